This design comes from an exercise in tuning for small area, a short achievable clock period and few clock cycles on the open sky130 flow, not from production work. The RTL was checked by simulation tests, not by an equivalence proof against the original design. Order is by start time. A run may have started before the one above it ended, and the first run may already hold edits. Not every run is shown, and edits may drop behaviour that the tests do not exercise. Power is estimated from default activity; no workload was simulated.

[flow/run.sh]
#!/bin/bash
# synth_recipe.tcl (not shown) runs the flow's synth.tcl, then flattens the netlist and writes it again
# the make line also repeats each setting of config.mk as NAME=value (left out here)
make -C /OpenROAD-flow-scripts/flow DESIGN_CONFIG=/design/flow/config.mk WORK_HOME=/design/flow/orfs CLKGATE_MAP_FILE= SYNTH_SCRIPT=/design/flow/synth_recipe.tcl finish
[flow/config.mk]
export PLATFORM = sky130hd
export DESIGN_NAME = cnn_engine
export DESIGN_NICKNAME = cnn_engine
export VERILOG_FILES = /design/flow/design.v
export SDC_FILE = /design/flow/constraint.sdc
export NUM_CORES = 4
export LEC_CHECK = 0
export CAP_MARGIN = 40
export CORE_MARGIN = 2
export CORE_UTILIZATION = 40
export SLEW_MARGIN = 20
[flow/constraint.sdc]
create_clock -name core_clock -period 10.0 [get_ports {clk}]
set_input_delay 2.0000 -clock core_clock [delete_from_list [all_inputs] [get_ports {clk}]]
set_output_delay 2.0000 -clock core_clock [all_outputs]
set_load 0.01 [all_outputs]
[flow/design.v]
`default_nettype none
package cnn_cfg_pkg;
	localparam int lanes      = 4;   
	localparam int lane_w     = 2;   
	localparam int data_w     = 8;   
	localparam int acc_w      = 20;  
	localparam int fm_depth   = 16;  
	localparam int fm_addr_w  = 4;
	localparam int bank_depth = 16;  
	localparam int wt_depth   = 48;  
	localparam int wt_addr_w  = 6;
	localparam int layer_count = 3;
	localparam int layer_w     = 2;  
	localparam logic [1:0] op_mac_relu = 2'd0;  
	localparam logic [1:0] op_mac      = 2'd1;  
	localparam logic [1:0] op_max      = 2'd2;  
	localparam int cfg_w = 8;
	function automatic logic [cfg_w-1:0] layer_table(input logic [layer_w-1:0] n);
		case (n)
			2'd0:    layer_table = {op_mac_relu, 4'd8,  2'd0};  
			2'd1:    layer_table = {op_mac,      4'd15, 2'd1};  
			default: layer_table = {op_max,      4'd8,  2'd2};  
		endcase
	endfunction
endpackage
`default_nettype wire
`default_nettype none
module layer_sequencer (
	input  wire                              clk,
	input  wire                              reset,
	input  wire                              start,        
	input  wire                              layer_ready,  
	output wire                              layer_go,
	output wire [cnn_cfg_pkg::cfg_w-1:0]     layer_cfg,    
	output reg  [cnn_cfg_pkg::layer_w-1:0]   layer_num,
	output wire                              busy,
	output wire                              done
);
	localparam logic [1:0] seq_idle = 2'd0;
	localparam logic [1:0] seq_go   = 2'd1;  
	localparam logic [1:0] seq_wait = 2'd2;  
	localparam logic [1:0] seq_done = 2'd3;  
	reg  [1:0] state;
	wire       last_layer;
	assign last_layer = (layer_num == cnn_cfg_pkg::layer_w'(cnn_cfg_pkg::layer_count - 1));
	always @(posedge clk) begin
		if (reset) begin
			state     <= seq_idle;
			layer_num <= '0;
		end else begin
			case (state)
				seq_idle: begin
					if (start) begin  
						layer_num <= '0;
						state     <= seq_go;
					end
				end
				seq_go: begin
					state <= seq_wait;  
				end
				seq_wait: begin
					if (layer_ready) begin
						if (last_layer) begin
							state <= seq_done;
						end else begin
							layer_num <= layer_num + 1'b1;  
							state     <= seq_go;
						end
					end
				end
				seq_done: begin
					state <= seq_idle;
				end
				default: begin
					state <= seq_idle;
				end
			endcase
		end
	end
	assign layer_cfg = cnn_cfg_pkg::layer_table(layer_num);
	assign layer_go = (state == seq_go);
	assign busy     = (state != seq_idle);  
	assign done     = (state == seq_done);
endmodule
`default_nettype wire
`default_nettype none
module sample_feeder (
	input  wire                              clk,
	input  wire                              reset,
	input  wire                              fm_we,
	input  wire [cnn_cfg_pkg::fm_addr_w-1:0] fm_addr,
	input  wire [cnn_cfg_pkg::data_w-1:0]    fm_data,
	input  wire                              layer_go,
	input  wire [cnn_cfg_pkg::fm_addr_w-1:0] taps_m1,
	output reg                               smp_valid,
	output reg                               smp_first,
	output reg                               smp_last,  
	output reg  [cnn_cfg_pkg::fm_addr_w-1:0] smp_tap,
	output reg  [cnn_cfg_pkg::data_w-1:0]    smp_data
);
	reg [cnn_cfg_pkg::data_w-1:0]    fm_mem [0:cnn_cfg_pkg::fm_depth-1];
	reg                              running;   
	reg [cnn_cfg_pkg::fm_addr_w-1:0] tap;       
	always @(posedge clk) begin
		if (fm_we)
			fm_mem[fm_addr] <= fm_data;
	end
	always @(posedge clk) begin
		if (reset) begin
			running   <= 1'b0;
			tap       <= '0;
			smp_valid <= 1'b0;
		end else begin
			smp_valid <= running;
			if (layer_go) begin
				running <= 1'b1;
				tap     <= '0;  
			end else if (running) begin
				if (tap == taps_m1)
					running <= 1'b0;
				else
					tap <= tap + 1'b1;
			end
		end
	end
	always @(posedge clk) begin
		smp_data  <= fm_mem[tap];
		smp_tap   <= tap;
		smp_first <= (tap == '0);
		smp_last  <= (tap == taps_m1);
	end
endmodule
`default_nettype wire
`default_nettype none
module mac_lane #(
	parameter int lane_index = 0
) (
	input  wire                                 clk,
	input  wire                                 reset,
	input  wire                                 wt_we,
	input  wire [cnn_cfg_pkg::lane_w-1:0]       wt_lane,  
	input  wire [cnn_cfg_pkg::wt_addr_w-1:0]    wt_addr,
	input  wire [cnn_cfg_pkg::data_w-1:0]       wt_data,
	input  wire [1:0]                           op,
	input  wire [cnn_cfg_pkg::layer_w-1:0]      bank,
	input  wire                                 smp_valid,
	input  wire                                 smp_first,
	input  wire                                 smp_last,
	input  wire [cnn_cfg_pkg::fm_addr_w-1:0]    smp_tap,
	input  wire [cnn_cfg_pkg::data_w-1:0]       smp_data,
	output reg                                  out_valid,
	output reg  [cnn_cfg_pkg::acc_w-1:0]        out_value
);
	reg  signed [cnn_cfg_pkg::data_w-1:0]   wt_mem [0:cnn_cfg_pkg::wt_depth-1];
	wire        [cnn_cfg_pkg::wt_addr_w-1:0] rd_addr;
	reg  signed [cnn_cfg_pkg::data_w-1:0]   w_q;      
	reg  signed [cnn_cfg_pkg::data_w-1:0]   d_q;      
	reg                                     valid_q;
	reg                                     first_q;
	reg                                     last_q;
	wire signed [2*cnn_cfg_pkg::data_w-1:0] prod;
	wire signed [cnn_cfg_pkg::acc_w-1:0]    prod_ext;
	reg  signed [cnn_cfg_pkg::acc_w-1:0]    acc;
	reg  signed [cnn_cfg_pkg::acc_w-1:0]    acc_next;
	always @(posedge clk) begin
		if (wt_we && (wt_lane == cnn_cfg_pkg::lane_w'(lane_index)))
			wt_mem[wt_addr] <= wt_data;
	end
	assign rd_addr = cnn_cfg_pkg::wt_addr_w'(bank)
		* cnn_cfg_pkg::wt_addr_w'(cnn_cfg_pkg::bank_depth)
		+ cnn_cfg_pkg::wt_addr_w'(smp_tap);
	always @(posedge clk) begin
		if (reset)
			valid_q <= 1'b0;
		else
			valid_q <= smp_valid;
	end
	always @(posedge clk) begin
		w_q     <= wt_mem[rd_addr];
		d_q     <= smp_data;
		first_q <= smp_first;
		last_q  <= smp_last;
	end
	assign prod     = d_q * w_q;
	assign prod_ext = prod;  
	always @(*) begin
		if (first_q)
			acc_next = prod_ext;  
		else if (op == cnn_cfg_pkg::op_max)
			acc_next = (prod_ext > acc) ? prod_ext : acc;
		else
			acc_next = acc + prod_ext;
	end
	always @(posedge clk) begin
		if (valid_q)
			acc <= acc_next;
		if (valid_q && last_q) begin
			if ((op == cnn_cfg_pkg::op_mac_relu) && acc_next[cnn_cfg_pkg::acc_w-1])
				out_value <= '0;  
			else
				out_value <= acc_next;
		end
	end
	always @(posedge clk) begin
		if (reset)
			out_valid <= 1'b0;
		else
			out_valid <= valid_q && last_q;
	end
endmodule
`default_nettype wire
`default_nettype none
module result_collector (
	input  wire                                          clk,
	input  wire                                          reset,
	input  wire                                          lane_valid,  
	input  wire [cnn_cfg_pkg::lanes*cnn_cfg_pkg::acc_w-1:0] lane_values,  
	input  wire [cnn_cfg_pkg::layer_w-1:0]               layer_num,
	output reg                                           res_valid,
	output reg  [cnn_cfg_pkg::layer_w-1:0]               res_layer,
	output reg  [cnn_cfg_pkg::lane_w-1:0]                res_lane,
	output reg  [cnn_cfg_pkg::acc_w-1:0]                 res_value,
	output reg                                           layer_ready
);
	reg [cnn_cfg_pkg::acc_w-1:0]  hold [0:cnn_cfg_pkg::lanes-1];  
	reg                           sending;
	reg [cnn_cfg_pkg::lane_w-1:0] idx;      
	always @(posedge clk) begin
		if (reset) begin
			sending     <= 1'b0;
			idx         <= '0;
			res_valid   <= 1'b0;
			layer_ready <= 1'b0;
		end else begin
			res_valid <= sending;
			layer_ready <= res_valid
				&& (res_lane == cnn_cfg_pkg::lane_w'(cnn_cfg_pkg::lanes - 1));
			if (lane_valid) begin
				sending <= 1'b1;
				idx     <= '0;
			end else if (sending) begin
				if (idx == cnn_cfg_pkg::lane_w'(cnn_cfg_pkg::lanes - 1))
					sending <= 1'b0;
				idx <= idx + 1'b1;
			end
		end
	end
	integer i;
	always @(posedge clk) begin
		if (lane_valid) begin
			for (i = 0; i < cnn_cfg_pkg::lanes; i = i + 1)
				hold[i] <= lane_values[i*cnn_cfg_pkg::acc_w +: cnn_cfg_pkg::acc_w];
		end
		res_layer <= layer_num;  
		res_lane  <= idx;
		res_value <= hold[idx];
	end
endmodule
`default_nettype wire
`default_nettype none
module cnn_engine (
	input  wire        clk,
	input  wire        reset,
	input  wire        start,  
	input  wire [12:0] fm_wr,
	input  wire [16:0] wt_wr,
	output wire [24:0] res,
	output wire        busy,
	output wire        done
);
	localparam int acc_w = cnn_cfg_pkg::acc_w;
	wire                                   layer_go;
	wire [cnn_cfg_pkg::cfg_w-1:0]          layer_cfg;  
	wire [cnn_cfg_pkg::layer_w-1:0]        layer_num;
	wire                                   layer_ready;
	wire                                   smp_valid;  
	wire                                   smp_first;
	wire                                   smp_last;
	wire [cnn_cfg_pkg::fm_addr_w-1:0]      smp_tap;
	wire [cnn_cfg_pkg::data_w-1:0]         smp_data;
	wire [cnn_cfg_pkg::lanes-1:0]          lane_valid;
	wire [cnn_cfg_pkg::lanes*acc_w-1:0]    lane_values;
	wire                                   res_valid;
	wire [cnn_cfg_pkg::layer_w-1:0]        res_layer;
	wire [cnn_cfg_pkg::lane_w-1:0]         res_lane;
	wire [acc_w-1:0]                       res_value;
	layer_sequencer i_layer_sequencer (
		.clk         (clk),
		.reset       (reset),
		.start       (start),
		.layer_ready (layer_ready),
		.layer_go    (layer_go),
		.layer_cfg   (layer_cfg),
		.layer_num   (layer_num),
		.busy        (busy),
		.done        (done)
	);
	sample_feeder i_sample_feeder (
		.clk       (clk),
		.reset     (reset),
		.fm_we     (fm_wr[12]),
		.fm_addr   (fm_wr[11:8]),
		.fm_data   (fm_wr[7:0]),
		.layer_go  (layer_go),
		.taps_m1   (layer_cfg[5:2]),
		.smp_valid (smp_valid),
		.smp_first (smp_first),
		.smp_last  (smp_last),
		.smp_tap   (smp_tap),
		.smp_data  (smp_data)
	);
	genvar g;
	generate
		for (g = 0; g < cnn_cfg_pkg::lanes; g = g + 1) begin : g_lane
			mac_lane #(
				.lane_index (g)
			) i_mac_lane (
				.clk       (clk),
				.reset     (reset),
				.wt_we     (wt_wr[16]),
				.wt_lane   (wt_wr[15:14]),
				.wt_addr   (wt_wr[13:8]),
				.wt_data   (wt_wr[7:0]),
				.op        (layer_cfg[7:6]),
				.bank      (layer_cfg[1:0]),
				.smp_valid (smp_valid),
				.smp_first (smp_first),
				.smp_last  (smp_last),
				.smp_tap   (smp_tap),
				.smp_data  (smp_data),
				.out_valid (lane_valid[g]),
				.out_value (lane_values[g*acc_w +: acc_w])
			);
		end
	endgenerate
	result_collector i_result_collector (
		.clk         (clk),
		.reset       (reset),
		.lane_valid  (lane_valid[0]),
		.lane_values (lane_values),
		.layer_num   (layer_num),
		.res_valid   (res_valid),
		.res_layer   (res_layer),
		.res_lane    (res_lane),
		.res_value   (res_value),
		.layer_ready (layer_ready)  
	);
	assign res = {res_valid, res_layer, res_lane, res_value};
endmodule
`default_nettype wire
==> results of run 1 <==
metrics by stage:
step                      util [%]  hold WS (ns)  area (um^2)  worst slack, ns  instances
final                        45.55        0.3183       103800            1.328       8900
after CTS                    45.24        0.3195       103100            1.303       8827
after global routing         45.55        0.3281       103800           0.7922       8899
after floorplan                  -        0.3096        91900            2.173       5519
after global placement       42.08        0.3163        95930            1.228       8415
after detailed placement     42.31        0.3121        96430            1.324       8455
routing by layer:
metal	share of wire, %	global-route usage, %
met3	6.6	3.464
met5	0.0037	0
met2	48	29.96
met4	2.2	4.439
met1	43	25.98
cells by family (layout without fill, tap and decap cells):
logic type	Yosys count	count (layout)	synth area share [%]
DFF	2001	2001	64.33
muxes	550	550	13.08
and+or+nand+nor	1048	1048	5.599
buffers and inverters	774	1143	3.187
xor gates and xnor gates	132	132	1.258
AOI/OAI and AO/OA	504	504	3.778
adders and majority gates	510	510	8.774
other	0	3	0
cells in the mapped netlist (6+ instances only):
master and number:
nand4_1 14, nor2b_1 63, buf_1 49, and3_1 10, o31a_1 6, mux2i_1 26
o21ai_1 10, a31oi_1 40, a22oi_1 17, o21a_1 11, xnor2_1 102, nor2_1 354
a222oi_1 30, o21bai_1 21, a221oi_1 11, dfxtp_1 97, edfxtp_1 1904, mux4_2 520
xor2_1 30, o21ai_0 56, inv_1 538, and2_1 211, o211ai_1 13, o22ai_1 24
nand3_1 22, a21o_1 24, nor3b_1 10, or3_1 15, clkbuf_1 178, o41ai_1 6
nand2_1 218, nand2b_1 41, ha_1 286, nor4_1 7, nor3_1 47, o31ai_1 13
o221ai_1 11, nand3b_1 7, a211oi_1 25, a2111oi_0 6, fa_1 224, a21oi_1 125
layout make-up:
class	instances	area, um^2
fill	19400	124100
sequential	2001	59140
multi-input combinational	2744	29890
clock buffer	237	5174
tap	3009	3765
timing repair buffer	231	2307
inverter	540	2027
clock inverter	135	1514
antenna	3	7.507
state kept, by name, indices dropped and copies added (netlist names), 4 cells and up:
register and flops:
g_lane.i_mac_lane.acc 80, g_lane.i_mac_lane.d_q 8, g_lane.i_mac_lane.out_value 80, g_lane.i_mac_lane.w_q 32
g_lane.i_mac_lane.wt_mem 1536, i_result_collector.hold 80, i_result_collector.res_value 20, i_sample_feeder.fm_mem 128
i_sample_feeder.smp_data 8, i_sample_feeder.smp_tap 4, i_sample_feeder.tap 4
final timing paths:
| kind | from | to | slack, ns | depth (start not counted) |
|---|---|---|---|---|
| setup reg to reg | g_lane[2].i_mac_lane.d_q[1] | g_lane[3].i_mac_lane.out_value[14] | 1.33 | 26 |
| hold reg to reg | i_sample_feeder.smp_data[7] | g_lane[2].i_mac_lane.d_q[7] | 0.32 | 0 |
| setup / recovery | g_lane[2].i_mac_lane.d_q[1] | g_lane[3].i_mac_lane.out_value[14] | 1.33 | 26 |
| hold / removal | i_sample_feeder.smp_data[7] | g_lane[2].i_mac_lane.d_q[7] | 0.32 | 0 |
==> qor.yml, run 1 <==
synthArstFlopShare_pct: 0
gp_congestion: 0.8302
cts.sinks: 2001
port_buffers: 59
synth_nets: 6062
wl_per_cell_um: 24.48
rsz0062_at_grt: "no"
worstSetupPathType: "reg -> reg"
dp_hpwl_um: 146100
cts-resized-gates: 0
min_path_type: "reg -> reg"
grt_pass1_wl_um: 325900
gr-total-overflow: 0
final_common_cell: "edfxtp_1"
clk_pin_slew_ns: 0.06
fmax_ghz: 0.1153
synth_edf_count: 1904
finalSetupTns_ns: 0
post-route-period-util_pct: 86.72
fin_crit_ns: 8.672
vias: 48150
cts_setup_buffers: 0
die_x_um: 483.3
cp_top_family: "simple AND/OR/NAND/NOR gates"
hold_buffers: 0
std_cell_rows: 175
antenna_found_initial: 3
endpoint_kind: "register"
seq_area_frac_synth_pct: 64.33
worstMarginPinSlew_ns: 0.9307
ios: 60
ant_nets: 0
die_area_um2: 233600
numCtsBuffers: 199
slew_violations: 0
cts_max_path_buffers: 3
setup_viol: 0
synth_flop_cell: "edfxtp_1"
worst_path_most_repeated_cell: "fa_1"
yosysWarningCount: 8
drive_gt1_share_pct: 17.43
drc: 0
die_y_um: 483.3
tritoncts: "done"
clock_skew_ns: 0.07844
synth_top_cell_by_area: "edfxtp_1"
grt_max_degree: 108
status: "finished clean"
slowest_stage: "dfxtp_1"
synth_cells: 5519
cts_max_level: 4
synth.distinct_cells: 80
drt-initial-drc-count: 4757
drv_cap: 0
finalHoldViolCount: 0
ys_seq_elements: 2001
wirelength_um: 217900
synth_top_area_share_pct: 62.22
syn_area_per_cell_um2: 16.65
cp_num_buf_inv: 4
slew_headroom_pct: 37.96
cp-start-kind: "register"
grtUsageTotal_pct: 18.53
cpPeakStageDelay_ns: 0.73
grt_pass1_vias: 49050
clk_latency_ns: 0.88
layout_common_cells: "1,904 x edfxtp_1, 538 x inv_1, 520 x mux4_2"
drtPass1Iterations: 7
fin_nets: 6260
cp_max_fo: 17
core_area_um2: 227900
area_growth_pct: 12.98
via_per_inst: 5.410
worstPathRequired_ns: 10.53
start_util_pct: 40.32
netlist_area_um2: 91900
clockRootBuffer: "clkbuf_16"
yosys-top-cells-area: "edfxtp_1 62%, mux4_2 13%, fa_1 4.9%, ha_1 3.9%, inv_1 2.2%"
cp.arrival_ns: 9.20
Testbench counts, summed over its fixed seeds: cycles 7,776.
Power of run 1 is left out: the tool's default activity adds up to more than one toggle a clock period on the data nets, which glitch-free logic cannot reach.
==> inputs of run 2 (changes only) <==
==> flow/design.v (replaced) <==
`default_nettype none
package cnn_cfg_pkg;
	localparam int lanes      = 4;   
	localparam int lane_w     = 2;   
	localparam int data_w     = 8;   
	localparam int acc_w      = 20;  
	localparam int fm_depth   = 16;  
	localparam int fm_addr_w  = 4;
	localparam int bank_depth = 16;  
	localparam int wt_depth   = 48;  
	localparam int wt_addr_w  = 6;
	localparam int layer_count = 3;
	localparam int layer_w     = 2;  
	localparam logic [1:0] op_mac_relu = 2'd0;  
	localparam logic [1:0] op_mac      = 2'd1;  
	localparam logic [1:0] op_max      = 2'd2;  
	localparam int cfg_w = 8;
	function automatic logic [cfg_w-1:0] layer_table(input logic [layer_w-1:0] n);
		case (n)
			2'd0:    layer_table = {op_mac_relu, 4'd8,  2'd0};  
			2'd1:    layer_table = {op_mac,      4'd15, 2'd1};  
			default: layer_table = {op_max,      4'd8,  2'd2};  
		endcase
	endfunction
endpackage
`default_nettype wire
`default_nettype none
module cnn_engine (
	input  wire        clk,
	input  wire        reset,
	input  wire        start,
	input  wire [12:0] fm_wr,
	input  wire [16:0] wt_wr,
	output wire [24:0] res,
	output wire        busy,
	output wire        done
);
	reg        fw_q;
	reg [3:0]  fa_q;
	reg [7:0]  fd_q;
	reg        ww_q;
	reg [1:0]  wl_q;
	reg [5:0]  wa_q;
	reg [7:0]  wd_q;
	always @(posedge clk) begin
		fw_q <= fm_wr[12];
		fa_q <= fm_wr[11:8];
		fd_q <= fm_wr[7:0];
		ww_q <= wt_wr[16];
		wl_q <= wt_wr[15:14];
		wa_q <= wt_wr[13:8];
		wd_q <= wt_wr[7:0];
	end
	reg [7:0] fm [0:15];
	always @(posedge clk) begin
		if (fw_q)
			fm[fa_q] <= fd_q;
	end
	reg        sv;       
	reg [3:0]  cnt;      
	reg        busy_q;
	reg        mphase;   
	reg        mdone;    
	reg        out_act;
	reg        ostart;   
	reg [3:0]  oc;       
	reg        done_q;
	reg        res_v;
	reg [3:0]  res_ll;   
	reg [19:0] res_val;
	wire sum_wt  = ww_q && (((wa_q[5:4] == 2'd0) && (wa_q[3:0] < 4'd9)) || (wa_q[5:4] == 2'd1));
	wire restart = reset || sum_wt;
	wire accept  = start && !busy_q && !reset;
	wire incl      = sv || (fa_q < cnt);  
	wire iss_delta = !restart && fw_q && incl;
	wire iss_rec   = !restart && !fw_q && !sv;
	wire iss_max   = !restart && !fw_q && sv && busy_q && !mdone;
	wire ymax      = !fw_q && sv && busy_q;  
	always @(posedge clk) begin
		if (restart) begin
			sv  <= 1'b0;
			cnt <= 4'd0;
		end else if (iss_rec) begin
			cnt <= cnt + 4'd1;
			if (cnt == 4'd15)
				sv <= 1'b1;
		end else if (iss_max) begin
			cnt <= cnt + 4'd1;
		end else if (accept && sv) begin
			cnt <= 4'd0;
		end
	end
	always @(posedge clk) begin
		if (reset || accept) begin
			mphase <= 1'b0;
			mdone  <= 1'b0;
		end else if (iss_max) begin
			mphase <= 1'b1;
			if (cnt == 4'd7)
				mdone <= 1'b1;
		end
	end
	wire [7:0] f_d = fm[fa_q];
	wire [7:0] f_c = fm[cnt];
	wire [3:0] idx = fw_q ? fa_q : cnt;
	wire [8:0] x0_n = fw_q ? ({fd_q[7], fd_q} - {f_d[7], f_d}) : {f_c[7], f_c};
	wire [8:0] x1_n = ymax ? {fm[8][7], fm[8]} : x0_n;
	reg signed [8:0] x0_q;
	reg signed [8:0] x1_q;
	reg       t1_v0, t1_v1, t1_mx, t1_first;
	reg       t2_v0, t2_v1, t2_mx, t2_first;
	always @(posedge clk) begin
		x0_q <= x0_n;
		x1_q <= x1_n;
		t1_first <= (cnt == 4'd0);
		t2_first <= t1_first;
		if (restart) begin
			t1_v0 <= 1'b0;
			t1_v1 <= 1'b0;
			t1_mx <= 1'b0;
			t2_v0 <= 1'b0;
			t2_v1 <= 1'b0;
			t2_mx <= 1'b0;
		end else begin
			t1_v0 <= (iss_delta && (fa_q < 4'd9)) || (iss_rec && (cnt < 4'd9));
			t1_v1 <= iss_delta || iss_rec;
			t1_mx <= iss_max;
			t2_v0 <= t1_v0;
			t2_v1 <= t1_v1;
			t2_mx <= t1_mx;
		end
	end
	wire [19:0] s0   [0:3];
	wire [19:0] s1   [0:3];
	wire [15:0] mx   [0:3];
	wire [19:0] s0n0;
	wire [15:0] mxn0;
	genvar g;
	generate
		for (g = 0; g < 4; g = g + 1) begin : g_lane
			reg [7:0] w0 [0:8];
			reg [7:0] w1 [0:15];
			reg [7:0] w2 [0:8];
			wire wsel = ww_q && (wl_q == g);
			always @(posedge clk) begin
				if (wsel && (wa_q[5:4] == 2'd0) && (wa_q[3:0] < 4'd9))
					w0[wa_q[3:0]] <= wd_q;
				if (wsel && (wa_q[5:4] == 2'd1))
					w1[wa_q[3:0]] <= wd_q;
				if (wsel && (wa_q[5:4] == 2'd2) && (wa_q[3:0] < 4'd9))
					w2[wa_q[3:0]] <= wd_q;
			end
			reg signed [7:0] y0_q;
			reg signed [7:0] y1_q;
			always @(posedge clk) begin
				y0_q <= ymax ? w2[cnt[2:0]] : w0[idx];
				y1_q <= ymax ? w2[8] : w1[idx];
			end
			reg signed [15:0] p0_q;
			reg signed [15:0] p1_q;
			always @(posedge clk) begin
				p0_q <= x0_q * y0_q;
				p1_q <= x1_q * y1_q;
			end
			reg signed [19:0] s0_q;
			reg signed [19:0] s1_q;
			reg signed [15:0] mx_q;
			wire signed [15:0] cmp_b = t2_first ? p1_q : mx_q;
			wire signed [15:0] mx_n  = (p0_q > cmp_b) ? p0_q : cmp_b;
			wire signed [19:0] s0_n  = s0_q + p0_q;
			always @(posedge clk) begin
				if (restart) begin
					s0_q <= 20'sd0;
					s1_q <= 20'sd0;
				end else begin
					if (t2_v0)
						s0_q <= s0_n;
					if (t2_v1)
						s1_q <= s1_q + p1_q;
				end
				if (t2_mx)
					mx_q <= mx_n;
			end
			assign s0[g] = s0_q;
			assign s1[g] = s1_q;
			assign mx[g] = mx_q;
			if (g == 0) begin : g_byp
				assign s0n0 = t2_v0 ? s0_n : s0_q;
				assign mxn0 = t2_mx ? mx_n : mx_q;
			end
		end
	endgenerate
	wire sums_ready = sv && !fw_q && !t1_v0 && !t1_v1 && !restart;
	wire go         = busy_q && !ostart && sums_ready && mphase;
	reg [19:0] sel_val;
	always @(*) begin
		case (oc[3:2])
			2'd0:    sel_val = s0[oc[1:0]][19] ? 20'd0 : s0[oc[1:0]];
			2'd1:    sel_val = s1[oc[1:0]];
			default: sel_val = (oc[1:0] == 2'd0) ? {{4{mxn0[15]}}, mxn0}
				: {{4{mx[oc[1:0]][15]}}, mx[oc[1:0]]};
		endcase
	end
	always @(posedge clk) begin
		if (reset) begin
			busy_q  <= 1'b0;
			out_act <= 1'b0;
			done_q  <= 1'b0;
			res_v   <= 1'b0;
			oc      <= 4'd0;
			ostart  <= 1'b0;
		end else begin
			if (accept)
				ostart <= 1'b0;
			else if (go)
				ostart <= 1'b1;
			if (accept)
				busy_q <= 1'b1;
			else if (done_q)
				busy_q <= 1'b0;
			done_q <= out_act && (oc == 4'd11);
			res_v  <= go || out_act;
			if (go) begin
				out_act <= 1'b1;
				oc      <= 4'd1;
			end else if (out_act) begin
				oc <= oc + 4'd1;
				if (oc == 4'd11)
					out_act <= 1'b0;
			end
		end
	end
	always @(posedge clk) begin
		if (go) begin
			res_ll  <= 4'd0;
			res_val <= s0n0[19] ? 20'd0 : s0n0;
		end else begin
			res_ll  <= oc;
			res_val <= sel_val;
		end
	end
	assign res  = {res_v, res_ll, res_val};
	assign busy = busy_q;
	assign done = done_q;
endmodule
`default_nettype wire
==> qor.yml, run 2 <==
antenna_found_initial: 14  # was 3
worstPathRequired_ns: 10.75  # was 10.53 ns
ios: 60  # unchanged
netlist_area_um2: 94240  # was 91,900 um^2
seqCellArea_um2: 47380  # was 59,140 um^2
cp_max_fo: 21  # was 17
core_area_um2: 234700  # was 227,900 um^2
largest_register_ff_count: 512  # was 1,536
holdPathStages: 0  # unchanged
die_x_um: 489.4  # was 483.3 um
tritoncts: "done"  # unchanged
place_inst: 10420  # was 8,455
wirelength_um: 240900  # was 217,900 um
min_path_type: "reg -> reg"  # unchanged
cp-start-kind: "register"  # unchanged
layout_common_cells: "1,264 x edfxtp_1, 751 x inv_1, 628 x nand2_1"  # was 1,904 x edfxtp_1, 538 x inv_1, 520 x mux4_2
hold_buffers: 0  # unchanged
fin_crit_ns: 5.021  # was 8.672 ns
synth_cells: 7442  # was 5,519
status: "finished clean"  # unchanged
ys_seq_elements: 1732  # was 2,001
die_y_um: 489.4  # was 483.3 um
finalPower_mw: 29.12
finalSetupTns_ns: 0  # unchanged
highest_layer: "met4"  # was met5
synth_top_cell_by_area: "edfxtp_1"  # unchanged
numCtsBuffers: 185  # was 199
p_sw_mw: 10.93
worst_r2r_path_depth: 19  # was 26
gp_congestion: 0.9011  # was 0.8302
start_util_pct: 40.15  # was 40.32%
synth-compound-area-share_pct: 6.599  # was 3.778%
final_core_util_pct: 44.92  # was 45.55%
wl_met2_um: 113000  # was 105,100 um
synthArstFlopShare_pct: 0  # unchanged
placed_area_um2: 98640  # was 96,430 um^2
slew_headroom_pct: 35.21  # was 37.96%
static-leakage-power_nw: 40.64
clkPwrFrac_pct: 24.3
final_common_cell: "edfxtp_1"  # unchanged
p_int_mw: 18.19
drive_gt1_share_pct: 11.43  # was 17.43%
clock_skew_ns: 0.08631  # was 0.07844 ns
synth_comb_area_leader: "adder cells"  # was multiplexers
cts_max_path_buffers: 3  # unchanged
setup_ws_ns: 4.979  # was 1.328 ns
syn_area_per_cell_um2: 12.66  # was 16.65 um^2
rsz0062_at_grt: "no"  # unchanged
wl_per_cell_um: 22.28  # was 24.48 um
gr-total-overflow: 0  # unchanged
ant_nets: 0  # unchanged
via_per_inst: 5.328  # was 5.410
synth_flop_cell: "edfxtp_1"  # unchanged
n_fill_cell: 21160  # was 19,400
drtPass1Iterations: 8  # was 7
synthAdderAreaFrac_pct: 16.22  # was 8.774%
endpoint_kind: "register"  # unchanged
pwr-share-seq_pct: 31.6
die_area_um2: 239500  # was 233,600 um^2
met1Wirelength_um: 105500  # was 93,420 um
vias: 57590  # was 48,150
fin_cells: 10810  # was 8,900
synth_top_area_share_pct: 40.28  # was 62.22%
yosysWarningCount: 1  # was 8
ir_worst_vdd_v: 0.0001927
fin_nets: 8468  # was 6,260
grt_pass1_wl_um: 364000  # was 325,900 um
setup_viol: 0  # unchanged
muxShareOfSynthArea_pct: 10.91  # was 13.08%
post-route-period-util_pct: 50.21  # was 86.72%
clockRootBuffer: "clkbuf_16"  # unchanged
fmax_ghz: 0.1992  # was 0.1153 GHz
netSwitchingFraction_pct: 37.53
cts_max_level: 4  # unchanged
combPwrFrac_pct: 44.1
drv_cap: 0  # unchanged
yosysMostFrequentCell: "edfxtp_1"  # unchanged
synth_edf_count: 1264  # was 1,904
worstSetupPathType: "reg -> reg"  # unchanged
std_cell_rows: 178  # was 175
cts-resized-gates: 0  # unchanged
port_buffers: 59  # unchanged
clk_latency_ns: 0.85  # was 0.88 ns
cts.sinks: 1732  # was 2,001
slew_violations: 0  # unchanged
synth_simple_gate_area_share_pct: 9.249  # was 5.599%
cts_setup_buffers: 0  # unchanged
power_density_nw_per_um2: 276.2
grtUsageTotal_pct: 20.09  # was 18.53%
grt_max_degree: 135  # was 108
seq_area_frac_synth_pct: 50.22  # was 64.33%
drt-initial-drc-count: 4968  # was 4,757
area_growth_pct: 11.90  # was 12.98%
yosys-top-cells-area: "edfxtp_1 40%, fa_1 10%, dfxtp_1 9.9%, mux4_2 8.0%, ha_1 6.2%"  # was edfxtp_1 62%, mux4_2 13%, fa_1 4.9%, ha_1 3.9%, inv_1 2.2%
dp_hpwl_um: 167600  # was 146,100 um
grt_pass1_vias: 58230  # was 49,050
multi_input_area_um2: 42820  # was 29,890 um^2
clk_pin_slew_ns: 0.07  # was 0.06 ns
synth-xor-area-share_pct: 2.333  # was 1.258%
cp.arrival_ns: 5.77  # was 9.20 ns
synth_commonest_cells: "1,264 x edfxtp_1, 751 x inv_1, 629 x nand2_1"  # was 1,904 x edfxtp_1, 538 x inv_1, 520 x mux4_2
whs_ns: 0.3339  # was 0.3183 ns
synth_nets: 8413  # was 6,062
route.met3.wl_um: 14690  # was 14,490 um
finalHoldViolCount: 0  # unchanged
dpl_worst_slack_ns: 5.030  # was 1.324 ns
worstMarginPinSlew_ns: 0.9617  # was 0.9307 ns
drc: 0  # unchanged
final_area_um2: 105400  # was 103,800 um^2
synth.distinct_cells: 85  # was 80
[run 2: final timing paths]
path	from	end	slack, ns
worst max-delay path	x0_q[5]	g_lane[2].p0_q[14]	4.98
worst min-delay path	t1_first	t2_first	0.33
worst max register to register	x0_q[5]	g_lane[2].p0_q[14]	4.98
worst min register to register	t1_first	t2_first	0.33
[run 2: layer usage]
layer,vias up,track usage [%]
met1,29180,27.89
met4,0,6.370
met2,1718,32.48
met3,308,2.964
met5,-,0
li1,26380,-
[run 2: power groups by stage]
stage | registers (mW) | clock network (mW) | logic, mW
finish | 9.21 | 7.08 | 12.8
detailed placement | 9.38 | 0 | 12.8
global route | 9.22 | 7.49 | 14.7
global placement | 9.37 | 0 | 12.5
floorplan | 8.75 | 0 | 10.0
CTS | 9.22 | 7.22 | 12.9
[run 2: logic make-up after synthesis]
family / count (synthesis)
compound gates: 937
xor+xnor: 251
fa+ha+maj: 938
buf+inv: 1101
flops: 1732
mux: 605
simple gates: 1878
[run 2: worst max-delay path, cell delays in order (launching register included)]
cell	delay, ns
dfxtp_1	0.55
buf_4	0.34
nand2_1	0.12
fa_1	0.52
fa_1	0.55
inv_1	0.05
fa_1	0.47
inv_1	0.05
fa_1	0.47
inv_1	0.04
ha_1	0.31
o21ai_0	0.12
a21boi_0	0.16
o21ai_0	0.25
a21boi_0	0.16
o21a_1	0.20
o21ai_0	0.18
nand2b_1	0.08
a21oi_1	0.18
xnor2_1	0.13
[run 2: cell type report]
class / instances / area share [%]
diodes: 3 / 0.007119
clock buffers: 233 / 4.813
clock inverters: 112 / 1.232
inverters: 753 / 2.680
multi-input cells: 4609 / 40.60
flip-flops and latches: 1732 / 44.93
well taps: 3150 / 3.738
repair buffers: 216 / 1.992
Testbench counts for the RTL of run 2, summed over its fixed seeds: cycles 2,976.
==> inputs of run 3 (changes only) <==
--- a/flow/design.v
+++ b/flow/design.v
@@ -26,4 +26,139 @@
 `default_nettype wire
 `default_nettype none
+module booth_enc (
+	input  wire [7:0]  y,
+	output wire [15:0] d  
+);
+	wire [8:0] yb = {y, 1'b0};
+	genvar i;
+	generate
+		for (i = 0; i < 4; i = i + 1) begin : g_d
+			wire b0 = yb[2*i];
+			wire b1 = yb[2*i+1];
+			wire b2 = yb[2*i+2];
+			assign d[4*i+0] = ~b2 & (b1 ^ b0);
+			assign d[4*i+1] = ~b2 & b1 & b0;
+			assign d[4*i+2] = b2 & (b1 ^ b0);
+			assign d[4*i+3] = b2 & ~b1 & ~b0;
+		end
+	endgenerate
+endmodule
+module bmul (
+	input  wire [8:0]  x,
+	input  wire [8:0]  xn,
+	input  wire [15:0] d,
+	output wire [15:0] p
+);
+	wire [9:0] xp1 = {x[8], x};
+	wire [9:0] xp2 = {x, 1'b0};
+	wire [9:0] xm1 = {xn[8], xn};
+	wire [9:0] xm2 = {xn, 1'b0};
+	wire [9:0] pp [0:3];
+	genvar i;
+	generate
+		for (i = 0; i < 4; i = i + 1) begin : g_pp
+			assign pp[i] = ({10{d[4*i+0]}} & xp1) | ({10{d[4*i+1]}} & xp2)
+				| ({10{d[4*i+2]}} & xm1) | ({10{d[4*i+3]}} & xm2);
+		end
+	endgenerate
+	wire [15:0] r0 = {4'd0, ~pp[0][9], pp[0][9], pp[0][9], pp[0][8:0]};
+	wire [15:0] r1 = {3'd0, 1'b1, ~pp[1][9], pp[1][8:0], 2'd0};
+	wire [15:0] r2 = {1'd0, 1'b1, ~pp[2][9], pp[2][8:0], 4'd0};
+	wire [15:0] r3 = {~pp[3][9], pp[3][8:0], 6'd0};
+	wire [15:0] s1 = r0 ^ r1 ^ r2;
+	wire [15:0] c1 = ((r0 & r1) | (r0 & r2) | (r1 & r2)) << 1;
+	wire [15:0] s2 = s1 ^ c1 ^ r3;
+	wire [15:0] c2 = ((s1 & c1) | (s1 & r3) | (c1 & r3)) << 1;
+	assign p = s2 + c2;
+endmodule
+module mac_lane #(
+	parameter int lane_index = 0
+) (
+	input  wire        clk,
+	input  wire        rst,       
+	input  wire        wt_we,
+	input  wire [1:0]  wt_lane,
+	input  wire [5:0]  wt_addr,
+	input  wire [7:0]  wt_data,
+	input  wire [3:0]  idx,       
+	input  wire        ymax,      
+	input  wire [8:0]  x0,
+	input  wire [8:0]  xn0,
+	input  wire [8:0]  x1,
+	input  wire [8:0]  xn1,
+	input  wire        v0,        
+	input  wire        v1,
+	input  wire        vmx,       
+	input  wire        first,
+	output wire [19:0] s0,
+	output wire [19:0] s1,
+	output wire [15:0] mx,
+	output wire [19:0] s0n,       
+	output wire [15:0] mxn        
+);
+	reg [7:0] w0 [0:8];
+	reg [7:0] w1 [0:15];
+	reg [7:0] w2 [0:8];
+	wire wsel = wt_we && (wt_lane == lane_index);
+	always @(posedge clk) begin
+		if (wsel && (wt_addr[5:4] == 2'd0) && (wt_addr[3:0] < 4'd9))
+			w0[wt_addr[3:0]] <= wt_data;
+		if (wsel && (wt_addr[5:4] == 2'd1))
+			w1[wt_addr[3:0]] <= wt_data;
+		if (wsel && (wt_addr[5:4] == 2'd2) && (wt_addr[3:0] < 4'd9))
+			w2[wt_addr[3:0]] <= wt_data;
+	end
+	wire [7:0]  y0 = ymax ? w2[idx[2:0]] : w0[idx];
+	wire [7:0]  y1 = ymax ? w2[8] : w1[idx];
+	wire [15:0] d0;
+	wire [15:0] d1;
+	reg  [15:0] d0_q;
+	reg  [15:0] d1_q;
+	booth_enc i_e0 (.y(y0), .d(d0));
+	booth_enc i_e1 (.y(y1), .d(d1));
+	always @(posedge clk) begin
+		d0_q <= d0;
+		d1_q <= d1;
+	end
+	wire [15:0] p0;
+	wire [15:0] p1;
+	reg  [15:0] p0_q;
+	reg  [15:0] p1_q;
+	bmul i_m0 (.x(x0), .xn(xn0), .d(d0_q), .p(p0));
+	bmul i_m1 (.x(x1), .xn(xn1), .d(d1_q), .p(p1));
+	always @(posedge clk) begin
+		p0_q <= p0;
+		p1_q <= p1;
+	end
+	reg  [19:0] s0_q;
+	reg  [19:0] s1_q;
+	reg  [15:0] mx_q;
+	wire [19:0] p0e   = {{4{p0_q[15]}}, p0_q};
+	wire [19:0] p1e   = {{4{p1_q[15]}}, p1_q};
+	wire [15:0] cmp_b = first ? p1_q : mx_q;
+	wire [16:0] diff  = {cmp_b[15], cmp_b} - {p0_q[15], p0_q};  
+	wire [15:0] mx_n  = diff[16] ? p0_q : cmp_b;
+	wire [19:0] s0_n  = s0_q + p0e;
+	always @(posedge clk) begin
+		if (rst) begin
+			s0_q <= 20'd0;
+			s1_q <= 20'd0;
+		end else begin
+			if (v0)
+				s0_q <= s0_n;
+			if (v1)
+				s1_q <= s1_q + p1e;
+		end
+		if (vmx)
+			mx_q <= mx_n;
+	end
+	assign s0  = s0_q;
+	assign s1  = s1_q;
+	assign mx  = mx_q;
+	assign s0n = v0 ? s0_n : s0_q;
+	assign mxn = vmx ? mx_n : mx_q;
+endmodule
+`default_nettype wire
+`default_nettype none
 module cnn_engine (
 	input  wire        clk,
@@ -43,17 +178,21 @@
 	reg [5:0]  wa_q;
 	reg [7:0]  wd_q;
+	reg        rst_q;
 	always @(posedge clk) begin
-		fw_q <= fm_wr[12];
-		fa_q <= fm_wr[11:8];
-		fd_q <= fm_wr[7:0];
-		ww_q <= wt_wr[16];
-		wl_q <= wt_wr[15:14];
-		wa_q <= wt_wr[13:8];
-		wd_q <= wt_wr[7:0];
+		fw_q  <= fm_wr[12];
+		fa_q  <= fm_wr[11:8];
+		fd_q  <= fm_wr[7:0];
+		ww_q  <= wt_wr[16];
+		wl_q  <= wt_wr[15:14];
+		wa_q  <= wt_wr[13:8];
+		wd_q  <= wt_wr[7:0];
+		rst_q <= reset;
 	end
-	reg [7:0] fm [0:15];
+	reg [127:0] fm;
+	integer k;
 	always @(posedge clk) begin
-		if (fw_q)
-			fm[fa_q] <= fd_q;
+		for (k = 0; k < 16; k = k + 1)
+			if (fw_q && (fa_q == k))
+				fm[8*k +: 8] <= fd_q;
 	end
 	reg        sv;       
@@ -70,5 +209,5 @@
 	reg [19:0] res_val;
 	wire sum_wt  = ww_q && (((wa_q[5:4] == 2'd0) && (wa_q[3:0] < 4'd9)) || (wa_q[5:4] == 2'd1));
-	wire restart = reset || sum_wt;
+	wire restart = rst_q || sum_wt;
 	wire accept  = start && !busy_q && !reset;
 	wire incl      = sv || (fa_q < cnt);  
@@ -76,18 +215,21 @@
 	wire iss_rec   = !restart && !fw_q && !sv;
 	wire iss_max   = !restart && !fw_q && sv && busy_q && !mdone;
-	wire ymax      = !fw_q && sv && busy_q;  
+	reg [3:0] cnt_n;
+	always @(*) begin
+		cnt_n = cnt;
+		if (restart)
+			cnt_n = 4'd0;
+		else if (iss_rec || iss_max)
+			cnt_n = cnt + 4'd1;
+		else if (accept && sv)
+			cnt_n = 4'd0;
+	end
+	wire sv_n   = restart ? 1'b0 : ((iss_rec && (cnt == 4'd15)) ? 1'b1 : sv);
+	wire busy_n = reset ? 1'b0 : (accept ? 1'b1 : (done_q ? 1'b0 : busy_q));
+	reg ymax;
 	always @(posedge clk) begin
-		if (restart) begin
-			sv  <= 1'b0;
-			cnt <= 4'd0;
-		end else if (iss_rec) begin
-			cnt <= cnt + 4'd1;
-			if (cnt == 4'd15)
-				sv <= 1'b1;
-		end else if (iss_max) begin
-			cnt <= cnt + 4'd1;
-		end else if (accept && sv) begin
-			cnt <= 4'd0;
-		end
+		cnt  <= cnt_n;
+		sv   <= sv_n;
+		ymax <= !fm_wr[12] && sv_n && busy_n;
 	end
 	always @(posedge clk) begin
@@ -101,16 +243,26 @@
 		end
 	end
-	wire [7:0] f_d = fm[fa_q];
-	wire [7:0] f_c = fm[cnt];
-	wire [3:0] idx = fw_q ? fa_q : cnt;
-	wire [8:0] x0_n = fw_q ? ({fd_q[7], fd_q} - {f_d[7], f_d}) : {f_c[7], f_c};
-	wire [8:0] x1_n = ymax ? {fm[8][7], fm[8]} : x0_n;
-	reg signed [8:0] x0_q;
-	reg signed [8:0] x1_q;
+	wire [3:0] idx_n = fm_wr[12] ? fm_wr[11:8] : cnt_n;
+	reg  [3:0] idx_q;
+	reg  [7:0] f_q;  
+	always @(posedge clk) begin
+		idx_q <= idx_n;
+		f_q   <= (fw_q && (fa_q == idx_n)) ? fd_q : fm[8*idx_n +: 8];
+	end
+	wire [8:0] fr9 = {f_q[7], f_q};
+	wire [8:0] fd9 = {fd_q[7], fd_q};
+	wire [8:0] f89 = {fm[71], fm[71:64]};
+	wire [8:0] x0_n  = fw_q ? (fd9 - fr9) : fr9;
+	wire [8:0] xn0_n = fw_q ? (fr9 - fd9) : (9'd0 - fr9);
+	wire [8:0] x1_n  = ymax ? f89 : x0_n;
+	wire [8:0] xn1_n = ymax ? (9'd0 - f89) : xn0_n;
+	reg [8:0] x0_q, xn0_q, x1_q, xn1_q;
 	reg       t1_v0, t1_v1, t1_mx, t1_first;
 	reg       t2_v0, t2_v1, t2_mx, t2_first;
 	always @(posedge clk) begin
-		x0_q <= x0_n;
-		x1_q <= x1_n;
+		x0_q  <= x0_n;
+		xn0_q <= xn0_n;
+		x1_q  <= x1_n;
+		xn1_q <= xn1_n;
 		t1_first <= (cnt == 4'd0);
 		t2_first <= t1_first;
@@ -131,66 +283,43 @@
 		end
 	end
-	wire [19:0] s0   [0:3];
-	wire [19:0] s1   [0:3];
-	wire [15:0] mx   [0:3];
-	wire [19:0] s0n0;
-	wire [15:0] mxn0;
+	wire [19:0] s0 [0:3];
+	wire [19:0] s1 [0:3];
+	wire [15:0] mx [0:3];
+	wire [19:0] s0n [0:3];
+	wire [15:0] mxn [0:3];
 	genvar g;
 	generate
 		for (g = 0; g < 4; g = g + 1) begin : g_lane
-			reg [7:0] w0 [0:8];
-			reg [7:0] w1 [0:15];
-			reg [7:0] w2 [0:8];
-			wire wsel = ww_q && (wl_q == g);
-			always @(posedge clk) begin
-				if (wsel && (wa_q[5:4] == 2'd0) && (wa_q[3:0] < 4'd9))
-					w0[wa_q[3:0]] <= wd_q;
-				if (wsel && (wa_q[5:4] == 2'd1))
-					w1[wa_q[3:0]] <= wd_q;
-				if (wsel && (wa_q[5:4] == 2'd2) && (wa_q[3:0] < 4'd9))
-					w2[wa_q[3:0]] <= wd_q;
-			end
-			reg signed [7:0] y0_q;
-			reg signed [7:0] y1_q;
-			always @(posedge clk) begin
-				y0_q <= ymax ? w2[cnt[2:0]] : w0[idx];
-				y1_q <= ymax ? w2[8] : w1[idx];
-			end
-			reg signed [15:0] p0_q;
-			reg signed [15:0] p1_q;
-			always @(posedge clk) begin
-				p0_q <= x0_q * y0_q;
-				p1_q <= x1_q * y1_q;
-			end
-			reg signed [19:0] s0_q;
-			reg signed [19:0] s1_q;
-			reg signed [15:0] mx_q;
-			wire signed [15:0] cmp_b = t2_first ? p1_q : mx_q;
-			wire signed [15:0] mx_n  = (p0_q > cmp_b) ? p0_q : cmp_b;
-			wire signed [19:0] s0_n  = s0_q + p0_q;
-			always @(posedge clk) begin
-				if (restart) begin
-					s0_q <= 20'sd0;
-					s1_q <= 20'sd0;
-				end else begin
-					if (t2_v0)
-						s0_q <= s0_n;
-					if (t2_v1)
-						s1_q <= s1_q + p1_q;
-				end
-				if (t2_mx)
-					mx_q <= mx_n;
-			end
-			assign s0[g] = s0_q;
-			assign s1[g] = s1_q;
-			assign mx[g] = mx_q;
-			if (g == 0) begin : g_byp
-				assign s0n0 = t2_v0 ? s0_n : s0_q;
-				assign mxn0 = t2_mx ? mx_n : mx_q;
-			end
+			mac_lane #(
+				.lane_index (g)
+			) i_mac_lane (
+				.clk     (clk),
+				.rst     (restart),
+				.wt_we   (ww_q),
+				.wt_lane (wl_q),
+				.wt_addr (wa_q),
+				.wt_data (wd_q),
+				.idx     (idx_q),
+				.ymax    (ymax),
+				.x0      (x0_q),
+				.xn0     (xn0_q),
+				.x1      (x1_q),
+				.xn1     (xn1_q),
+				.v0      (t2_v0),
+				.v1      (t2_v1),
+				.vmx     (t2_mx),
+				.first   (t2_first),
+				.s0      (s0[g]),
+				.s1      (s1[g]),
+				.mx      (mx[g]),
+				.s0n     (s0n[g]),
+				.mxn     (mxn[g])
+			);
 		end
 	endgenerate
 	wire sums_ready = sv && !fw_q && !t1_v0 && !t1_v1 && !restart;
 	wire go         = busy_q && !ostart && sums_ready && mphase;
+	wire [19:0] s0n0 = s0n[0];
+	wire [15:0] mxn0 = mxn[0];
 	reg [19:0] sel_val;
 	always @(*) begin
--- a/flow/config.mk
+++ b/flow/config.mk
@@ -8,4 +8,4 @@
 export CAP_MARGIN = 40
 export CORE_MARGIN = 2
-export CORE_UTILIZATION = 40
+export CORE_UTILIZATION = 60
 export SLEW_MARGIN = 20
==> qor.yml, run 3 <==
status: "finished clean"  # unchanged
worstSetupPathType: "in -> reg"  # was reg -> reg
dp_hpwl_um: 158300  # was 167,600 um
cp_top_family: "buffers and inverters"  # was adder cells
synth_top_cell_by_area: "edfxtp_1"  # unchanged
clockRootBuffer: "clkbuf_16"  # unchanged
syn_area_per_cell_um2: 12.98  # was 12.66 um^2
cp-start-kind: "input pin"  # was register
final_area_um2: 97910  # was 105,400 um^2
synthArstFlopShare_pct: 0  # unchanged
rsz0062_at_grt: "no"  # unchanged
synth_edf_count: 1264  # unchanged
cp_num_buf_inv: 2  # was 4
setup_ws_ns: 5.190  # was 4.979 ns
finalPower_mw: 25.94  # was 29.12 mW
yosysMostFrequentCell: "edfxtp_1"  # unchanged
tritoncts: "done"  # unchanged
final_core_util_pct: 66.23  # was 44.92%
whs_ns: 0.3834  # was 0.3339 ns
ant_nets: 0  # unchanged
drc: 0  # unchanged
drv_cap: 0  # unchanged
synth_nets: 7428  # was 8,413
antenna_found_initial: 5  # was 14
clk_latency_ns: 0.82  # was 0.85 ns
synth_flop_cell: "edfxtp_1"  # unchanged
synth_top_area_share_pct: 42.49  # was 40.28%
die_x_um: 389.9  # was 489.4 um
fin_crit_ns: 4.810  # was 5.021 ns
slew_headroom_pct: 23.02  # was 35.21%
dpl_worst_slack_ns: 4.379  # was 5.030 ns
yosys-top-cells-area: "edfxtp_1 42%, dfxtp_1 12%, mux4_2 7.9%, ha_1 5.1%, fa_1 3.3%"  # was edfxtp_1 40%, fa_1 10%, dfxtp_1 9.9%, mux4_2 8.0%, ha_1 6.2%
endpoint_kind: "register"  # unchanged
via_per_inst: 6.395  # was 5.328
ys_seq_elements: 1814  # was 1,732
numCtsBuffers: 181  # was 185
die_y_um: 389.9  # was 489.4 um
area_growth_pct: 9.598  # was 11.90%
worst_r2r_path_depth: 17  # was 19
synth.distinct_cells: 92  # was 85
cts_max_path_buffers: 3  # unchanged
core_area_um2: 147800  # was 234,700 um^2
clock_skew_ns: 0.07667  # was 0.08631 ns
ios: 60  # unchanged
synth_cells: 6882  # was 7,442
largest_register_ff_count: 512  # unchanged
fmax_ghz: 0.2079  # was 0.1992 GHz
grt_pass1_vias: 54280  # was 58,230
crit_chain: "clkdlybuf4s50_1 -> nand4bb_1 -> nand2_1 -> nor2_1 -> a21oi_2 -> o31ai_4 -> buf_4 -> mux4_2 -> a22o_1 -> a221oi_1 -> mux2i_1"  # was buf_4 -> nand2_1 -> fa_1 -> fa_1 -> inv_1 -> fa_1 -> inv_1 -> fa_1 -> inv_1 -> ha_1 -> o21ai_0 -> a21boi_0 -> o21ai_0 -> a21boi_0 -> o21a_1 -> o21ai_0 -> nand2b_1 -> a21oi_1 -> xnor2_1
slowest_stage: "clkdlybuf4s50_1"  # was dfxtp_1
grt_max_degree: 131  # was 135
crit_cells: 11  # was 19
ir_worst_vdd_v: 0.0001791  # was 0.0001927 V
start_util_pct: 60.43  # was 40.15%
clk_pin_slew_ns: 0.06  # was 0.07 ns
fin_cells: 8911  # was 10,810
cts_max_level: 4  # unchanged
place_inst: 8533  # was 10,420
synth_commonest_cells: "1,264 x edfxtp_1, 584 x nor2_1, 550 x dfxtp_1"  # was 1,264 x edfxtp_1, 751 x inv_1, 629 x nand2_1
netlist_area_um2: 89340  # was 94,240 um^2
cpPeakStageDelay_ns: 0.89  # was 0.55 ns
fin_nets: 7379  # was 8,468
seq_area_frac_synth_pct: 54.81  # was 50.22%
slew_violations: 0  # unchanged
cp.arrival_ns: 5.49  # was 5.77 ns
port_buffers: 59  # unchanged
final_common_cell: "edfxtp_1"  # unchanged
holdPathStages: 0  # unchanged
hold_buffers: 0  # unchanged
cp_max_fo: 34  # was 21
die_area_um2: 152000  # was 239,500 um^2
worstPathRequired_ns: 10.68  # was 10.75 ns
post-route-period-util_pct: 48.10  # was 50.21%
placed_area_um2: 91570  # was 98,640 um^2
grtUsageTotal_pct: 30.23  # was 20.09%
cts_setup_buffers: 0  # unchanged
yosysWarningCount: 6  # was 1
finalSetupTns_ns: 0  # unchanged
drt-initial-drc-count: 6207  # was 4,968
drive_gt1_share_pct: 13.25  # was 11.43%
static-leakage-power_nw: 35.53  # was 40.64 nW
cts-resized-gates: 0  # unchanged
grt_pass1_wl_um: 344800  # was 364,000 um
wl_per_cell_um: 25.85  # was 22.28 um
finalHoldViolCount: 0  # unchanged
min_path_type: "reg -> reg"  # unchanged
vias: 56990  # was 57,590
power_density_nw_per_um2: 264.9  # was 276.2 nW/um^2
diodes: 0  # was 3
layout_common_cells: "1,264 x edfxtp_1, 584 x nor2_1, 533 x dfxtp_1"  # was 1,264 x edfxtp_1, 751 x inv_1, 628 x nand2_1
std_cell_rows: 141  # was 178
setup_viol: 0  # unchanged
gr-total-overflow: 0  # unchanged
cts.sinks: 1814  # was 1,732
drtPass1Iterations: 9  # was 8
gp_congestion: 0.9548  # was 0.9011
wirelength_um: 230400  # was 240,900 um
worstMarginPinSlew_ns: 1.155  # was 0.9617 ns
-- run 3: changes by cell type in the layout (fill, tap and decap cells not counted), moves of 142 or more --
cell      previous run  this run
inv_1              751       398
nand2_1            628       372
and2_1             340        28
fa_1               473       146
a22oi_1              2       157
a221oi_1             7       149
-- run 3: path summary, 6_finish.rpt --
| check | slack (ns) | startpoint | endpoint |
|---|---|---|---|
| setup / recovery | 5.19 | reset | f_q[5] |
| hold / removal | 0.38 | t1_first | t2_first |
| setup reg to reg | 5.63 | xn1_q[0] | g_lane[3].i_mac_lane.p1_q[14] |
| hold reg to reg | 0.38 | t1_first | t2_first |
-- run 3: worst reg2reg max path, delay by kind of cell (launching register included) --
| family | cells | cell delay (ns) |
|---|---|---|
| flops | 1 | 0.30 |
| buf+inv | 3 | 0.43 |
| compound gates | 8 | 1.83 |
| simple gates | 2 | 0.21 |
| fa+ha+maj | 4 | 1.46 |
-- run 3: layout make-up --
| cell class | count | area (um^2) |
|---|---|---|
| clock buffer | 246 | 4959 |
| clock inverter | 85 | 962.2 |
| fill | 10950 | 49930 |
| inverter | 399 | 1498 |
| multi-input combinational | 4221 | 37070 |
| sequential | 1814 | 49030 |
| tap | 1930 | 2415 |
| timing repair buffer | 216 | 1978 |
-- run 3: per-layer routing --
layer	global-route usage [%]	share of wire, %	vias up
met4	14.03	5.1	4
met5	0	0.015	-
met1	42.86	42	28280
met2	46.95	46	2294
li1	-	-	26010
met3	3.909	7.0	402
-- run 3: cells by family after synthesis --
logic type / Yosys count / synth area share [%]
and+or+nand+nor: 1384 / 6.952
adders and majority gates: 513 / 8.412
AOI/OAI and AO/OA: 1452 / 11.79
DFF: 1814 / 54.81
buffers and inverters: 847 / 3.737
xor gates and xnor gates: 217 / 2.127
muxes: 655 / 12.17
-- run 3: power breakdown --
group	total [mW]	switching (mW)	internal [mW]
combinational	9.64	5.48	4.16
sequential	9.62	0.947	8.67
clock	6.68	2.89	3.79
Testbench counts for the RTL of run 3, summed over its fixed seeds: cycles 2,976.
==> inputs of run 4 (changes only) <==
==> flow/flow/run.sh (new file) <==
#!/bin/bash
set -o pipefail
cp standard.sh standard_sh_copy.txt
sed -i '/SETUP_SLACK_MARGIN/d' config.mk
echo "export SETUP_SLACK_MARGIN = 6.2" >> config.mk
cp config.mk config_used.txt
bash standard.sh > standard.log 2>&1
==> flow/standard.sh (new file) <==
#!/bin/bash
# synth_recipe.tcl (not shown) runs the flow's synth.tcl, then flattens the netlist and writes it again
# the make line also repeats each setting of config.mk as NAME=value (left out here)
make -C /OpenROAD-flow-scripts/flow DESIGN_CONFIG=/design/flow/config.mk WORK_HOME=/design/flow/orfs CLKGATE_MAP_FILE= SYNTH_SCRIPT=/design/flow/synth_recipe.tcl "${@:-finish}"
--- a/flow/config.mk
+++ b/flow/config.mk
@@ -10,2 +10,3 @@
 export CORE_UTILIZATION = 60
 export SLEW_MARGIN = 20
+export SETUP_SLACK_MARGIN = 6.2
removed: flow/run.sh
==> qor.yml, run 4 <==
clk_pin_slew_ns: 0.06  # about the same
holdPathStages: 0  # unchanged
status: "finished clean"  # unchanged
drv_cap: 0  # unchanged
die_x_um: 389.9  # unchanged
slew_violations: 0  # unchanged
ys_seq_elements: 1814  # unchanged
cts.sinks: 1814  # unchanged
port_buffers: 59  # unchanged
static-leakage-power_nw: 36.59  # was 35.53 nW
final_common_cell: "edfxtp_1"  # unchanged
start_util_pct: 60.43  # unchanged
ir_worst_vdd_v: 0.0002145  # was 0.0001791 V
drt-initial-drc-count: 6570  # was 6,207
finalPower_mw: 27.43  # was 25.94 mW
worstPathRequired_ns: 10.67  # was 10.68 ns
rsz0062_at_grt: "yes"  # was no
via_per_inst: 6.464  # was 6.395
vias: 58310  # was 56,990
clk_latency_ns: 0.83  # was 0.82 ns
synth_nets: 7428  # unchanged
ant_nets: 0  # unchanged
grt_pass1_wl_um: 351800  # was 344,800 um
yosysMostFrequentCell: "edfxtp_1"  # unchanged
seqCellArea_um2: 49110  # was 49,030 um^2
gr-total-overflow: 0  # unchanged
cts_max_level: 4  # unchanged
worst_r2r_path_depth: 15  # was 17
die_y_um: 389.9  # unchanged
hold_buffers: 0  # unchanged
gp_congestion: 0.9722  # was 0.9548
worstMarginPinSlew_ns: 1.165  # was 1.155 ns
endpoint_kind: "register"  # unchanged
post-route-period-util_pct: 37.83  # was 48.10%
min_path_type: "reg -> reg"  # unchanged
worstReg2RegStart: "x1_q[1]"  # was xn1_q[0]
yosysWarningCount: 6  # unchanged
n_fill_cell: 10590  # was 10,950
synth_flop_cell: "edfxtp_1"  # unchanged
finalSetupTns_ns: 0  # unchanged
drive_gt1_share_pct: 17.38  # was 13.25%
finalHoldViolCount: 0  # unchanged
hold_start: "t1_first"  # unchanged
grtUsageTotal_pct: 30.85  # was 30.23%
setup_viol: 0  # unchanged
synth_edf_count: 1264  # unchanged
cp-startpoint: "x1_q[1]"  # was reset
grt_pass1_vias: 55430  # was 54,280
seq_area_frac_synth_pct: 54.81  # unchanged
tritoncts: "done"  # unchanged
antenna_found_initial: 9  # was 5
layout_common_cells: "1,264 x edfxtp_1, 582 x nor2_1, 493 x dfxtp_1"  # was 1,264 x edfxtp_1, 584 x nor2_1, 533 x dfxtp_1
yosys-top-cells-area: "edfxtp_1 42%, dfxtp_1 12%, mux4_2 7.9%, ha_1 5.1%, fa_1 3.3%"  # unchanged
syn_area_per_cell_um2: 12.98  # unchanged
clock_skew_ns: 0.05897  # was 0.07667 ns
synth_commonest_cells: "1,264 x edfxtp_1, 584 x nor2_1, 550 x dfxtp_1"  # unchanged
core_area_um2: 147800  # unchanged
drtPass1Iterations: 10  # was 9
wirelength_um: 240600  # was 230,400 um
worstSetupPathType: "reg -> reg"  # was in -> reg
cp.arrival_ns: 4.46  # was 5.49 ns
synth_top_area_share_pct: 42.49  # unchanged
clockRootBuffer: "clkbuf_16"  # unchanged
cp_max_fo: 28  # was 34
power_density_nw_per_um2: 272.8  # was 264.9 nW/um^2
cts_max_path_buffers: 3  # unchanged
numCtsBuffers: 184  # was 181
synth_cells: 6882  # unchanged
std_cell_rows: 141  # unchanged
synthArstFlopShare_pct: 0  # unchanged
ios: 60  # unchanged
fin_crit_ns: 3.783  # was 4.810 ns
grt_max_degree: 116  # was 131
fin_nets: 7476  # was 7,379
largest_register_ff_count: 512  # unchanged
drc: 0  # unchanged
multi_input_area_um2: 38100  # was 37,070 um^2
synth_top_cell_by_area: "edfxtp_1"  # unchanged
area_growth_pct: 12.55  # was 9.598%
slew_headroom_pct: 22.34  # was 23.02%
synth.distinct_cells: 92  # unchanged
die_area_um2: 152000  # unchanged
wl_per_cell_um: 26.67  # was 25.85 um
cp-start-kind: "register"  # was input pin
dp_hpwl_um: 159400  # was 158,300 um
netlist_area_um2: 89340  # unchanged
fmax_ghz: 0.2644  # was 0.2079 GHz
==> run 4: power by group <==
part	internal, mW	leakage, nW	total (mW)	switching [mW]
Clock	3.85	2.91	6.78	2.93
Combinational	4.96	17.7	10.9	5.98
Sequential	8.68	15.9	9.72	1.04
Total	17.5	36.6	27.4	9.94
==> run 4: cells by family after synthesis <==
kind of cell               synth area share, %
adders and majority gates                8.412
and+or+nand+nor                          6.952
AOI/OAI and AO/OA                        11.79
xor gates and xnor gates                 2.127
buffers and inverters                    3.737
muxes                                    12.17
DFF                                      54.81
==> run 4: per-stage QoR <==
step	setup slack, ns	hold WS (ns)	util, %	cell area [um^2]	cells
final	6.217	0.3737	68.01	100500	9021
after global routing	6.039	0.4030	68.01	100500	9018
after CTS	6.197	0.3815	66.80	98750	8921
after detailed placement	4.713	0.3868	62.07	91760	8547
after global placement	4.696	0.3923	61.80	91360	8512
after floorplan	5.872	0.3096	-	89410	6882
==> run 4: layer usage <==
layer / wire (um) / part of all wire [%] / global-route usage [%]
met3: 17440 / 7.2 / 4.367
met4: 12870 / 5.3 / 14.59
met5: 41 / 0.017 / 0
met1: 98640 / 41 / 43.10
met2: 111600 / 46 / 48.18
==> run 4: cell type report <==
type	count	area share, %
Antenna cell	3	0.007466
Timing Repair Buffer	309	3.398
Clock buffer	243	5.007
Multi-Input combinational cell	4222	37.89
Inverter	399	1.490
Sequential cell	1814	48.84
Clock inverter	101	0.9644
Tap cell	1930	2.402
==> run 4: critical path, stage by stage (launching register included) <==
cell	delay, ns
dfxtp_1	0.32
buf_8	0.18
a22o_1	0.23
a221oi_2	0.21
fa_1	0.47
inv_2	0.07
fa_1	0.46
ha_4	0.29
a21oi_4	0.16
o21ai_2	0.07
a21oi_2	0.17
nor2b_2	0.07
o2111ai_2	0.18
nand3_1	0.13
o41a_1	0.42
xor2_2	0.20
==> run 4: final timing paths <==
| path | to | slack (ns) |
|---|---|---|
| worst min register to register | t2_first | 0.37 |
| worst max register to register | g_lane[3].i_mac_lane.p1_q[15] | 6.22 |
| worst min-delay path | t2_first | 0.37 |
| worst max-delay path | g_lane[3].i_mac_lane.p1_q[15] | 6.22 |
==> run 4: timing repair <==
action	in CTS	in global routing
setup endpoints to repair	169	98
pin swaps	38	116
cloned	5	11
gates resized for setup	163	217
setup buffers	25	41
==> inputs of run 5 (changes only) <==
--- a/flow/design.v
+++ b/flow/design.v
@@ -131,30 +131,28 @@
 		p1_q <= p1;
 	end
-	reg  [19:0] s0_q;
+	reg  [18:0] s0_q;
 	reg  [19:0] s1_q;
 	reg  [15:0] mx_q;
-	wire [19:0] p0e   = {{4{p0_q[15]}}, p0_q};
-	wire [19:0] p1e   = {{4{p1_q[15]}}, p1_q};
+	wire [18:0] p0e   = v0 ? {{3{p0_q[15]}}, p0_q} : 19'd0;
+	wire [19:0] p1e   = v1 ? {{4{p1_q[15]}}, p1_q} : 20'd0;
 	wire [15:0] cmp_b = first ? p1_q : mx_q;
 	wire [16:0] diff  = {cmp_b[15], cmp_b} - {p0_q[15], p0_q};  
 	wire [15:0] mx_n  = diff[16] ? p0_q : cmp_b;
-	wire [19:0] s0_n  = s0_q + p0e;
+	wire [18:0] s0_n  = s0_q + p0e;
 	always @(posedge clk) begin
 		if (rst) begin
-			s0_q <= 20'd0;
+			s0_q <= 19'd0;
 			s1_q <= 20'd0;
 		end else begin
-			if (v0)
-				s0_q <= s0_n;
-			if (v1)
-				s1_q <= s1_q + p1e;
+			s0_q <= s0_n;
+			s1_q <= s1_q + p1e;
 		end
 		if (vmx)
 			mx_q <= mx_n;
 	end
-	assign s0  = s0_q;
+	assign s0  = {s0_q[18], s0_q};
 	assign s1  = s1_q;
 	assign mx  = mx_q;
-	assign s0n = v0 ? s0_n : s0_q;
+	assign s0n = {s0_n[18], s0_n};
 	assign mxn = vmx ? mx_n : mx_q;
 endmodule
@@ -174,8 +172,5 @@
 	reg [3:0]  fa_q;
 	reg [7:0]  fd_q;
-	reg        ww_q;
-	reg [1:0]  wl_q;
-	reg [5:0]  wa_q;
-	reg [7:0]  wd_q;
+	reg        sum_wt_q;  
 	reg        rst_q;
 	always @(posedge clk) begin
@@ -183,8 +178,6 @@
 		fa_q  <= fm_wr[11:8];
 		fd_q  <= fm_wr[7:0];
-		ww_q  <= wt_wr[16];
-		wl_q  <= wt_wr[15:14];
-		wa_q  <= wt_wr[13:8];
-		wd_q  <= wt_wr[7:0];
+		sum_wt_q <= wt_wr[16] && (((wt_wr[13:12] == 2'd0) && (wt_wr[11:8] < 4'd9))
+			|| (wt_wr[13:12] == 2'd1));
 		rst_q <= reset;
 	end
@@ -208,6 +201,5 @@
 	reg [3:0]  res_ll;   
 	reg [19:0] res_val;
-	wire sum_wt  = ww_q && (((wa_q[5:4] == 2'd0) && (wa_q[3:0] < 4'd9)) || (wa_q[5:4] == 2'd1));
-	wire restart = rst_q || sum_wt;
+	wire restart = rst_q || sum_wt_q;
 	wire accept  = start && !busy_q && !reset;
 	wire incl      = sv || (fa_q < cnt);  
@@ -296,8 +288,8 @@
 				.clk     (clk),
 				.rst     (restart),
-				.wt_we   (ww_q),
-				.wt_lane (wl_q),
-				.wt_addr (wa_q),
-				.wt_data (wd_q),
+				.wt_we   (wt_wr[16]),
+				.wt_lane (wt_wr[15:14]),
+				.wt_addr (wt_wr[13:8]),
+				.wt_data (wt_wr[7:0]),
 				.idx     (idx_q),
 				.ymax    (ymax),
--- a/flow/config.mk
+++ b/flow/config.mk
@@ -9,4 +9,6 @@
 export CORE_MARGIN = 2
 export CORE_UTILIZATION = 60
+export CTS_CLUSTER_DIAMETER = 80
+export CTS_CLUSTER_SIZE = 20
 export SLEW_MARGIN = 20
 export SETUP_SLACK_MARGIN = 6.2
==> qor.yml, run 5 <==
finalPower_mw: 23.34  # was 27.43 mW
gp_congestion: 0.9033  # was 0.9722
status: "finished clean"  # unchanged
cts_max_level: 3  # was 4
synth_simple_gate_area_share_pct: 7.259  # was 6.952%
synth_cells: 6608  # was 6,882
fin_cells: 8562  # was 9,021
static-leakage-power_nw: 35.05  # was 36.59 nW
netlist_area_um2: 87460  # was 89,340 um^2
route.met3.wl_um: 16110  # was 17,440 um
slew_headroom_pct: 33.76  # was 22.34%
synth_nets: 7150  # was 7,428
finalSetupTns_ns: 0  # unchanged
muxShareOfSynthArea_pct: 11.48  # was 12.17%
seq_area_frac_synth_pct: 55.53  # was 54.81%
die_x_um: 385.8  # was 389.9 um
dp_hpwl_um: 155200  # was 159,400 um
endpoint_kind: "register"  # unchanged
worstMarginPinSlew_ns: 0.9893  # was 1.165 ns
antenna_found_initial: 11  # was 9
clockRootBuffer: "clkbuf_16"  # unchanged
drive_gt1_share_pct: 17.99  # was 17.38%
hold_buffers: 0  # unchanged
cp-start-kind: "input pin"  # was register
clk_latency_ns: 0.78  # was 0.83 ns
grtUsageTotal_pct: 30.44  # was 30.85%
layout_common_cells: "1,264 x edfxtp_1, 506 x dfxtp_1, 395 x nor2_1"  # was 1,264 x edfxtp_1, 582 x nor2_1, 493 x dfxtp_1
fin_nets: 7088  # was 7,476
rsz0062_at_grt: "yes"  # unchanged
via_per_inst: 6.428  # was 6.464
wirelength_um: 234100  # was 240,600 um
synth.distinct_cells: 88  # was 92
die_y_um: 385.8  # was 389.9 um
drt-initial-drc-count: 6612  # was 6,570
drv_cap: 0  # unchanged
worstSetupPathType: "in -> reg"  # was reg -> reg
setup_viol: 0  # unchanged
std_cell_rows: 140  # was 141
post-route-period-util_pct: 38.71  # was 37.83%
synthAdderAreaFrac_pct: 8.535  # was 8.412%
worstPathRequired_ns: 10.40  # was 10.67 ns
cp_max_fo: 8  # was 28
grt_pass1_wl_um: 337800  # was 351,800 um
largest_register_ff_count: 512  # unchanged
synth-xor-area-share_pct: 2.413  # was 2.127%
synth_comb_area_leader: "multiplexers"  # unchanged
clk_pin_slew_ns: 0.08  # was 0.06 ns
area_growth_pct: 11.09  # was 12.55%
synth-compound-area-share_pct: 11.22  # was 11.79%
highest_layer: "met4"  # was met5
ios: 60  # unchanged
yosys-top-cells-area: "edfxtp_1 43%, dfxtp_1 12%, mux4_2 7.7%, ha_1 5.2%, fa_1 3.3%"  # was edfxtp_1 42%, dfxtp_1 12%, mux4_2 7.9%, ha_1 5.1%, fa_1 3.3%
syn_area_per_cell_um2: 13.24  # was 12.98 um^2
vias: 55030  # was 58,310
core_area_um2: 145200  # was 147,800 um^2
fmax_ghz: 0.2583  # was 0.2644 GHz
synthArstFlopShare_pct: 0  # unchanged
gr-total-overflow: 0  # unchanged
drc: 0  # unchanged
min_path_type: "reg -> reg"  # unchanged
die_area_um2: 148800  # was 152,000 um^2
finalHoldViolCount: 0  # unchanged
ant_nets: 0  # unchanged
yosysWarningCount: 6  # unchanged
grt_pass1_vias: 51590  # was 55,430
synth_edf_count: 1264  # unchanged
cts_max_path_buffers: 3  # unchanged
port_buffers: 59  # unchanged
tritoncts: "done"  # unchanged
cts.sinks: 1794  # was 1,814
cp.arrival_ns: 4.28  # was 4.46 ns
clock_skew_ns: 0.06611  # was 0.05897 ns
synth_flop_cell: "edfxtp_1"  # unchanged
wl_met2_um: 107300  # was 111,600 um
slew_violations: 0  # unchanged
synth_commonest_cells: "1,264 x edfxtp_1, 530 x dfxtp_1, 506 x nor2_1"  # was 1,264 x edfxtp_1, 584 x nor2_1, 550 x dfxtp_1
grt_max_degree: 89  # was 116
ys_seq_elements: 1794  # was 1,814
synth_top_area_share_pct: 43.40  # was 42.49%
fin_crit_ns: 3.871  # was 3.783 ns
drtPass1Iterations: 12  # was 10
synth_top_cell_by_area: "edfxtp_1"  # unchanged
met1Wirelength_um: 99640  # was 98,640 um
final_common_cell: "edfxtp_1"  # unchanged
power_density_nw_per_um2: 240.2  # was 272.8 nW/um^2
place_inst: 8245  # was 8,547
ir_worst_vdd_v: 0.0002076  # was 0.0002145 V
wl_per_cell_um: 27.35  # was 26.67 um
start_util_pct: 60.23  # was 60.43%
yosysMostFrequentCell: "edfxtp_1"  # unchanged
numCtsBuffers: 109  # was 184
[run 5: area by class of cell]
| type | count | area (um^2) |
|---|---|---|
| Antenna cell | 2 | 5.005 |
| Timing Repair Buffer | 267 | 3254 |
| Multi-Input combinational cell | 4028 | 38110 |
| Clock buffer | 181 | 3097 |
| Inverter | 346 | 1299 |
| Sequential cell | 1794 | 48640 |
| Tap cell | 1917 | 2399 |
| Clock inverter | 27 | 354.1 |
| Fill cell | 10420 | 48050 |
[run 5: power breakdown]
| part | internal, mW | total, mW | switching, mW |
|---|---|---|---|
| Sequential | 8.53 | 9.35 | 0.811 |
| Clock | 2.18 | 4.72 | 2.54 |
| Combinational | 4.27 | 9.27 | 5.00 |
| Total | 15.0 | 23.3 | 8.35 |
[run 5: per-layer routing]
metal  global-route usage, %  up-vias
li1                        -    24840
met1                   45.00    27390
met2                   46.60     2405
met3                   3.402      398
met4                   11.79        0
met5                 0.09747        -
[run 5: logic make-up (layout without fill, tap and decap cells)]
kind of cell               count (synthesis)  after routing
DFF                                     1794           1794
and+or+nand+nor                         1351           1352
AOI/OAI and AO/OA                       1333           1333
buffers and inverters                    787            821
muxes                                    593            593
adders and majority gates                509            509
xor gates and xnor gates                 241            241
other                                      0              2
[run 5: worst paths after layout]
| path | end | slack [ns] | cells past startpoint | start |
|---|---|---|---|---|
| min | t2_first | 0.37 | 0 | t1_first |
| max | g_lane[3].i_mac_lane.w1[12][3] | 6.13 | 4 | wt_wr[9] |
| max reg2reg | g_lane[0].i_mac_lane.p1_q[15] | 6.17 | 17 | xn1_q[1] |
| min reg2reg | t2_first | 0.37 | 0 | t1_first |
[run 5: timing repair]
item                       4_1_cts  5_1_grt
setup buffers                   17       57
gates cloned                     3       16
pin swaps                       39      167
gates resized for setup        236      349
setup endpoints to repair      847      977
[run 5: per-stage QoR]
step / hold WS (ns) / utilization, % / instance area (um^2) / worst slack [ns]
floorplan: 0.3096 / - / 87620 / 5.935
global placement: 0.3547 / 61.60 / 89450 / 4.688
detailed placement: 0.3386 / 61.85 / 89810 / 4.627
CTS: 0.3599 / 65.09 / 94520 / 5.958
global route: 0.3700 / 66.91 / 97160 / 6.024
finish: 0.3692 / 66.91 / 97160 / 6.129
[run 5: worst max-delay path: stages]
cell and delay [ns]:
clkdlybuf4s50_1 0.59, nor2_1 0.34, nand3_1 0.67, nor2_2 0.66
Testbench counts for the RTL of run 5, summed over its fixed seeds: cycles 2,976.
==> inputs of run 6 (changes only) <==
==> flow/flow/run.sh (replaced) <==
#!/bin/bash
set -o pipefail
cp standard.sh standard_sh_copy.txt
sed -i '/SETUP_SLACK_MARGIN/d; /BUFFER_PORTS_ARGS/d' config.mk
echo "export SETUP_SLACK_MARGIN = 6.4" >> config.mk
echo "export BUFFER_PORTS_ARGS = -buffer_cell sky130_fd_sc_hd__buf_4" >> config.mk
cp config.mk config_used.txt
bash standard.sh > standard.log 2>&1
--- a/flow/config.mk
+++ b/flow/config.mk
@@ -9,6 +9,5 @@
 export CORE_MARGIN = 2
 export CORE_UTILIZATION = 60
-export CTS_CLUSTER_DIAMETER = 80
-export CTS_CLUSTER_SIZE = 20
 export SLEW_MARGIN = 20
-export SETUP_SLACK_MARGIN = 6.2
+export SETUP_SLACK_MARGIN = 6.4
+export BUFFER_PORTS_ARGS = -buffer_cell sky130_fd_sc_hd__buf_4
==> qor.yml, run 6 <==
fmax_ghz: 0.2654  # was 0.2583 GHz
synth.distinct_cells: 88  # unchanged
rsz0062_at_grt: "yes"  # unchanged
fin_nets: 7254  # was 7,088
core_area_um2: 145200  # unchanged
clk_latency_ns: 0.83  # was 0.78 ns
worstMarginPinSlew_ns: 0.9038  # was 0.9893 ns
yosysMostFrequentCell: "edfxtp_1"  # unchanged
finalSetupTns_ns: 0  # unchanged
ir_worst_vdd_v: 0.0002184  # was 0.0002076 V
dpl_worst_slack_ns: 5.185  # was 4.627 ns
slew_violations: 0  # unchanged
start_util_pct: 60.23  # unchanged
cts.sinks: 1794  # unchanged
clock_skew_ns: 0.07684  # was 0.06611 ns
synth_nets: 7150  # unchanged
cp_num_buf_inv: 2  # was 1
die_y_um: 385.8  # unchanged
cts_max_path_buffers: 3  # unchanged
cp-start-kind: "register"  # was input pin
synth_top_area_share_pct: 43.40  # unchanged
yosysWarningCount: 6  # unchanged
gp_congestion: 0.9134  # was 0.9033
synthArstFlopShare_pct: 0  # unchanged
std_cell_rows: 140  # unchanged
tritoncts: "done"  # unchanged
grt_pass1_vias: 53300  # was 51,590
finalHoldViolCount: 0  # unchanged
antenna_found_initial: 12  # was 11
finalPower_mw: 26.38  # was 23.34 mW
grt_max_degree: 90  # was 89
slowest_stage: "fa_1"  # was nand3_1
multi_input_area_um2: 38350  # was 38,110 um^2
synth_top_cell_by_area: "edfxtp_1"  # unchanged
syn_area_per_cell_um2: 13.24  # unchanged
layout_common_cells: "1,264 x edfxtp_1, 501 x dfxtp_1, 421 x nor2_1"  # was 1,264 x edfxtp_1, 506 x dfxtp_1, 395 x nor2_1
area_growth_pct: 15.27  # was 11.09%
n_fill_cell: 9993  # was 10,420
seqCellArea_um2: 48660  # was 48,640 um^2
yosys-top-cells-area: "edfxtp_1 43%, dfxtp_1 12%, mux4_2 7.7%, ha_1 5.2%, fa_1 3.3%"  # unchanged
dp_hpwl_um: 152600  # was 155,200 um
power_density_nw_per_um2: 261.7  # was 240.2 nW/um^2
numCtsBuffers: 182  # was 109
clockRootBuffer: "clkbuf_16"  # unchanged
cts_max_level: 4  # was 3
endpoint_kind: "register"  # unchanged
post-route-period-util_pct: 37.68  # was 38.71%
slew_headroom_pct: 39.75  # was 33.76%
die_x_um: 385.8  # unchanged
synth_commonest_cells: "1,264 x edfxtp_1, 530 x dfxtp_1, 506 x nor2_1"  # unchanged
die_area_um2: 148800  # unchanged
ys_seq_elements: 1794  # unchanged
drive_gt1_share_pct: 21.47  # was 17.99%
wirelength_um: 238500  # was 234,100 um
synth_cells: 6608  # unchanged
cp.arrival_ns: 4.42  # was 4.28 ns
wl_per_cell_um: 27.12  # was 27.35 um
netlist_area_um2: 87460  # unchanged
final_common_cell: "edfxtp_1"  # unchanged
worstSetupPathType: "reg -> reg"  # was in -> reg
worstPathRequired_ns: 10.66  # was 10.40 ns
setup_ws_ns: 6.232  # was 6.129 ns
drt-initial-drc-count: 6214  # was 6,612
static-leakage-power_nw: 37.06  # was 35.05 nW
clk_pin_slew_ns: 0.06  # was 0.08 ns
vias: 56400  # was 55,030
drv_cap: 0  # unchanged
cpPeakStageDelay_ns: 0.46  # was 0.67 ns
grt_pass1_wl_um: 340600  # was 337,800 um
cp_max_fo: 14  # was 8
synth_edf_count: 1264  # unchanged
fin_crit_ns: 3.768  # was 3.871 ns
setup_viol: 0  # unchanged
drtPass1Iterations: 12  # unchanged
cp_top_family: "compound AO/OA/AOI/OAI gates"  # was simple AND/OR/NAND/NOR gates
seq_area_frac_synth_pct: 55.53  # unchanged
gr-total-overflow: 0  # unchanged
status: "finished clean"  # unchanged
via_per_inst: 6.414  # was 6.428
crit_chain: "buf_12 -> a22o_1 -> a221oi_2 -> fa_1 -> inv_2 -> ha_4 -> ha_1 -> a21o_1 -> a21oi_4 -> o21bai_1 -> a21oi_2 -> nor2b_2 -> o2111ai_2 -> nand3_2 -> o41ai_2 -> xor2_1"  # was clkdlybuf4s50_1 -> nor2_1 -> nand3_1 -> nor2_2
port_buffers: 59  # unchanged
ant_nets: 0  # unchanged
min_path_type: "reg -> reg"  # unchanged
drc: 0  # unchanged
largest_register_ff_count: 512  # unchanged
grtUsageTotal_pct: 30.65  # was 30.44%
synth_flop_cell: "edfxtp_1"  # unchanged
ios: 60  # unchanged
[run 6: cell types whose count changed in the layout (fill, tap and decap cells not counted), moves of 10 or more]
cell             before  now
clkdlybuf4s50_1      48    0
mux2_4               14   45
ha_1                329  311
clkinv_1              2   35
clkbuf_16           127  204
buf_4               127  243
clkinv_2              1   39
buf_12               33   44
clkbuf_1             64   38
nor2_1              395  421
ha_4                 27   46
nor2_4               90   70
mux2_2              121   90
buf_6                16   26
[run 6: kinds of logic (layout without fill, tap and decap cells)]
logic type	count (synthesis)	after routing	synth area share, %
buf+inv	787	1049	3.569
other cells	0	6	0
simple gates	1351	1351	7.259
mux	593	593	11.48
xor+xnor	241	241	2.413
flops	1794	1794	55.53
compound gates	1333	1333	11.22
fa+ha+maj	509	509	8.535
[run 6: per-stage QoR]
stage / cells / hold WS, ns / utilization, % / area [um^2]
after floorplan: 6608 / 0.3095 / - / 88460
after global placement: 8223 / 0.3558 / 62.03 / 90080
after detailed placement: 8249 / 0.3590 / 62.29 / 90450
after CTS: 8641 / 0.3637 / 67.48 / 97990
after global routing: 8787 / 0.3584 / 69.42 / 100800
final: 8793 / 0.3500 / 69.43 / 100800
[run 6: metal layers]
| metal | GRT usage, % | part of all wire [%] | vias to the layer above |
|---|---|---|---|
| li1 | - | - | 25250 |
| met4 | 13.63 | 5.4 | 6 |
| met3 | 4.788 | 7.9 | 564 |
| met1 | 43.40 | 41 | 27970 |
| met5 | 0 | 0.017 | - |
| met2 | 47.18 | 46 | 2610 |
[run 6: cell type report]
type | count | share of cell area [%]
tap | 1917 | 2.379
timing repair buffer | 361 | 4.109
inverter | 346 | 1.292
antenna | 6 | 0.01489
multi-input combinational | 4027 | 38.04
clock buffer | 236 | 4.933
sequential | 1794 | 48.26
clock inverter | 106 | 0.9680
[run 6: power by group]
| group | total [mW] | internal [mW] | switching [mW] |
|---|---|---|---|
| Combinational | 10.3 | 4.99 | 5.28 |
| Sequential | 9.41 | 8.55 | 0.864 |
| Clock | 6.70 | 3.75 | 2.95 |
[run 6: final timing paths]
| path | start | endpoint | slack [ns] | cells past startpoint |
|---|---|---|---|---|
| max reg2reg | x1_q[2] | g_lane[1].i_mac_lane.p1_q[15] | 6.23 | 16 |
| min | t1_first | t2_first | 0.35 | 0 |
| max | x1_q[2] | g_lane[1].i_mac_lane.p1_q[15] | 6.23 | 16 |
| min reg2reg | t1_first | t2_first | 0.35 | 0 |
[run 6: what timing repair did]
item	CTS	global route
pin swaps	83	184
cloned	10	19
setup buffers	40	114
resized for setup	186	250
endpoints found under the setup margin	191	302
hold buffers	0	0
[run 6: worst reg2reg max path, delay by kind of cell (launching register included)]
| kind | cells | cell delay, ns |
|---|---|---|
| fa+ha+maj | 3 | 0.95 |
| xor+xnor | 1 | 0.27 |
| flops | 1 | 0.37 |
| compound gates | 8 | 1.60 |
| simple gates | 2 | 0.19 |
| buf+inv | 2 | 0.24 |
==> inputs of run 7 (changes only) <==
==> flow/flow/run.sh (replaced) <==
#!/bin/bash
set -o pipefail
cp standard.sh standard_sh_copy.txt
sed -i '/SETUP_SLACK_MARGIN/d; /BUFFER_PORTS_ARGS/d' config.mk
echo "export SETUP_SLACK_MARGIN = 6.3" >> config.mk
echo "export BUFFER_PORTS_ARGS = -buffer_cell sky130_fd_sc_hd__buf_4" >> config.mk
cp config.mk config_used.txt
bash standard.sh > standard.log 2>&1
--- a/flow/config.mk
+++ b/flow/config.mk
@@ -9,5 +9,7 @@
 export CORE_MARGIN = 2
 export CORE_UTILIZATION = 60
+export CTS_CLUSTER_DIAMETER = 80
+export CTS_CLUSTER_SIZE = 20
 export SLEW_MARGIN = 20
-export SETUP_SLACK_MARGIN = 6.4
+export SETUP_SLACK_MARGIN = 6.3
 export BUFFER_PORTS_ARGS = -buffer_cell sky130_fd_sc_hd__buf_4
==> qor.yml, run 7 <==
cp_top_family: "compound AO/OA/AOI/OAI gates"  # unchanged
power_density_nw_per_um2: 240.7  # was 261.7 nW/um^2
yosysWarningCount: 6  # unchanged
vias: 55040  # was 56,400
endpoint_kind: "register"  # unchanged
hold_buffers: 0  # unchanged
fin_crit_ns: 3.787  # was 3.768 ns
drive_gt1_share_pct: 18.33  # was 21.47%
cp_num_buf_inv: 2  # unchanged
worstMarginPinSlew_ns: 0.9328  # was 0.9038 ns
syn_area_per_cell_um2: 13.24  # unchanged
ios: 60  # unchanged
finalHoldViolCount: 0  # unchanged
multi_input_area_um2: 37430  # was 38,350 um^2
pwr-share-seq_pct: 40.5  # was 35.7%
clkPwrFrac_pct: 19.9  # was 25.4%
rsz0062_at_grt: "yes"  # unchanged
clk_pin_slew_ns: 0.09  # was 0.06 ns
tritoncts: "done"  # unchanged
setup_viol: 0  # unchanged
hold_start: "t1_first"  # unchanged
grtUsageTotal_pct: 30.37  # was 30.65%
fmax_ghz: 0.2640  # was 0.2654 GHz
numCtsBuffers: 109  # was 182
die_area_um2: 148800  # unchanged
ir_worst_vdd_v: 0.0002047  # was 0.0002184 V
gr-total-overflow: 0  # unchanged
p_sw_mw: 8.265  # was 9.095 mW
p_int_mw: 14.91  # was 17.29 mW
cp-startpoint: "xn0_q[3]"  # was x1_q[2]
grt_max_degree: 82  # was 90
synth_flop_cell: "edfxtp_1"  # unchanged
worstSetupPathType: "reg -> reg"  # unchanged
cp-start-kind: "register"  # unchanged
setup_ws_ns: 6.213  # was 6.232 ns
grt_pass1_vias: 52430  # was 53,300
ant_nets: 0  # unchanged
die_y_um: 385.8  # unchanged
seqCellArea_um2: 48670  # was 48,660 um^2
synth_top_cell_by_area: "edfxtp_1"  # unchanged
seq_area_frac_synth_pct: 55.53  # unchanged
largest_register_ff_count: 512  # unchanged
dp_hpwl_um: 153500  # was 152,600 um
drt-initial-drc-count: 6328  # was 6,214
final_common_cell: "edfxtp_1"  # unchanged
cp.arrival_ns: 4.43  # was 4.42 ns
fin_nets: 7107  # was 7,254
clockRootBuffer: "clkbuf_16"  # unchanged
die_x_um: 385.8  # unchanged
cts.sinks: 1794  # unchanged
cpPeakStageDelay_ns: 0.48  # was 0.46 ns
netSwitchingFraction_pct: 35.66  # was 34.47%
synth.distinct_cells: 88  # unchanged
grt_pass1_wl_um: 337800  # was 340,600 um
antenna_found_initial: 4  # was 12
drc: 0  # unchanged
worstPathRequired_ns: 10.65  # was 10.66 ns
synthArstFlopShare_pct: 0  # unchanged
area_growth_pct: 10.09  # was 15.27%
cts_max_level: 3  # was 4
ys_seq_elements: 1794  # unchanged
gp_congestion: 0.8871  # was 0.9134
netlist_area_um2: 87460  # unchanged
combPwrFrac_pct: 39.5  # was 38.9%
post-route-period-util_pct: 37.87  # was 37.68%
yosysMostFrequentCell: "edfxtp_1"  # unchanged
yosys-top-cells-area: "edfxtp_1 43%, dfxtp_1 12%, mux4_2 7.7%, ha_1 5.2%, fa_1 3.3%"  # unchanged
synth_edf_count: 1264  # unchanged
synth_nets: 7150  # unchanged
layout_common_cells: "1,264 x edfxtp_1, 491 x dfxtp_1, 431 x nor2_1"  # was 1,264 x edfxtp_1, 501 x dfxtp_1, 421 x nor2_1
worstReg2RegStart: "xn0_q[3]"  # was x1_q[2]
drv_cap: 0  # unchanged
clk_latency_ns: 0.79  # was 0.83 ns
synth_cells: 6608  # unchanged
slew_headroom_pct: 37.16  # was 39.75%
std_cell_rows: 140  # unchanged
slew_violations: 0  # unchanged
synth_top_area_share_pct: 43.40  # unchanged
start_util_pct: 60.23  # unchanged
drtPass1Iterations: 8  # was 12
slowest_stage: "fa_1"  # unchanged
cts_max_path_buffers: 3  # unchanged
via_per_inst: 6.437  # was 6.414
finalSetupTns_ns: 0  # unchanged
static-leakage-power_nw: 35.03  # was 37.06 nW
wl_per_cell_um: 27.03  # was 27.12 um
core_area_um2: 145200  # unchanged
port_buffers: 59  # unchanged
status: "finished clean"  # unchanged
wirelength_um: 231100  # was 238,500 um
dpl_worst_slack_ns: 5.192  # was 5.185 ns
n_fill_cell: 10670  # was 9,993
synth_commonest_cells: "1,264 x edfxtp_1, 530 x dfxtp_1, 506 x nor2_1"  # unchanged
clock_skew_ns: 0.06805  # was 0.07684 ns
cp_max_fo: 32  # was 14
min_path_type: "reg -> reg"  # unchanged
crit_chain: "buf_6 -> a222oi_1 -> fa_1 -> inv_1 -> ha_1 -> ha_2 -> fa_2 -> a21o_1 -> a21oi_2 -> o21bai_1 -> a21oi_2 -> o21bai_1 -> a21oi_2 -> o21bai_1 -> a21oi_1 -> xnor2_1"  # was buf_12 -> a22o_1 -> a221oi_2 -> fa_1 -> inv_2 -> ha_4 -> ha_1 -> a21o_1 -> a21oi_4 -> o21bai_1 -> a21oi_2 -> nor2b_2 -> o2111ai_2 -> nand3_2 -> o41ai_2 -> xor2_1
run 7: cell counts after synthesis:
Identical to the previous run, type by type.
run 7: power groups by stage:
stage | Sequential [mW] | Combinational (mW) | Clock (mW)
6_report | 9.40 | 9.16 | 4.61
5_1_grt | 9.39 | 10.0 | 4.95
4_1_cts | 9.34 | 8.29 | 4.70
3_5_place_dp | 9.50 | 7.54 | 0
3_3_place_gp | 9.50 | 7.42 | 0
2_1_floorplan | 8.85 | 5.89 | 0
run 7: through the flow:
step / hold WS, ns / cells / utilization (%) / instance area [um^2] / total power [mW]
after detailed placement: 0.3492 / 8253 / 61.87 / 89850 / 17.04
after global routing: 0.3699 / 8546 / 66.30 / 96280 / 24.36
after CTS: 0.3657 / 8465 / 65.09 / 94520 / 22.33
after floorplan: 0.3095 / 6608 / - / 87900 / 14.74
after global placement: 0.3574 / 8230 / 61.69 / 89580 / 16.92
final: 0.3693 / 8550 / 66.31 / 96290 / 23.17
run 7: per-layer routing:
metal | vias up | wire [um] | GRT usage [%]
met5 | - | 0 | 0
met4 | 0 | 12370 | 13.19
met3 | 431 | 14990 | 3.638
met2 | 2297 | 106900 | 47.56
met1 | 27490 | 96780 | 43.18
li1 | 24820 | - | -
run 7: worst reg2reg max path: stages (launching register included):
cell,delay (ns)
dfxtp_1,0.32
buf_6,0.21
a222oi_1,0.44
fa_1,0.48
inv_1,0.07
ha_1,0.23
ha_2,0.19
fa_2,0.35
a21o_1,0.20
a21oi_2,0.17
o21bai_1,0.10
a21oi_2,0.18
o21bai_1,0.11
a21oi_2,0.16
o21bai_1,0.09
a21oi_1,0.19
xnor2_1,0.20
run 7: cells by family (layout without fill, tap and decap cells):
family | after synthesis | after routing | share of synthesized area, %
adder cells (fa/ha/maj) | 509 | 509 | 8.535
buffers and inverters | 787 | 808 | 3.569
flip-flops | 1794 | 1794 | 55.53
AO/OA/AOI/OAI | 1333 | 1333 | 11.22
multiplexers | 593 | 593 | 11.48
AND/OR/NAND/NOR | 1351 | 1351 | 7.259
XOR/XNOR | 241 | 241 | 2.413
other | 0 | 4 | 0
run 7: layout make-up:
class,count,share of cell area (%)
clock inverters,29,0.4366
multi-input cells,4027,38.88
well taps,1917,2.491
inverters,346,1.349
flip-flops and latches,1794,50.54
diodes,4,0.01040
repair buffers,287,3.284
clock buffers,146,3.010
run 7: what timing repair did:
action                     CTS  global route
cloned                       6            13
setup buffers               31            52
resized for setup          193           160
pin swaps                   68           118
setup endpoints to repair  218           338
run 7: worst paths after layout:
check,to,slack [ns],cells after the start
max,g_lane[1].i_mac_lane.p0_q[14],6.21,16
min,t2_first,0.37,0
max reg2reg,g_lane[1].i_mac_lane.p0_q[14],6.21,16
min reg2reg,t2_first,0.37,0
==> inputs of run 8 (changes only) <==
==> flow/flow/run.sh (replaced) <==
#!/bin/bash
set -o pipefail
cp standard.sh standard_sh_copy.txt
sed -i '/SETUP_SLACK_MARGIN/d; /BUFFER_PORTS_ARGS/d' config.mk
echo "export SETUP_SLACK_MARGIN = 6.15" >> config.mk
echo "export BUFFER_PORTS_ARGS = -buffer_cell sky130_fd_sc_hd__buf_4" >> config.mk
cp config.mk config_used.txt
bash standard.sh > standard.log 2>&1
--- a/flow/config.mk
+++ b/flow/config.mk
@@ -12,4 +12,4 @@
 export CTS_CLUSTER_SIZE = 20
 export SLEW_MARGIN = 20
-export SETUP_SLACK_MARGIN = 6.3
+export SETUP_SLACK_MARGIN = 6.15
 export BUFFER_PORTS_ARGS = -buffer_cell sky130_fd_sc_hd__buf_4
==> qor.yml, run 8 <==
seq_area_frac_synth_pct: 55.53  # unchanged
cts_max_level: 3  # unchanged
core_area_um2: 145200  # unchanged
final_common_cell: "edfxtp_1"  # unchanged
synth_edf_count: 1264  # unchanged
drt-initial-drc-count: 6031  # was 6,328
std_cell_rows: 140  # unchanged
slew_violations: 0  # unchanged
rsz0062_at_grt: "yes"  # unchanged
crit_chain: "buf_4 -> nand4bb_4 -> and2_4 -> mux2i_4 -> o31ai_4 -> buf_8 -> mux4_2 -> mux2i_1 -> nand3_1 -> o221a_2"  # was buf_6 -> a222oi_1 -> fa_1 -> inv_1 -> ha_1 -> ha_2 -> fa_2 -> a21o_1 -> a21oi_2 -> o21bai_1 -> a21oi_2 -> o21bai_1 -> a21oi_2 -> o21bai_1 -> a21oi_1 -> xnor2_1
finalHoldViolCount: 0  # unchanged
cts.sinks: 1794  # unchanged
synth_cells: 6608  # unchanged
n_fill_cell: 10750  # was 10,670
min_path_type: "reg -> reg"  # unchanged
grtUsageTotal_pct: 30.17  # was 30.37%
static-leakage-power_nw: 34.56  # was 35.03 nW
post-route-period-util_pct: 37.88  # was 37.87%
grt_pass1_wl_um: 336100  # was 337,800 um
yosysWarningCount: 6  # unchanged
area_growth_pct: 8.529  # was 10.09%
clock_skew_ns: 0.04975  # was 0.06805 ns
drc: 0  # unchanged
slowest_stage: "mux4_2"  # was fa_1
synth.distinct_cells: 88  # unchanged
final_core_util_pct: 65.37  # was 66.31%
ir_worst_vdd_v: 0.0002197  # was 0.0002047 V
drive_gt1_share_pct: 15.63  # was 18.33%
clk_latency_ns: 0.79  # about the same
fmax_ghz: 0.2640  # about the same
synth_top_area_share_pct: 43.40  # unchanged
slew_headroom_pct: 36.85  # was 37.16%
wirelength_um: 228500  # was 231,100 um
worstMarginPinSlew_ns: 0.9473  # was 0.9328 ns
grt_max_degree: 111  # was 82
numCtsBuffers: 111  # was 109
cp.arrival_ns: 4.44  # was 4.43 ns
fin_crit_ns: 3.788  # was 3.787 ns
setup_viol: 0  # unchanged
ant_nets: 0  # unchanged
antenna_found_initial: 7  # was 4
cts_max_path_buffers: 3  # unchanged
largest_register_ff_count: 512  # unchanged
netlist_area_um2: 87460  # unchanged
grt_pass1_vias: 52140  # was 52,430
fin_nets: 7046  # was 7,107
synth_commonest_cells: "1,264 x edfxtp_1, 530 x dfxtp_1, 506 x nor2_1"  # unchanged
finalPower_mw: 22.65  # was 23.17 mW
cp-start-kind: "input pin"  # was register
synth_flop_cell: "edfxtp_1"  # unchanged
start_util_pct: 60.23  # unchanged
synth_nets: 7150  # unchanged
drtPass1Iterations: 9  # was 8
drv_cap: 0  # unchanged
placed_area_um2: 89640  # was 89,850 um^2
syn_area_per_cell_um2: 13.24  # unchanged
final_area_um2: 94920  # was 96,290 um^2
ys_seq_elements: 1794  # unchanged
via_per_inst: 6.424  # was 6.437
finalSetupTns_ns: 0  # unchanged
synthArstFlopShare_pct: 0  # unchanged
endpoint_kind: "register"  # unchanged
clockRootBuffer: "clkbuf_16"  # unchanged
tritoncts: "done"  # unchanged
ios: 60  # unchanged
cp_max_fo: 52  # was 32
worstPathRequired_ns: 10.65  # about the same
yosysMostFrequentCell: "edfxtp_1"  # unchanged
synth_top_cell_by_area: "edfxtp_1"  # unchanged
port_buffers: 59  # unchanged
gr-total-overflow: 0  # unchanged
vias: 54540  # was 55,040
clk_pin_slew_ns: 0.08  # was 0.09 ns
die_area_um2: 148800  # unchanged
worstSetupPathType: "in -> reg"  # was reg -> reg
gp_congestion: 0.9241  # was 0.8871
hold_buffers: 0  # unchanged
power_density_nw_per_um2: 238.7  # was 240.7 nW/um^2
status: "finished clean"  # unchanged
layout_common_cells: "1,264 x edfxtp_1, 508 x dfxtp_1, 497 x nor2_1"  # was 1,264 x edfxtp_1, 491 x dfxtp_1, 431 x nor2_1
setup_ws_ns: 6.212  # was 6.213 ns
die_x_um: 385.8  # unchanged
die_y_um: 385.8  # unchanged
cpPeakStageDelay_ns: 0.56  # was 0.48 ns
dpl_worst_slack_ns: 5.229  # was 5.192 ns
dp_hpwl_um: 154300  # was 153,500 um
wl_per_cell_um: 26.92  # was 27.03 um
yosys-top-cells-area: "edfxtp_1 43%, dfxtp_1 12%, mux4_2 7.7%, ha_1 5.2%, fa_1 3.3%"  # unchanged
## run 8: cell counts after synthesis
Identical to the previous run, type by type.
## run 8: stage by stage
stage               hold WS [ns]  std cells
floorplan                 0.3096       6608
global placement          0.3622       8225
detailed placement        0.3679       8247
CTS                       0.3805       8434
global route              0.3837       8488
finish                    0.3742       8490
## run 8: final cells by class
type                       instances  area [um^2]  area share [%]
clock inverter                    30        415.4          0.4376
inverter                         346         1299           1.368
tap                             1917         2399           2.527
clock buffer                     150         2985           3.145
sequential                      1794        48630           51.23
timing repair buffer             224         2452           2.584
multi-input combinational       4027        36740           38.71
antenna                            2        5.005        0.005273
## run 8: timing repair
item                       4_1_cts  5_1_grt
pin swaps                       24       99
setup endpoints to repair      108      107
resized for setup               91      156
gates cloned                     0        8
setup buffers                    7       32
## run 8: routing by layer
layer | routed length (um) | track usage (%) | vias to the layer above
met5 | 12 | 0 | -
met4 | 10700 | 11.73 | 2
met3 | 14280 | 3.328 | 375
met2 | 106300 | 47.52 | 2165
met1 | 97220 | 43.37 | 27300
li1 | - | - | 24700
## run 8: power by group
| group | leakage (nW) | switching, mW | internal [mW] |
|---|---|---|---|
| sequential | 15.7 | 0.847 | 8.53 |
| combinational | 17.2 | 4.68 | 3.92 |
| clock | 1.64 | 2.52 | 2.15 |
## run 8: cells by family (layout without fill, tap and decap cells)
family,after synthesis,in the layout,share of synthesized area [%]
compound gates,1333,1333,11.22
xor+xnor,241,241,2.413
fa+ha+maj,509,509,8.535
buf+inv,787,750,3.569
flops,1794,1794,55.53
mux,593,593,11.48
other cells,0,2,0
simple gates,1351,1351,7.259
## run 8: path summary, 6_finish.rpt
kind                                                    from  cells after the start                             to  slack, ns
worst max-delay path                                   reset                     10                         f_q[3]       6.21
worst min register to register                      t1_first                      0                       t2_first       0.37
worst min-delay path                                t1_first                      0                       t2_first       0.37
worst max register to register  g_lane[0].i_mac_lane.d0_q[4]                     15  g_lane[0].i_mac_lane.p0_q[15]       6.26
## run 8: worst max-delay path: cells and delay by family
family / cells / cell delay (ns)
buffers and inverters: 2 / 0.57
and+or+nand+nor: 3 / 0.49
AOI/OAI and AO/OA: 2 / 0.44
muxes: 3 / 0.91
==> inputs of run 9 (changes only) <==
--- a/flow/config.mk
+++ b/flow/config.mk
@@ -8,7 +8,7 @@
 export CAP_MARGIN = 40
 export CORE_MARGIN = 2
-export CORE_UTILIZATION = 60
-export CTS_CLUSTER_DIAMETER = 80
-export CTS_CLUSTER_SIZE = 20
+export CORE_UTILIZATION = 65
+export CTS_CLUSTER_DIAMETER = 85
+export CTS_CLUSTER_SIZE = 22
 export SLEW_MARGIN = 20
 export SETUP_SLACK_MARGIN = 6.15
==> qor.yml, run 9 <==
placed_area_um2: 89480  # was 89,640 um^2
cts_max_level: 3  # unchanged
yosys-top-cells-area: "edfxtp_1 43%, dfxtp_1 12%, mux4_2 7.7%, ha_1 5.2%, fa_1 3.3%"  # unchanged
die_y_um: 370.8  # was 385.8 um
numCtsBuffers: 95  # was 111
synth_cells: 6608  # unchanged
area_growth_pct: 7.839  # was 8.529%
antenna_found_initial: 10  # was 7
grtUsageTotal_pct: 31.57  # was 30.17%
tritoncts: "done"  # unchanged
cp.arrival_ns: 4.34  # was 4.44 ns
diodes: 0  # was 2
fin_crit_ns: 3.936  # was 3.788 ns
post-route-period-util_pct: 39.36  # was 37.88%
grt_max_degree: 127  # was 111
synthArstFlopShare_pct: 0  # unchanged
die_x_um: 370.8  # was 385.8 um
grt_pass1_wl_um: 326400  # was 336,100 um
largest_register_ff_count: 512  # unchanged
cp_num_buf_inv: 1  # was 2
clock_skew_ns: 0.06599  # was 0.04975 ns
slew_violations: 0  # unchanged
slew_headroom_pct: 39.17  # was 36.85%
drtPass1Iterations: 10  # was 9
final_area_um2: 94320  # was 94,920 um^2
clockRootBuffer: "clkbuf_16"  # unchanged
cpPeakStageDelay_ns: 0.73  # was 0.56 ns
synth_top_cell_by_area: "edfxtp_1"  # unchanged
via_per_inst: 6.567  # was 6.424
syn_area_per_cell_um2: 13.24  # unchanged
yosysWarningCount: 6  # unchanged
cts.sinks: 1794  # unchanged
ir_worst_vdd_v: 0.0002619  # was 0.0002197 V
status: "finished clean"  # unchanged
synth.distinct_cells: 88  # unchanged
drive_gt1_share_pct: 15.65  # was 15.63%
ant_nets: 0  # unchanged
clk_latency_ns: 0.77  # was 0.79 ns
wirelength_um: 219900  # was 228,500 um
port_buffers: 59  # unchanged
power_density_nw_per_um2: 236.5  # was 238.7 nW/um^2
endpoint_kind: "register"  # unchanged
min_path_type: "reg -> reg"  # unchanged
gr-total-overflow: 0  # unchanged
start_util_pct: 65.54  # was 60.23%
layout_common_cells: "1,264 x edfxtp_1, 502 x dfxtp_1, 482 x nor2_1"  # was 1,264 x edfxtp_1, 508 x dfxtp_1, 497 x nor2_1
synth_commonest_cells: "1,264 x edfxtp_1, 530 x dfxtp_1, 506 x nor2_1"  # unchanged
static-leakage-power_nw: 34.32  # was 34.56 nW
drt-initial-drc-count: 6577  # was 6,031
worstMarginPinSlew_ns: 0.9007  # was 0.9473 ns
dp_hpwl_um: 148800  # was 154,300 um
clk_pin_slew_ns: 0.09  # was 0.08 ns
yosysMostFrequentCell: "edfxtp_1"  # unchanged
worstSetupPathType: "in -> reg"  # unchanged
setup_viol: 0  # unchanged
cp-start-kind: "input pin"  # unchanged
rsz0062_at_grt: "yes"  # unchanged
worstPathRequired_ns: 10.40  # was 10.65 ns
ios: 60  # unchanged
grt_pass1_vias: 51780  # was 52,140
cp_top_family: "simple AND/OR/NAND/NOR gates"  # was multiplexers
synth_flop_cell: "edfxtp_1"  # unchanged
wl_per_cell_um: 26.43  # was 26.92 um
drv_cap: 0  # unchanged
cts_max_path_buffers: 3  # unchanged
core_area_um2: 133500  # was 145,200 um^2
fmax_ghz: 0.2540  # was 0.2640 GHz
netlist_area_um2: 87460  # unchanged
synth_nets: 7150  # unchanged
cp_max_fo: 9  # was 52
gp_congestion: 0.9344  # was 0.9241
std_cell_rows: 134  # was 140
slowest_stage: "nor2_1"  # was mux4_2
fin_nets: 7040  # was 7,046
finalHoldViolCount: 0  # unchanged
die_area_um2: 137500  # was 148,800 um^2
final_common_cell: "edfxtp_1"  # unchanged
finalSetupTns_ns: 0  # unchanged
fin_cells: 8322  # was 8,490
place_inst: 8100  # was 8,247
crit_chain: "buf_4 -> o31ai_1 -> nor3b_2 -> nand2_1 -> nor2_1"  # was buf_4 -> nand4bb_4 -> and2_4 -> mux2i_4 -> o31ai_4 -> buf_8 -> mux4_2 -> mux2i_1 -> nand3_1 -> o221a_2
drc: 0  # unchanged
synth_edf_count: 1264  # unchanged
synth_top_area_share_pct: 43.40  # unchanged
seq_area_frac_synth_pct: 55.53  # unchanged
ys_seq_elements: 1794  # unchanged
vias: 54650  # was 54,540
## run 9: where the power goes
part           internal [mW]  switching, mW  leakage (nW)
Sequential              8.53          0.819          15.8
Combinational           3.96           4.73          17.2
Clock                   1.87           2.39          1.37
Total                   14.4           7.94          34.3
## run 9: cell type report
class	count	area, um^2
multi-input combinational	4027	36830
timing repair buffer	234	2474
clock inverter	18	330.3
fill	9204	39140
tap	1768	2212
clock buffer	135	2549
inverter	346	1299
sequential	1794	48630
## run 9: routing by layer
metal / routed length [um] / GRT usage (%) / share of wire, %
met1: 90540 / 45.29 / 41
met2: 102500 / 49.38 / 47
met5: 25 / 0 / 0.011
met4: 11420 / 13.65 / 5.2
met3: 15470 / 3.619 / 7.0
## run 9: worst paths after layout
path	slack, ns	to	depth (start not counted)	from
worst max register to register	6.17	g_lane[2].i_mac_lane.p1_q[15]	14	xn1_q[2]
worst min register to register	0.39	t2_first	0	t1_first
worst min-delay path	0.39	t2_first	0	t1_first
worst max-delay path	6.06	g_lane[0].i_mac_lane.w0[4][7]	5	wt_wr[9]
## run 9: timing repair
action	in CTS	in global routing
endpoints found under the setup margin	215	199
gates resized for setup	91	194
pin swaps	14	107
endpoints found under the hold margin	0	0
setup buffers	11	37
cloned	1	4
hold buffers	0	0
## run 9: logic make-up (layout without fill, tap and decap cells)
| kind of cell | count (synthesis) | count (layout) | share of synthesized area [%] |
|---|---|---|---|
| and+or+nand+nor | 1351 | 1351 | 7.259 |
| adders and majority gates | 509 | 509 | 8.535 |
| DFF | 1794 | 1794 | 55.53 |
| AOI/OAI and AO/OA | 1333 | 1333 | 11.22 |
| muxes | 593 | 593 | 11.48 |
| xor gates and xnor gates | 241 | 241 | 2.413 |
| buffers and inverters | 787 | 733 | 3.569 |
## run 9: stage by stage
stage | util [%] | power [mW] | hold slack [ns] | setup slack (ns)
5_1_grt | 70.67 | 23.47 | 0.3879 | 5.968
4_1_cts | 69.61 | 21.52 | 0.3844 | 6.117
3_5_place_dp | 67.04 | 17.02 | 0.3784 | 5.255
2_1_floorplan | - | 14.68 | 0.3096 | 5.935
3_3_place_gp | 66.76 | 16.84 | 0.3821 | 5.025
6_report | 70.67 | 22.30 | 0.3937 | 6.064
==> inputs of run 10 (changes only) <==
--- a/flow/config.mk
+++ b/flow/config.mk
@@ -8,7 +8,8 @@
 export CAP_MARGIN = 40
 export CORE_MARGIN = 2
-export CORE_UTILIZATION = 65
-export CTS_CLUSTER_DIAMETER = 85
-export CTS_CLUSTER_SIZE = 22
+export CORE_UTILIZATION = 60
+export CTS_CLUSTER_DIAMETER = 80
+export CTS_CLUSTER_SIZE = 20
+export GPL_TIMING_DRIVEN = 1
 export SLEW_MARGIN = 20
 export SETUP_SLACK_MARGIN = 6.15
==> qor.yml, run 10 <==
hold_buffers: 0  # unchanged
reg2reg_to: "g_lane[0].i_mac_lane.p0_q[15]"  # was g_lane[2].i_mac_lane.p1_q[15]
fmax_ghz: 0.2640  # was 0.2540 GHz
cts_max_path_buffers: 3  # unchanged
port_buffers: 59  # unchanged
static-leakage-power_nw: 34.56  # was 34.32 nW
whs_ns: 0.3742  # was 0.3937 ns
synth.distinct_cells: 88  # unchanged
grt_max_degree: 111  # was 127
antenna_found_initial: 7  # was 10
min_path_type: "reg -> reg"  # unchanged
via_per_inst: 6.424  # was 6.567
drv_cap: 0  # unchanged
finalSetupTns_ns: 0  # unchanged
core_area_um2: 145200  # was 133,500 um^2
clockRootBuffer: "clkbuf_16"  # unchanged
drive_gt1_share_pct: 15.63  # was 15.65%
finalHoldViolCount: 0  # unchanged
cp.arrival_ns: 4.44  # was 4.34 ns
grtUsageTotal_pct: 30.17  # was 31.57%
gr-total-overflow: 0  # unchanged
layout_common_cells: "1,264 x edfxtp_1, 508 x dfxtp_1, 497 x nor2_1"  # was 1,264 x edfxtp_1, 502 x dfxtp_1, 482 x nor2_1
synth_commonest_cells: "1,264 x edfxtp_1, 530 x dfxtp_1, 506 x nor2_1"  # unchanged
setup_ws_ns: 6.212  # was 6.064 ns
drc: 0  # unchanged
clk_latency_ns: 0.79  # was 0.77 ns
worstSetupPathType: "in -> reg"  # unchanged
wirelength_um: 228500  # was 219,900 um
rrSetupSlack_ns: 6.26  # was 6.17 ns
std_cell_rows: 140  # was 134
ys_seq_elements: 1794  # unchanged
fin_nets: 7046  # was 7,040
synth_edf_count: 1264  # unchanged
final_common_cell: "edfxtp_1"  # unchanged
syn_area_per_cell_um2: 13.24  # unchanged
power_density_nw_per_um2: 238.7  # was 236.5 nW/um^2
slew_headroom_pct: 36.85  # was 39.17%
drt-initial-drc-count: 6031  # was 6,577
status: "finished clean"  # unchanged
seq_area_frac_synth_pct: 55.53  # unchanged
yosys-top-cells-area: "edfxtp_1 43%, dfxtp_1 12%, mux4_2 7.7%, ha_1 5.2%, fa_1 3.3%"  # unchanged
worstMarginPinSlew_ns: 0.9473  # was 0.9007 ns
die_x_um: 385.8  # was 370.8 um
critPathCapture: "f_q[3]"  # was g_lane[0].i_mac_lane.w0[4][7]
ir_worst_vdd_v: 0.0002197  # was 0.0002619 V
die_area_um2: 148800  # was 137,500 um^2
tritoncts: "done"  # unchanged
netlist_area_um2: 87460  # unchanged
post-route-period-util_pct: 37.88  # was 39.36%
cp-startpoint: "reset"  # was wt_wr[9]
start_util_pct: 60.23  # was 65.54%
synth_top_area_share_pct: 43.40  # unchanged
ios: 60  # unchanged
gp_congestion: 0.9241  # was 0.9344
yosysWarningCount: 6  # unchanged
yosysMostFrequentCell: "edfxtp_1"  # unchanged
cts_max_level: 3  # unchanged
synth_cells: 6608  # unchanged
endpoint_kind: "register"  # unchanged
synth_flop_cell: "edfxtp_1"  # unchanged
numCtsBuffers: 111  # was 95
dp_hpwl_um: 154300  # was 148,800 um
setup_viol: 0  # unchanged
die_y_um: 385.8  # was 370.8 um
vias: 54540  # was 54,650
drtPass1Iterations: 9  # was 10
worstReg2RegStart: "g_lane[0].i_mac_lane.d0_q[4]"  # was xn1_q[2]
area_growth_pct: 8.529  # was 7.839%
clock_skew_ns: 0.04975  # was 0.06599 ns
fin_crit_ns: 3.788  # was 3.936 ns
worst_r2r_path_depth: 15  # was 14
largest_register_ff_count: 512  # unchanged
rsz0062_at_grt: "yes"  # unchanged
cp-start-kind: "input pin"  # unchanged
synthArstFlopShare_pct: 0  # unchanged
dpl_worst_slack_ns: 5.229  # was 5.255 ns
wl_per_cell_um: 26.92  # was 26.43 um
cp_max_fo: 52  # was 9
grt_pass1_vias: 52140  # was 51,780
synth_nets: 7150  # unchanged
synth_top_cell_by_area: "edfxtp_1"  # unchanged
cts.sinks: 1794  # unchanged
clk_pin_slew_ns: 0.08  # was 0.09 ns
worstPathRequired_ns: 10.65  # was 10.40 ns
grt_pass1_wl_um: 336100  # was 326,400 um
ant_nets: 0  # unchanged
slew_violations: 0  # unchanged
-- run 10: routing by layer --
layer  part of all wire, %  global-route usage (%)  wire length (um)
met5                0.0053                       0                12
met1                    43                   43.37             97220
met3                   6.2                   3.328             14280
met2                    47                   47.52            106300
met4                   4.7                   11.73             10700
-- run 10: power by group --
group | internal, mW | switching, mW
logic | 3.92 | 4.68
registers | 8.53 | 0.847
clock network | 2.15 | 2.52
-- run 10: through the flow --
step                power (mW)  std cells  area (um^2)  util [%]
floorplan                14.68       6608        87590         -
global placement         16.89       8225        89310     61.50
detailed placement       17.03       8247        89640     61.73
CTS                      22.02       8434        93540     64.41
global route             23.86       8488        94920     65.36
finish                   22.65       8490        94920     65.37
-- run 10: worst min-delay path by stage --
stage	depth (start not counted)	start	slack, ns	end
finish	0	t1_first	0.37	t2_first
global route	0	t1_first	0.38	t2_first
CTS	0	t1_first	0.38	t2_first
detailed placement	0	t1_first	0.37	t2_first
global placement	0	t1_first	0.36	t2_first
floorplan	0	t1_first	0.31	t2_first
-- run 10: logic make-up after synthesis --
logic type	synth area share (%)
AND/OR/NAND/NOR	7.259
AO/OA/AOI/OAI	11.22
multiplexers	11.48
XOR/XNOR	2.413
buffers and inverters	3.569
flip-flops	55.53
adder cells (fa/ha/maj)	8.535
-- run 10: cell type report --
class	instances	area, um^2
Antenna cell	2	5.005
Clock buffer	150	2985
Clock inverter	30	415.4
Fill cell	10750	50290
Inverter	346	1299
Multi-Input combinational cell	4027	36740
Sequential cell	1794	48630
Tap cell	1917	2399
Timing Repair Buffer	224	2452
-- run 10: timing repair --
action                                  CTS  global route
pin swaps                                24            99
resized for setup                        91           156
gates cloned                              0             8
setup buffers                             7            32
endpoints found under the setup margin  108           107
-- run 10: critical path, cell delays in order --
cell	delay, ns
buf_4	0.15
nand4bb_4	0.18
and2_4	0.17
mux2i_4	0.08
o31ai_4	0.29
buf_8	0.42
mux4_2	0.56
mux2i_1	0.27
nand3_1	0.14
o221a_2	0.15
==> inputs of run 11 (changes only) <==
==> flow/flow/run.sh (replaced) <==
#!/bin/bash
set -o pipefail
cp standard.sh standard_sh_copy.txt
sed -i '/SETUP_SLACK_MARGIN/d; /BUFFER_PORTS_ARGS/d' config.mk
echo "export SETUP_SLACK_MARGIN = 6.0" >> config.mk
echo "export BUFFER_PORTS_ARGS = -buffer_cell sky130_fd_sc_hd__buf_4" >> config.mk
cp config.mk config_used.txt
bash standard.sh > standard.log 2>&1
--- a/flow/config.mk
+++ b/flow/config.mk
@@ -11,6 +11,5 @@
 export CTS_CLUSTER_DIAMETER = 80
 export CTS_CLUSTER_SIZE = 20
-export GPL_TIMING_DRIVEN = 1
 export SLEW_MARGIN = 20
-export SETUP_SLACK_MARGIN = 6.15
+export SETUP_SLACK_MARGIN = 6.0
 export BUFFER_PORTS_ARGS = -buffer_cell sky130_fd_sc_hd__buf_4
==> qor.yml, run 11 <==
worst_path_most_repeated_cell: "a21oi_2"
synth_cells: 6608  # unchanged
setup_ws_ns: 6.140  # was 6.212 ns
syn_area_per_cell_um2: 13.24  # unchanged
ir_worst_vdd_v: 0.0002055  # was 0.0002197 V
grtUsageTotal_pct: 30.14  # was 30.17%
rsz0062_at_grt: "yes"  # unchanged
cp_num_buf_inv: 2  # unchanged
grt_pass1_wl_um: 335100  # was 336,100 um
synth.distinct_cells: 88  # unchanged
rrSetupSlack_ns: 6.14  # was 6.26 ns
worstSetupPathType: "reg -> reg"  # was in -> reg
min_path_type: "reg -> reg"  # unchanged
vias: 54290  # was 54,540
finalHoldViolCount: 0  # unchanged
cts_max_path_buffers: 3  # unchanged
via_per_inst: 6.423  # was 6.424
drive_gt1_share_pct: 13.97  # was 15.63%
static-leakage-power_nw: 34.22  # was 34.56 nW
start_util_pct: 60.23  # unchanged
area_growth_pct: 7.273  # was 8.529%
crit_cells: 17  # was 10
yosysWarningCount: 6  # unchanged
hold_buffers: 0  # unchanged
cp_top_family: "compound AO/OA/AOI/OAI gates"  # was multiplexers
slew_violations: 0  # unchanged
setup_viol: 0  # unchanged
netlist_area_um2: 87460  # unchanged
yosys-top-cells-area: "edfxtp_1 43%, dfxtp_1 12%, mux4_2 7.7%, ha_1 5.2%, fa_1 3.3%"  # unchanged
layout_common_cells: "1,264 x edfxtp_1, 523 x dfxtp_1, 504 x nor2_1"  # was 1,264 x edfxtp_1, 508 x dfxtp_1, 497 x nor2_1
cp-start-kind: "register"  # was input pin
cts.sinks: 1794  # unchanged
worst_r2r_path_depth: 17  # was 15
ys_seq_elements: 1794  # unchanged
synthArstFlopShare_pct: 0  # unchanged
gr-total-overflow: 0  # unchanged
final_area_um2: 93820  # was 94,920 um^2
status: "finished clean"  # unchanged
whs_ns: 0.4718  # was 0.3742 ns
wl_per_cell_um: 26.62  # was 26.92 um
crit_chain: "buf_8 -> a22o_1 -> a221oi_2 -> fa_1 -> inv_1 -> ha_1 -> ha_1 -> fa_1 -> a21o_1 -> a21oi_2 -> o21bai_1 -> a21oi_2 -> o21bai_1 -> a21oi_2 -> o21bai_1 -> a21oi_2 -> xnor2_1"  # was buf_4 -> nand4bb_4 -> and2_4 -> mux2i_4 -> o31ai_4 -> buf_8 -> mux4_2 -> mux2i_1 -> nand3_1 -> o221a_2
drv_cap: 0  # unchanged
die_y_um: 385.8  # unchanged
tritoncts: "done"  # unchanged
clk_pin_slew_ns: 0.08  # about the same
power_density_nw_per_um2: 235.3  # was 238.7 nW/um^2
cpPeakStageDelay_ns: 0.46  # was 0.56 ns
synth_nets: 7150  # unchanged
slowest_stage: "fa_1"  # was mux4_2
synth_top_cell_by_area: "edfxtp_1"  # unchanged
antenna_found_initial: 8  # was 7
slew_headroom_pct: 39.86  # was 36.85%
die_area_um2: 148800  # unchanged
fin_nets: 7013  # was 7,046
synth_flop_cell: "edfxtp_1"  # unchanged
die_x_um: 385.8  # unchanged
synth_edf_count: 1264  # unchanged
clk_latency_ns: 0.78  # was 0.79 ns
fmax_ghz: 0.2591  # was 0.2640 GHz
std_cell_rows: 140  # unchanged
clockRootBuffer: "clkbuf_16"  # unchanged
cp_max_fo: 28  # was 52
grt_max_degree: 102  # was 111
post-route-period-util_pct: 38.60  # was 37.88%
worstMarginPinSlew_ns: 0.8927  # was 0.9473 ns
largest_register_ff_count: 512  # unchanged
ios: 60  # unchanged
port_buffers: 59  # unchanged
finalSetupTns_ns: 0  # unchanged
drc: 0  # unchanged
drt-initial-drc-count: 6105  # was 6,031
synth_top_area_share_pct: 43.40  # unchanged
ant_nets: 0  # unchanged
drtPass1Iterations: 10  # was 9
dp_hpwl_um: 153900  # was 154,300 um
final_common_cell: "edfxtp_1"  # unchanged
fin_cells: 8453  # was 8,490
core_area_um2: 145200  # unchanged
seq_area_frac_synth_pct: 55.53  # unchanged
worstPathRequired_ns: 10.67  # was 10.65 ns
place_inst: 8251  # was 8,247
placed_area_um2: 89560  # was 89,640 um^2
cts_max_level: 3  # unchanged
wirelength_um: 225000  # was 228,500 um
fin_crit_ns: 3.860  # was 3.788 ns
holdPathStages: 0  # unchanged
grt_pass1_vias: 52080  # was 52,140
cp.arrival_ns: 4.53  # was 4.44 ns
gp_congestion: 0.8994  # was 0.9241
yosysMostFrequentCell: "edfxtp_1"  # unchanged
synth_commonest_cells: "1,264 x edfxtp_1, 530 x dfxtp_1, 506 x nor2_1"  # unchanged
dpl_worst_slack_ns: 5.245  # was 5.229 ns
numCtsBuffers: 106  # was 111
endpoint_kind: "register"  # unchanged
clock_skew_ns: 0.06935  # was 0.04975 ns
[run 11: metal layers]
| layer | up-vias | GRT usage, % | wire length [um] |
|---|---|---|---|
| met3 | 351 | 3.892 | 16050 |
| li1 | 24620 | - | - |
| met1 | 27050 | 43.48 | 95110 |
| met4 | 2 | 12.18 | 10360 |
| met2 | 2272 | 46.68 | 103500 |
| met5 | - | 0 | 20 |
[run 11: where the power goes]
part	leakage [nW]	switching [mW]	internal [mW]	total, mW
registers	15.7	0.801	8.53	9.33
logic	16.9	4.63	3.57	8.19
clock network	1.56	2.47	2.09	4.56
[run 11: logic make-up (layout without fill, tap and decap cells)]
| logic type | count (synthesis) | count (layout) | synth area share [%] |
|---|---|---|---|
| AOI/OAI and AO/OA | 1333 | 1333 | 11.22 |
| other | 0 | 1 | 0 |
| xor gates and xnor gates | 241 | 241 | 2.413 |
| DFF | 1794 | 1794 | 55.53 |
| buffers and inverters | 787 | 714 | 3.569 |
| adders and majority gates | 509 | 509 | 8.535 |
| and+or+nand+nor | 1351 | 1351 | 7.259 |
| muxes | 593 | 593 | 11.48 |
[run 11: final cells by class]
type	instances	area (um^2)
fill	10800	51390
sequential	1794	48590
multi-input combinational	4027	36330
clock buffer	145	2865
tap	1917	2399
timing repair buffer	196	1947
inverter	346	1299
clock inverter	27	387.9
antenna	1	2.502
[run 11: path summary, 6_finish.rpt]
kind,start,to
max reg2reg,x0_q[1],g_lane[1].i_mac_lane.p0_q[14]
min reg2reg,t1_first,t2_first
min,t1_first,t2_first
max,x0_q[1],g_lane[1].i_mac_lane.p0_q[14]
[run 11: worst register-to-register path: stages (launching register included)]
cell	delay (ns)
dfxtp_1	0.33
buf_8	0.18
a22o_1	0.28
a221oi_2	0.23
fa_1	0.46
inv_1	0.07
ha_1	0.23
ha_1	0.24
fa_1	0.46
a21o_1	0.20
a21oi_2	0.17
o21bai_1	0.09
a21oi_2	0.18
o21bai_1	0.10
a21oi_2	0.19
o21bai_1	0.10
a21oi_2	0.14
xnor2_1	0.16
[run 11: what timing repair did]
| action | CTS | global route |
|---|---|---|
| pin swaps | 4 | 25 |
| gates resized for setup | 40 | 91 |
| setup buffers | 6 | 0 |
| setup endpoints to repair | 120 | 45 |
| cloned | 1 | 0 |
[run 11: metrics by stage]
step	utilization [%]	power, mW
floorplan	-	14.66
global placement	61.47	17.00
detailed placement	61.67	17.13
CTS	64.11	21.79
global route	64.61	23.28
finish	64.61	22.08
==> inputs of run 12 (changes only) <==
==> flow/flow/run.sh (replaced) <==
#!/bin/bash
set -o pipefail
cp standard.sh standard_sh_copy.txt
sed -i '/SETUP_SLACK_MARGIN/d; /BUFFER_PORTS_ARGS/d' config.mk
echo "export SETUP_SLACK_MARGIN = 6.08" >> config.mk
echo "export BUFFER_PORTS_ARGS = -buffer_cell sky130_fd_sc_hd__buf_4" >> config.mk
cp config.mk config_used.txt
bash standard.sh > standard.log 2>&1
--- a/flow/config.mk
+++ b/flow/config.mk
@@ -12,4 +12,4 @@
 export CTS_CLUSTER_SIZE = 20
 export SLEW_MARGIN = 20
-export SETUP_SLACK_MARGIN = 6.0
+export SETUP_SLACK_MARGIN = 6.08
 export BUFFER_PORTS_ARGS = -buffer_cell sky130_fd_sc_hd__buf_4
==> qor.yml, run 12 <==
cp.arrival_ns: 4.42  # was 4.53 ns
synth_top_cell_by_area: "edfxtp_1"  # unchanged
cts_max_path_buffers: 3  # unchanged
finalSetupTns_ns: 0  # unchanged
synthArstFlopShare_pct: 0  # unchanged
ys_seq_elements: 1794  # unchanged
static-leakage-power_nw: 34.48  # was 34.22 nW
netlist_area_um2: 87460  # unchanged
die_y_um: 385.8  # unchanged
worstPathRequired_ns: 10.62  # was 10.67 ns
power_density_nw_per_um2: 235.8  # was 235.3 nW/um^2
cts.sinks: 1794  # unchanged
dp_hpwl_um: 152500  # was 153,900 um
synth_commonest_cells: "1,264 x edfxtp_1, 530 x dfxtp_1, 506 x nor2_1"  # unchanged
cp_max_fo: 14  # was 28
ios: 60  # unchanged
drv_cap: 0  # unchanged
clk_pin_slew_ns: 0.09  # was 0.08 ns
cp-startpoint: "x1_q[2]"  # was x0_q[1]
drive_gt1_share_pct: 14.80  # was 13.97%
core_area_um2: 145200  # unchanged
clock_skew_ns: 0.08667  # was 0.06935 ns
grtUsageTotal_pct: 29.76  # was 30.14%
finalPower_mw: 22.29  # was 22.08 mW
ir_worst_vdd_v: 0.0002156  # was 0.0002055 V
layout_common_cells: "1,264 x edfxtp_1, 516 x dfxtp_1, 504 x nor2_1"  # was 1,264 x edfxtp_1, 523 x dfxtp_1, 504 x nor2_1
worstSetupPathType: "reg -> reg"  # unchanged
yosys-top-cells-area: "edfxtp_1 43%, dfxtp_1 12%, mux4_2 7.7%, ha_1 5.2%, fa_1 3.3%"  # unchanged
grt_use_met2_pct: 46.22  # was 46.68%
hold_buffers: 0  # unchanged
die_x_um: 385.8  # unchanged
fin_crit_ns: 3.798  # was 3.860 ns
cp-start-kind: "register"  # unchanged
via_per_inst: 6.379  # was 6.423
reg2reg_to: "g_lane[2].i_mac_lane.p1_q[14]"  # was g_lane[1].i_mac_lane.p0_q[14]
worstMarginPinSlew_ns: 0.8756  # was 0.8927 ns
drc: 0  # unchanged
area_growth_pct: 8.060  # was 7.273%
ant_nets: 0  # unchanged
setup_viol: 0  # unchanged
gp_congestion: 0.9283  # was 0.8994
hold_start: "t1_first"  # unchanged
drtPass1Iterations: 9  # was 10
worst_r2r_path_depth: 16  # was 17
clk_latency_ns: 0.79  # was 0.78 ns
gr-total-overflow: 0  # unchanged
slew_headroom_pct: 41.63  # was 39.86%
port_buffers: 59  # unchanged
synth_flop_cell: "edfxtp_1"  # unchanged
hold_end: "t2_first"  # unchanged
grt_pass1_vias: 51740  # was 52,080
fin_nets: 7039  # was 7,013
rrSetupSlack_ns: 6.20  # was 6.14 ns
synth.distinct_cells: 88  # unchanged
yosysWarningCount: 6  # unchanged
holdPathStages: 0  # unchanged
synth_nets: 7150  # unchanged
vias: 54090  # was 54,290
grt_pass1_wl_um: 331300  # was 335,100 um
std_cell_rows: 140  # unchanged
synth_edf_count: 1264  # unchanged
post-route-period-util_pct: 37.98  # was 38.60%
wl_per_cell_um: 26.46  # was 26.62 um
status: "finished clean"  # unchanged
syn_area_per_cell_um2: 13.24  # unchanged
fmax_ghz: 0.2633  # was 0.2591 GHz
finalHoldViolCount: 0  # unchanged
clockRootBuffer: "clkbuf_16"  # unchanged
grt_max_degree: 98  # was 102
start_util_pct: 60.23  # unchanged
antenna_found_initial: 0  # was 8
min_path_type: "reg -> reg"  # unchanged
yosysMostFrequentCell: "edfxtp_1"  # unchanged
gr-usage-met3_pct: 3.997  # was 3.892%
grt_busiest_layer: "met2"  # unchanged
rsz0062_at_grt: "yes"  # unchanged
seq_area_frac_synth_pct: 55.53  # unchanged
worstReg2RegStart: "x1_q[2]"  # was x0_q[1]
met1_usage_pct: 42.67  # was 43.48%
synth_cells: 6608  # unchanged
final_common_cell: "edfxtp_1"  # unchanged
drt-initial-drc-count: 5579  # was 6,105
numCtsBuffers: 108  # was 106
largest_register_ff_count: 512  # unchanged
slew_violations: 0  # unchanged
tritoncts: "done"  # unchanged
cts_max_level: 3  # unchanged
synth_top_area_share_pct: 43.40  # unchanged
endpoint_kind: "register"  # unchanged
wirelength_um: 224400  # was 225,000 um
die_area_um2: 148800  # unchanged
==> run 12: cells by family (layout without fill, tap and decap cells) <==
kind of cell	after synthesis	count (layout)	synth area share (%)
DFF	1794	1794	55.53
and+or+nand+nor	1351	1351	7.259
AOI/OAI and AO/OA	1333	1333	11.22
buffers and inverters	787	740	3.569
muxes	593	593	11.48
adders and majority gates	509	509	8.535
xor gates and xnor gates	241	241	2.413
other	0	2	0
==> run 12: final cells by class <==
class | instances | area (um^2)
Sequential cell | 1794 | 48600
Clock buffer | 145 | 2873
Clock inverter | 29 | 465.4
Tap cell | 1917 | 2399
Multi-Input combinational cell | 4027 | 36530
Antenna cell | 2 | 5.005
Timing Repair Buffer | 220 | 2335
Inverter | 346 | 1299
Fill cell | 10790 | 50700
==> run 12: power by group <==
part	switching, mW	internal, mW	leakage (nW)
clock	2.51	2.15	1.60
combinational	4.50	3.75	17.1
sequential	0.842	8.53	15.7
==> run 12: routing by layer <==
layer / vias to the layer above / wire length, um
li1: 24690 / -
met1: 26940 / 96150
met2: 2083 / 102900
met3: 374 / 14350
met4: 0 / 10930
met5: - / 0
==> run 12: through the flow <==
stage	worst slack, ns	area, um^2	hold slack (ns)	std cells	util [%]
global placement	5.027	89260	0.3686	8225	61.46
detailed placement	5.207	89610	0.3609	8251	61.71
finish	6.202	94510	0.3724	8480	65.08
floorplan	5.935	87540	0.3096	6608	-
CTS	6.079	93330	0.3724	8432	64.27
global route	5.964	94510	0.3716	8478	65.08
==> run 12: repair_timing <==
| item | in CTS | in global routing |
|---|---|---|
| cloned | 1 | 4 |
| gates resized for setup | 62 | 142 |
| setup buffers | 6 | 12 |
| setup endpoints to repair | 162 | 139 |
| pin swaps | 11 | 74 |
==> run 12: how the worst max path moves through the flow <==
stage                                         end  slack (ns)  cells past startpoint
CTS                 g_lane[3].i_mac_lane.p1_q[14]        6.08                     17
finish              g_lane[2].i_mac_lane.p1_q[14]        6.20                     16
detailed placement                         f_q[0]        5.21                     10
global placement    g_lane[2].i_mac_lane.w0[3][3]        5.03                      5
floorplan                                  f_q[3]        5.94                     10
global route        g_lane[2].i_mac_lane.s1_q[18]        5.96                     14
==> run 12: critical path, cell delays in order, from the launching register on <==
cell and delay (ns):
dfxtp_4 0.37, buf_12 0.14, clkbuf_16 0.18, a22o_1 0.20, a221oi_1 0.30, fa_1 0.46
inv_1 0.08, fa_1 0.42, ha_1 0.36, a21oi_2 0.19, o21bai_1 0.10, a21oi_2 0.18
o21bai_1 0.10, a21oi_2 0.18, o21bai_1 0.09, a21oi_1 0.16, xnor2_1 0.18

-- static timing again, ports no longer ideal --
The flow's constraints put no driver on any port. The routed layouts listed below were extracted and timed again, unchanged, in two steps. Step 1, drivers: a clkbuf_16 drives clk and a buf_2 each remaining input, both assumed. Step 2 moves the port delays by t, midway between the first and last clock arrival at a register: inputs arrive t later, outputs are due t later. That takes back most of the time a late clock gives input paths. a / b / c = no drivers / after step 1 / after step 2; a / b = the first two.
run	t, ns	setup WS [ns]	cell pins on the clock port's net
run 1	0.928	1.328 / 1.328 / 1.328	1
run 2	0.894	4.979 / 4.979 / 4.979	1
run 3	0.865	5.190 / 5.240 / 4.374	1
run 4	0.880	6.217 / 6.147 / 5.478	1
run 5	0.824	6.129 / 6.171 / 5.364	1
run 6	0.876	6.232 / 6.232 / 5.681	1
run 7	0.830	6.213 / 6.213 / 5.497	1
run 8	0.840	6.212 / 6.257 / 5.424	1
run 9	0.809	6.064 / 6.112 / 5.302	1
run 10	0.840	6.212 / 6.257 / 5.424	1
run 11	0.824	6.140 / 6.140 / 5.462	1
run 12	0.831	6.202 / 6.202 / 5.426	1
After both steps every run listed still meets setup and hold. The setup slack of run 3, which loses most, moves by +0.050 ns with the drivers and by -0.816 ns with both steps.
